This is an optimization exercise on Yosys and OpenROAD, whose aim is a short achievable clock period and few clock cycles, not a production implementation. At most, simulation tests tie the RTL to the original design; equivalence was not proved. The runs stand in the order in which they began. Some may have run side by side, so a run need not build on the results above it, and the first need not be the original design. Not every run is shown, and edits may drop behaviour that the tests do not exercise. No functional check of the RTL was part of run 1. The clock cells of runs 6 and 7 come from the design's own scripts or RTL, not from TritonCTS. The clock port is modelled as an ideal driver, which makes a skipped or thinned clock tree look cheaper than it is; a real chip needs a root buffer or a tree. Power figures rest on the tool's default switching activity, not on a simulated workload.

### flow/design.v
`timescale 1ns/1ps
`default_nettype none
module dup_compare (
    input  wire [((6 * 9) + 2)-1:0]  primary,     
    input  wire [((6 * 9) + 2)-1:0]  secondary,
    output logic                is_dup
);
    localparam int SHARE_W = $clog2(6 + 1);
    logic [SHARE_W-1:0] shared;      
    logic               same_seed;
    logic [9-1:0] p_id;
    logic [9-1:0] s_id;
    always_comb begin
        shared = '0;
        for (int l = 0; l < 6; l++) begin
            p_id = primary[2 + l*9 +: 9];
            s_id = secondary[2 + l*9 +: 9];
            if (p_id != '0 && p_id == s_id) begin
                shared = shared + 1'b1;
            end
        end
    end
    assign same_seed = (primary[2-1:0] == secondary[2-1:0]);
    assign is_dup = (shared >= SHARE_W'(3)) && !same_seed;
endmodule
`default_nettype wire
`timescale 1ns/1ps
`default_nettype none
module track_loader (
    input  wire                                 clk,
    input  wire                                 rst_pipe,
    input  wire                                 start,
    input  wire                                 busy,
    input  wire [3*(3 + 4 * (6 * 9))-1:0]        seed_in,
    output logic [(3 * 4)*((6 * 9) + 2)-1:0]       track_table,
    output logic [(3 * 4)-1:0]                present,
    output logic                                loaded
);
    logic                           accept;
    logic [3*3-1:0]    count_q;     
    logic [3-1:0]            count_in;
    assign accept = start && !busy;
    always_ff @(posedge clk) begin
        if (rst_pipe) begin
            loaded  <= 1'b0;
            count_q <= '0;
        end else begin
            loaded <= accept;
            if (accept) begin
                for (int s = 0; s < 3; s++) begin
                    count_in = seed_in[s*(3 + 4 * (6 * 9)) + 4*(6 * 9) +: 3];
                    if (count_in > 3'(4)) begin
                        count_q[s*3 +: 3] <= 3'(4);    
                    end else begin
                        count_q[s*3 +: 3] <= count_in;
                    end
                end
            end
        end
    end
    always_ff @(posedge clk) begin
        if (accept) begin
            for (int s = 0; s < 3; s++) begin
                for (int k = 0; k < 4; k++) begin
                    track_table[(s*4 + k)*((6 * 9) + 2) +: ((6 * 9) + 2)] <=
                        {seed_in[s*(3 + 4 * (6 * 9)) + k*(6 * 9) +: (6 * 9)], 2'(s)};
                end
            end
        end
    end
    always_comb begin
        for (int s = 0; s < 3; s++) begin
            for (int k = 0; k < 4; k++) begin
                present[s*4 + k] = (3'(k) < count_q[s*3 +: 3]);
            end
        end
    end
endmodule
`default_nettype wire
`timescale 1ns/1ps
`default_nettype none
module removal_sequencer (
    input  wire                             clk,
    input  wire                             rst_pipe,
    input  wire                             loaded,
    input  wire [(3 * 4)*((6 * 9) + 2)-1:0]    track_table,     
    input  wire [(3 * 4)-1:0]             present,
    output logic                            busy,
    output logic [(4 + 2 + 1)-1:0]           verdict,         
    output logic                            verdict_valid,
    output logic                            done
);
    localparam logic [1:0] ST_IDLE   = 2'd0;
    localparam logic [1:0] ST_RUN    = 2'd1;
    localparam logic [1:0] ST_FINISH = 2'd2;
    logic [1:0]                 state;
    logic [4-1:0]    prim_idx;        
    logic [(3 * 4)-1:0]       dup_flags;       
    logic [((6 * 9) + 2)-1:0]        prim_entry;
    logic                       prim_kept;
    logic [(3 * 4)-1:0]       is_dup;
    logic [(3 * 4)-1:0]       later_mask;      
    logic [4:0]      first_hit;       
    logic [4:0]      next_hit;
    function automatic logic [4:0] find_first(input logic [(3 * 4)-1:0] mask);
        logic [4:0] hit;
        hit = '0;
        for (int i = (3 * 4) - 1; i >= 0; i--) begin
            if (mask[i]) begin
                hit = {1'b1, 4'(i)};
            end
        end
        find_first = hit;
    endfunction
    assign prim_entry = track_table[prim_idx*((6 * 9) + 2) +: ((6 * 9) + 2)];
    assign prim_kept  = !dup_flags[prim_idx];
    for (genvar t = 0; t < (3 * 4); t++) begin : g_cmp
        dup_compare u_cmp (
            .primary   (prim_entry),
            .secondary (track_table[t*((6 * 9) + 2) +: ((6 * 9) + 2)]),
            .is_dup    (is_dup[t])
        );
    end
    always_comb begin
        for (int i = 0; i < (3 * 4); i++) begin
            later_mask[i] = (4'(i) > prim_idx);
        end
    end
    assign first_hit = find_first(present);
    assign next_hit  = find_first(present & later_mask);     
    assign busy = loaded || (state != ST_IDLE);
    always_ff @(posedge clk) begin
        if (rst_pipe) begin
            state         <= ST_IDLE;
            prim_idx      <= '0;
            dup_flags     <= '0;
            verdict_valid <= 1'b0;
            done          <= 1'b0;
        end else begin
            verdict_valid <= 1'b0;
            done          <= 1'b0;
            case (state)
                ST_IDLE: begin
                    if (loaded) begin
                        dup_flags <= '0;
                        if (first_hit[4]) begin
                            prim_idx <= first_hit[4-1:0];
                            state    <= ST_RUN;
                        end else begin
                            state    <= ST_FINISH;   
                        end
                    end
                end
                ST_RUN: begin
                    verdict_valid <= 1'b1;
                    if (prim_kept) begin
                        dup_flags <= dup_flags | (is_dup & present & later_mask);
                    end
                    if (next_hit[4]) begin
                        prim_idx <= next_hit[4-1:0];
                    end else begin
                        state    <= ST_FINISH;
                    end
                end
                ST_FINISH: begin
                    done  <= 1'b1;
                    state <= ST_IDLE;
                end
                default: state <= ST_IDLE;
            endcase
        end
    end
    always_ff @(posedge clk) begin
        if (state == ST_RUN) begin
            verdict <= {prim_idx, prim_entry[2-1:0], prim_kept};
        end
    end
endmodule
`default_nettype wire
`timescale 1ns/1ps
`default_nettype none
module purge_duplicate (
    input  wire                         clk,
    input  wire                         rst_pipe,
    input  wire                         start,
    input  wire [656:0]                 seed_in,         
    output wire                         busy,
    output wire [6:0]                   verdict,         
    output wire                         verdict_valid,
    output wire                         done
);
    wire [(3 * 4)*((6 * 9) + 2)-1:0] track_table;
    wire [(3 * 4)-1:0]    present;
    wire                    loaded;      
    track_loader u_loader (
        .clk         (clk),
        .rst_pipe    (rst_pipe),
        .start       (start),
        .busy        (busy),
        .seed_in     (seed_in),
        .track_table (track_table),
        .present     (present),
        .loaded      (loaded)
    );
    removal_sequencer u_seq (
        .clk           (clk),
        .rst_pipe      (rst_pipe),
        .loaded        (loaded),
        .track_table   (track_table),
        .present       (present),
        .busy          (busy),
        .verdict       (verdict),
        .verdict_valid (verdict_valid),
        .done          (done)
    );
endmodule
`default_nettype wire
### flow/config.mk
export PLATFORM = sky130hd
export DESIGN_NAME = purge_duplicate
export DESIGN_NICKNAME = purge_duplicate
export VERILOG_FILES = /design/flow/design.v
export SDC_FILE = /design/flow/constraint.sdc
export NUM_CORES = 4
export LEC_CHECK = 0
export CAP_MARGIN = 20
export CORE_MARGIN = 2
export CORE_UTILIZATION = 40
export SLEW_MARGIN = 20
### flow/run.sh
#!/bin/bash
# synth_recipe.tcl (not shown) runs the flow's synth.tcl, then flattens the netlist and writes it again
# the make line also repeats each setting of config.mk as NAME=value (left out here)
make -C /OpenROAD-flow-scripts/flow DESIGN_CONFIG=/design/flow/config.mk WORK_HOME=/design/flow/orfs CLKGATE_MAP_FILE= SYNTH_SCRIPT=/design/flow/synth_recipe.tcl finish
### flow/constraint.sdc
create_clock -name core_clock -period 6.0 [get_ports {clk}]
set_input_delay 1.2000 -clock core_clock [delete_from_list [all_inputs] [get_ports {clk}]]
set_output_delay 1.2000 -clock core_clock [all_outputs]
set_load 0.01 [all_outputs]
==> key figures, run 1 <==
Detailed routing
  – DR iter-0 viols: 2291
  – Post-detailed-route wirelength per cell: 27.4 µm
  – Final ANT Viol Nets: 0
  – Via Count: 25.9k
  – 1st-pass router iterations: 6
  – DRC viols: 0
  – Final wirelength: 130000 µm
  – Via density: 5.48

Timing
  – Final setup vio count: 0
  – Final Hold Vio Count: 0
  – Final Skew: 28.5 ps
  – Fmax: 175 MHz
  – Slew Limit Fails: 0
  – Least-Margin Pin Slew: 1120 ps
  – Min Clock Period, post-route: 5700 ps
  – Period utilization: 0.950
  – Worst hold margin: 476 ps
  – Final TNS setup: 0 ps
  – RSZ-0062 raised after global routing: no
  – Slew margin rel.: 0.252
  – Fin worst setup slack: 301 ps

Worst setup path
  – Startpoint Class: flip-flop
  – Crit path capture type: flip-flop
  – Path depth of the worst reg2reg path: 21
  – FF-to-FF End: u_seq.dup_flags[4]
  – Worst r2r src: u_seq.prim_idx[1]
  – Worst Setup Path Type: reg2reg
  – Worst EP arrival: 6230 ps
  – Reg2Reg Setup Slack: 300 ps
  – Crit Path Max Fanout: 30
  – Required @ worst endpoint: 6530 ps

Finish
  – Most frequent cells in the layout: clkdlybuf4s50_1 (669), edfxtp_1 (655), xnor2_1 (367)
  – Nets@finish: 4196
  – Design Area, Final: 48200 µm²
  – P&R area growth vs syn: 30.4%
  – Most common cell after layout, fill and taps aside: clkdlybuf4s50_1
  – Final Util: 0.526
  – Share of cells above drive strength 1: 0.145
  – Non-filler cells, final: 4731

Synth
  – Yosys reg bits: 685
  – Simple-gate share of the synthesized area: 0.0845
  – Post-synthesis mux area share: 0.113
  – Post-synthesis adder-cell area fraction: 0.0196
  – Main combinational cell family by area after synthesis: XOR/XNOR gates
  – Cells after Synth: 2728
  – Post-synth ARST share: 0
  – Synthesized area: 37000 µm²
  – Post-Syn Nets: 3446
  – Yosys cell types: 99
  – Post-synthesis xor/xnor area fraction: 0.153
  – Ys Warns: 3
  – Ys flop type: edfxtp_1
  – EDFF count, synth: 655
  – Avg Inst Size Synth: 13.6 µm²
  – Sequential element share of the synthesized area: 0.548
  – Area fraction in compound gates after synthesis: 0.0494

Worst hold path
  – WHS Path Cells: 1
  – End of the worst hold path: u_seq.dup_flags[0]
  – Hold_sp: u_seq.dup_flags[0]
  – Hold Crit Class: reg2reg

Floorplan
  – I/O pins: 670
  – Die extent in y: 308 µm
  – Initial Util: 0.403
  – Core ar.: 91700 µm²
  – Site row count: 111
  – Die width: 308 µm
  – Die area: 94900 µm²

CTS
  – CTS Buf Count: 77
  – Root Buffer: clkbuf_16
  – CTS sink cnt: 685
  – Worst-Skew Late Latency: 680 ps
  – Clock transition at path regs: 60 ps
  – Htree depth: 3
  – Clock buffer depth: 3
  – CTS tree: done

Power and ir drop
  – Clock power frac: 0.305
  – Peak VDD IR: 0.228 mV
  – Power Density: 333 nW/µm²
  – P_sw: 5.09 mW
  – Switching share of total power: 0.317
  – Pleak: 16.5 nW
  – Internal: 11.0 mW
  – Register share of total power: 0.392
  – Logic pwr share: 0.303
  – Total power: 16.1 mW

Place
  – Dpl ws: 249 ps
  – Post-DP HPWL: 102000 µm
  – Routability cong.: 0.937
  – Port bufs: 669
  – Placed Instance Area: 45600 µm²
  – Inst Count DP: 4584

Run
  – Max Cap Viol: 0

Global routing
  – First-pass GRT wire length: 183000 µm
  – Largest net degree at the start of global routing: 147
  – GRT Total Usage: 0.268
  – Initial antenna violation count: 26
  – Number of global-route vias before repair: 27.2k
  – Routing usage on met2: 0.462
  – Busiest grt layer: met2
  – Met1 usage: 0.324
  – GRT overflow: 0
  – Met3 GRT Util: 0.0648

Run status
  – Status: complete, no violations
## final cells by class
class,count,area [µm²]
Sequential cell,685,20300
Clock buffer,92,2050
Multi-Input combinational cell,1827,15600
Timing Repair Buffer,810,7940
Clock inverter,47,549
Inverter,77,293
Antenna cell,7,17.5
Fill cell,7716,43400
Tap cell,1186,1480
## registers in the layout, indices dropped and copies added, names as in the netlist
| name | flops |
|---|---|
| u_seq.dup_flags | 12 |
| u_seq.verdict | 7 |
| u_loader.loaded | 1 |
| u_loader.track_table | 648 |
| u_seq.prim_idx | 4 |
| u_loader.count_q | 9 |
| u_seq.state | 2 |
| u_seq.verdict_valid | 1 |
| u_seq.done | 1 |
## synth_stat cells (all sizes together), types with 30 or more instances
library cell  instances  area [µm²]
xor2                273        2410
mux2i                99         995
inv                  77         289
nand2               139         524
buf                 113         781
nand3                86         430
nor4                 54         357
nand4                70         444
edfxtp              655       19700
nor2                100         380
nor3                 33         185
o21ai                51         259
mux2                 68         766
a21oi                54         282
xnor2               368        3230
ha                   58         726
mux4                108        2430
dfxtp                30         601
## power groups by stage
stage	Combinational, mW	Clock (mW)	Sequential [mW]
after floorplan	3.23	0	6.39
after global placement	4.80	0	6.38
after detailed placement	4.83	0	6.38
after CTS	4.86	5.00	6.29
after global routing	5.23	5.18	6.32
final	4.87	4.90	6.29
## critical path, cell delays in order (launching register included)
cell and delay [ps]:
dfxtp_4 620, buf_4 420, mux4_2 370, nand2_1 140, o21ai_1 320, xor2_1 250
nor4_1 640, nand4_1 170, nor2_1 180, buf_4 150, ha_1 240, xnor2_1 250
ha_1 280, mux2_2 270, ha_1 290, mux2_2 290, ha_1 190, nand2_1 80
xnor2_1 130, xnor2_1 90, nor2_1 100, a31oi_1 80
## routing by layer
metal | up-vias | part of all wire | wire length [µm]
li1 | 11700 | - | -
met1 | 12800 | 0.39 | 50700
met2 | 1129 | 0.50 | 64200
met3 | 246 | 0.075 | 9680
met4 | 36 | 0.037 | 4760
met5 | - | 0.0017 | 224
## worst max-delay path by stage
stage,slack (ps),start,endpoint,cells after the start
2_1_floorplan,-5660,start,u_loader.track_table[100],2
3_3_place_gp,350,u_seq.prim_idx[2],u_seq.dup_flags[3],18
3_5_place_dp,250,u_seq.prim_idx[0],u_seq.dup_flags[4],22
4_1_cts,240,u_seq.prim_idx[0],u_seq.dup_flags[4],22
5_1_grt,50,u_seq.prim_idx[1],u_seq.dup_flags[4],21
6_report,300,u_seq.prim_idx[1],u_seq.dup_flags[4],21
## kinds of logic (layout without fill, tap and decap cells)
group           count (synthesis)  count (layout)
fa+ha+maj                      58              58
other cells                     0               7
compound gates                260             260
xor+xnor                      642             642
buf+inv                       216            1026
mux                           275             275
flops                         685             685
simple gates                  592             592
## what timing repair did
action,4_1_cts,5_1_grt
endpoints found under the setup margin,0,2
gates resized for setup,0,1
hold buffers,0,0
setup buffers,0,1
==> inputs of run 2 (changes only) <==
==> flow/design.v (replaced) <==
`timescale 1ns/1ps
`default_nettype none
module dup_compare (
    input  wire [(6 * 9)-1:0]  primary,
    input  wire [(6 * 9)-1:0]  secondary,
    output logic [6-1:0] match
);
    always_comb begin
        for (int l = 0; l < 6; l++) begin
            match[l] = (primary[l*9 +: 9] == secondary[l*9 +: 9]) &&
                       (primary[l*9 +: 9] != '0);
        end
    end
endmodule
`default_nettype wire
`timescale 1ns/1ps
`default_nettype none
module track_loader (
    input  wire                                 clk,
    input  wire                                 rst_pipe,
    input  wire                                 start,
    input  wire                                 busy,
    input  wire [3*(3 + 4 * (6 * 9))-1:0]        seed_in,
    output logic [(3 * 4 * 4)*6-1:0]        match_q,     
    output logic [(3 * 4)-1:0]                present_q,
    output logic                                valid_q      
);
    logic [(3 * 4 * 4)*6-1:0]   match_d;
    logic [(3 * 4)-1:0]           present_d;
    for (genvar gp = 0; gp < 3; gp++) begin : g_gp
        localparam int GA = (gp == 2) ? 1 : 0;
        localparam int GB = (gp == 0) ? 1 : 2;
        for (genvar a = 0; a < 4; a++) begin : g_a
            for (genvar b = 0; b < 4; b++) begin : g_b
                dup_compare u_cmp (
                    .primary   (seed_in[GA*(3 + 4 * (6 * 9)) + a*(6 * 9) +: (6 * 9)]),
                    .secondary (seed_in[GB*(3 + 4 * (6 * 9)) + b*(6 * 9) +: (6 * 9)]),
                    .match     (match_d[(gp*16 + a*4 + b)*6 +: 6])
                );
            end
        end
    end
    always_comb begin
        for (int s = 0; s < 3; s++) begin
            for (int k = 0; k < 4; k++) begin
                present_d[s*4 + k] =
                    (seed_in[s*(3 + 4 * (6 * 9)) + 4*(6 * 9) +: 3] > 3'(k));
            end
        end
    end
    always_ff @(posedge clk) begin
        match_q   <= match_d;
        present_q <= present_d;
    end
    always_ff @(posedge clk) begin
        if (rst_pipe) begin
            valid_q <= 1'b0;
        end else begin
            valid_q <= start && !busy;
        end
    end
endmodule
`default_nettype wire
`timescale 1ns/1ps
`default_nettype none
module removal_sequencer (
    input  wire                             clk,
    input  wire                             rst_pipe,
    input  wire                             start,
    input  wire [(3 * 4 * 4)*6-1:0]     match_q,
    input  wire [(3 * 4)-1:0]             present_q,
    input  wire                             valid_q,
    output logic                            busy,
    output logic [(4 + 2 + 1)-1:0]           verdict,         
    output logic                            verdict_valid,
    output logic                            done
);
    localparam int QD = 8;            
    localparam int QW = 2*(3 * 4) + 1;     
    logic [(3 * 4 * 4)-1:0]    dup_q;           
    logic [(3 * 4)-1:0]   pres_q;
    logic                   dvalid_q;
    logic [2:0] shared [(3 * 4 * 4)];
    always_comb begin
        for (int p = 0; p < (3 * 4 * 4); p++) begin
            shared[p] = '0;
            for (int l = 0; l < 6; l++) begin
                shared[p] = shared[p] + 3'(match_q[p*6 + l]);
            end
        end
    end
    always_ff @(posedge clk) begin
        for (int p = 0; p < (3 * 4 * 4); p++) begin
            dup_q[p] <= (shared[p] >= 3'(3));
        end
        pres_q <= present_q;
    end
    always_ff @(posedge clk) begin
        if (rst_pipe) begin
            dvalid_q <= 1'b0;
        end else begin
            dvalid_q <= valid_q;
        end
    end
    logic [(3 * 4)-1:0]   kept;
    logic                   hit;
    always_comb begin
        for (int k = 0; k < 4; k++) begin
            kept[k] = pres_q[k];
        end
        for (int j = 0; j < 4; j++) begin
            hit = 1'b0;
            for (int a = 0; a < 4; a++) begin
                hit = hit | (pres_q[a] & dup_q[0*16 + a*4 + j]);
            end
            kept[4+j] = pres_q[4+j] & !hit;
        end
        for (int j = 0; j < 4; j++) begin
            hit = 1'b0;
            for (int a = 0; a < 4; a++) begin
                hit = hit | (pres_q[a] & dup_q[1*16 + a*4 + j]) | (kept[4+a] & dup_q[2*16 + a*4 + j]);
            end
            kept[8+j] = pres_q[8+j] & !hit;
        end
    end
    logic [QW-1:0]  q_data [QD];
    logic [QD-1:0]  q_vld;
    logic [QW-1:0]  push_data;
    logic           push;
    logic           pop;
    logic [QD:0]    vld_up;              
    assign push      = dvalid_q;
    assign push_data = {(pres_q == '0), kept, pres_q};
    assign vld_up    = {1'b0, q_vld};
    always_ff @(posedge clk) begin
        for (int i = 0; i < QD; i++) begin
            if (pop) begin
                if (push && q_vld[i] && !vld_up[i+1]) begin
                    q_data[i] <= push_data;
                end else if (i + 1 < QD) begin
                    q_data[i] <= q_data[(i + 1 < QD) ? i + 1 : i];
                end
            end else begin
                if (push && !q_vld[i] && (i == 0 || q_vld[(i > 0) ? i - 1 : 0])) begin
                    q_data[i] <= push_data;
                end
            end
        end
    end
    always_ff @(posedge clk) begin
        if (rst_pipe) begin
            q_vld <= '0;
        end else begin
            for (int i = 0; i < QD; i++) begin
                if (pop) begin
                    q_vld[i] <= vld_up[i+1] || (push && q_vld[i]);
                end else begin
                    q_vld[i] <= q_vld[i] || (push && (i == 0 || q_vld[(i > 0) ? i - 1 : 0]));
                end
            end
        end
    end
    logic                   act;         
    logic                   empty;       
    logic [(3 * 4)-1:0]   rem;         
    logic [(3 * 4)-1:0]   kmask;
    logic [(3 * 4)-1:0]   low;         
    logic [(3 * 4)-1:0]   rem_next;
    logic [4-1:0] low_idx;
    assign low      = rem & ~(rem - 1'b1);
    assign rem_next = rem & ~low;
    assign pop      = q_vld[0] && (!act || empty);
    always_comb begin
        low_idx = '0;
        for (int i = 0; i < (3 * 4); i++) begin
            if (low[i]) begin
                low_idx = low_idx | 4'(i);
            end
        end
    end
    always_ff @(posedge clk) begin
        if (!act || empty) begin
            rem   <= q_data[0][(3 * 4)-1:0];
            kmask <= q_data[0][2*(3 * 4)-1:(3 * 4)];
            empty <= q_data[0][QW-1];
        end else begin
            rem   <= rem_next;
            empty <= (rem_next == '0);
        end
        verdict <= {low_idx, low_idx[3:2], |(low & kmask)};
    end
    always_ff @(posedge clk) begin
        if (rst_pipe) begin
            act           <= 1'b0;
            verdict_valid <= 1'b0;
            done          <= 1'b0;
        end else begin
            verdict_valid <= act && !empty;
            done          <= act && empty;
            if (!act || empty) begin
                act <= q_vld[0];
            end
        end
    end
    logic [4-1:0]  n_out;
    logic [4-1:0]  n_left;
    assign n_left = n_out - 4'(act && empty);
    always_ff @(posedge clk) begin
        if (rst_pipe) begin
            n_out <= '0;
            busy  <= 1'b0;
        end else if (start && !busy) begin
            n_out <= n_left + 1'b1;
            busy  <= (n_left >= 4'(8 - 1));
        end else begin
            n_out <= n_left;
            busy  <= (n_left >= 4'(8));
        end
    end
endmodule
`default_nettype wire
`timescale 1ns/1ps
`default_nettype none
module purge_duplicate (
    input  wire                         clk,
    input  wire                         rst_pipe,
    input  wire                         start,
    input  wire [656:0]                 seed_in,         
    output wire                         busy,
    output wire [6:0]                   verdict,         
    output wire                         verdict_valid,
    output wire                         done
);
    wire [(3 * 4 * 4)*6-1:0]    match_q;
    wire [(3 * 4)-1:0]            present_q;
    wire                            valid_q;
    track_loader u_loader (
        .clk       (clk),
        .rst_pipe  (rst_pipe),
        .start     (start),
        .busy      (busy),
        .seed_in   (seed_in),
        .match_q   (match_q),
        .present_q (present_q),
        .valid_q   (valid_q)
    );
    removal_sequencer u_seq (
        .clk           (clk),
        .rst_pipe      (rst_pipe),
        .start         (start),
        .match_q       (match_q),
        .present_q     (present_q),
        .valid_q       (valid_q),
        .busy          (busy),
        .verdict       (verdict),
        .verdict_valid (verdict_valid),
        .done          (done)
    );
endmodule
`default_nettype wire
==> run 2 against run 1 <==
  * Core utilization is 5.4 points lower
  * Power is 27% lower
  * Non-clock buffer count is 92 lower
  * Clock skew is 3.3 ps higher
  * Clock-buffer cell count is 9 lower
  * Worst setup slack better by 2300 ps
  * Sequential power is 34% lower
  * Sequential cell count is 109 lower
  * Maximum frequency is 67% higher
  * Critical endpoint is now u_loader.match_q[192]
==> key figures, run 2 <==
Run status
  – Status: complete, no violations

Power and ir drop
  – Power Density: 188 nW/µm²
  – Pleak: 21.1 nW
  – Peak VDD IR: 0.205 mV

Global routing
  – Number of global-route vias before repair: 45.0k
  – Initial antenna violation count: 32
  – First-pass GRT wire length: 342000 µm
  – Met3 GRT Util: 0.0727
  – Routing usage on met2: 0.548
  – Busiest grt layer: met2
  – Met1 usage: 0.432
  – GRT overflow: 0
  – GRT Total Usage: 0.345
  – Largest net degree at the start of global routing: 49

Synth
  – Ys flop type: dfxtp_1
  – Post-Syn Nets: 6740
  – Cells after Synth: 5885
  – EDFF count, synth: 180
  – Yosys cell types: 56
  – Yosys top cell by area: xor2_1
  – Post-synth ARST share: 0
  – Ys Warns: 5
  – Most instantiated library cell after synthesis: xor2_1
  – Sequential element share of the synthesized area: 0.251
  – Top post-synthesis cells by count: xor2_1 (1905), xnor2_1 (691), nor4_1 (569)
  – Yosys reg bits: 576
  – Area share of the largest cell type after synthesis: 0.314
  – Avg Inst Size Synth: 9.03 µm²
  – Largest cells by area after synthesis: xor2_1 (31%), dfxtp_1 (15%), xnor2_1 (11%)
  – Synthesized area: 53200 µm²

CTS
  – # Post-CTS Setup Buffers: 0
  – Root Buffer: clkbuf_16
  – CTS sink cnt: 576
  – CTS tree: done
  – Worst-Skew Late Latency: 640 ps
  – Htree depth: 3
  – Clock transition at path regs: 60 ps
  – Clock buffer depth: 3
  – Hold buffer count at CTS: 0
  – Gates resized, CTS repair: 0
  – CTS Buf Count: 66

Timing
  – Final Skew: 31.8 ps
  – RSZ-0062 raised after global routing: no
  – Final TNS setup: 0 ps
  – Slew Limit Fails: 0
  – Final setup vio count: 0
  – Fmax: 292 MHz
  – Final Hold Vio Count: 0
  – Period utilization: 0.570
  – Min Clock Period, post-route: 3420 ps
  – Least-Margin Pin Slew: 1240 ps
  – Slew margin rel.: 0.166

Floorplan
  – Die width: 369 µm
  – Initial Util: 0.404
  – Die extent in y: 369 µm
  – Site row count: 133
  – Core ar.: 132000 µm²
  – Die area: 136000 µm²
  – I/O pins: 670

Detailed routing
  – Post-detailed-route wirelength per cell: 31.0 µm
  – Final wirelength: 242000 µm
  – Final ANT Viol Nets: 0
  – Via density: 5.89
  – 1st-pass router iterations: 6
  – DRC viols: 0
  – Via Count: 45.9k
  – DR iter-0 viols: 5106

Finish
  – Share of cells above drive strength 1: 0.0431
  – Fill count: 12.4k
  – Top reg by flops: u_loader.match_q
  – Max reg flops: 288
  – Largest regs: u_loader.match_q (288), u_seq.q_data (168), u_seq.dup_q (48)
  – Most frequent cells in the layout: xor2_1 (1905), xnor2_1 (691), clkdlybuf4s50_1 (669)
  – Nets@finish: 6832
  – P&R area growth vs syn: 16.8%
  – Design Area, Final: 62100 µm²
  – Most common cell after layout, fill and taps aside: xor2_1

Place
  – Port bufs: 669
  – Placed Instance Area: 59800 µm²
  – Routability cong.: 0.987
  – Post-DP HPWL: 178000 µm

Worst setup path
  – Worst EP arrival: 3980 ps
  – Worst path bufs/invs: 2
  – Crit Path Max Fanout: 9
  – Worst stage delay on the critical path: 1070 ps
  – Crit path capture type: flip-flop
  – Required @ worst endpoint: 6560 ps
  – Startpoint Class: primary input
  – Worst Setup Path Type: in2reg
  – Crit-path cells: clkdlybuf4s50_1, nor4_1, nand3_1, nand4_1, nor4_1, buf_4
  – Critical path's most frequent cell: nor4_1
  – Worst path slowest cell: clkdlybuf4s50_1
  – CP delay by family, top: simple AND/OR/NAND/NOR gates

Worst hold path
  – Hold Crit Class: reg2reg

Run
  – Max Cap Viol: 0
run 2: cell types whose count changed after synthesis, moves of 54 or more:
cell	delta
buf_1	+216
clkbuf_1	+389
dfxtp_1	+366
edfxtp_1	-475
fa_1	+144
inv_1	+250
mux2i_1	-98
mux4_2	-108
nand2_1	-68
nand4_1	+224
nor4_1	+518
or4_1	+54
xnor2_1	+324
xor2_1	+1635
run 2: cell families after synthesis:
logic type      Yosys count  synth area share
simple gates           1216             0.137
compound gates          160            0.0187
flops                   576             0.251
buf+inv                1021            0.0737
xor+xnor               2596             0.428
mux                     119            0.0252
fa+ha+maj               197            0.0666
run 2: worst paths after layout:
check	start	endpoint	slack [ps]	cells past startpoint
worst max-delay path	seed_in[223]	u_loader.match_q[192]	2580	6
worst min-delay path	u_loader.present_q[3]	u_seq.pres_q[3]	330	0
worst max register to register	u_seq.act	u_seq.q_data[4][9]	2810	5
worst min register to register	u_loader.present_q[3]	u_seq.pres_q[3]	330	0
run 2: per-layer routing:
layer | share of wire | wire (µm)
met2 | 0.45 | 109000
met4 | 0.070 | 17000
met3 | 0.093 | 22500
met1 | 0.39 | 93200
met5 | 0.00086 | 207
run 2: layout make-up:
cell class / instances / area, µm² / share of cell area
Multi-Input combinational cell: 4288 / 36000 / 0.579
Sequential cell: 576 / 13300 / 0.215
Timing Repair Buffer: 718 / 7070 / 0.114
Tap cell: 1755 / 2200 / 0.0354
Clock buffer: 83 / 1850 / 0.0298
Inverter: 327 / 1230 / 0.0198
Clock inverter: 36 / 429 / 0.00691
Antenna cell: 11 / 27.5 / 0.000443
run 2: power by group:
part           total (mW)  internal [mW]  switching, mW
sequential           4.13           4.08         0.0502
clock                4.31           2.52           1.79
combinational        3.25           1.32           1.93
run 2: worst register-to-register path, cell delays in order, from the launching register on:
cell and delay (ps):
dfxtp_1 300, nor2b_1 120, buf_4 180, inv_2 630, nand2_1 610, nand2_1 930
run 2: through the flow:
step	hold WS, ps	utilization	cells	power (mW)	setup WS, ps
6_report	326	0.472	7794	11.7	2580
5_1_grt	329	0.472	7787	12.1	2580
4_1_cts	324	0.472	7783	11.7	2650
3_5_place_dp	312	0.454	7664	7.38	2040
3_3_place_gp	311	0.454	7663	7.34	2040
2_1_floorplan	310	-	5885	6.30	3140
Testbench counts for the RTL of run 2, summed over its fixed seeds: cycles 44,780.
==> inputs of run 3 (changes only) <==
--- a/flow/design.v
+++ b/flow/design.v
@@ -3,14 +3,19 @@
 module dup_compare (
     input  wire [(6 * 9)-1:0]  primary,
     input  wire [(6 * 9)-1:0]  secondary,
-    output logic [6-1:0] match
-);
-    always_comb begin
+    output logic                is_dup
+);
+    logic [6-1:0]    match;
+    logic [2:0]             shared;      
+    always_comb begin
+        shared = '0;
         for (int l = 0; l < 6; l++) begin
             match[l] = (primary[l*9 +: 9] == secondary[l*9 +: 9]) &&
                        (primary[l*9 +: 9] != '0);
-        end
-    end
+            shared   = shared + 3'(match[l]);
+        end
+    end
+    assign is_dup = (shared >= 3'(3));
 endmodule
 `default_nettype wire
 `timescale 1ns/1ps
@@ -21,11 +26,11 @@
     input  wire                                 start,
     input  wire                                 busy,
     input  wire [3*(3 + 4 * (6 * 9))-1:0]        seed_in,
-    output logic [(3 * 4 * 4)*6-1:0]        match_q,     
+    output logic [(3 * 4 * 4)-1:0]                 dup_q,
     output logic [(3 * 4)-1:0]                present_q,
     output logic                                valid_q      
 );
-    logic [(3 * 4 * 4)*6-1:0]   match_d;
+    logic [(3 * 4 * 4)-1:0]            dup_d;
     logic [(3 * 4)-1:0]           present_d;
     for (genvar gp = 0; gp < 3; gp++) begin : g_gp
         localparam int GA = (gp == 2) ? 1 : 0;
@@ -35,7 +40,7 @@
                 dup_compare u_cmp (
                     .primary   (seed_in[GA*(3 + 4 * (6 * 9)) + a*(6 * 9) +: (6 * 9)]),
                     .secondary (seed_in[GB*(3 + 4 * (6 * 9)) + b*(6 * 9) +: (6 * 9)]),
-                    .match     (match_d[(gp*16 + a*4 + b)*6 +: 6])
+                    .is_dup    (dup_d[gp*16 + a*4 + b])
                 );
             end
         end
@@ -49,7 +54,7 @@
         end
     end
     always_ff @(posedge clk) begin
-        match_q   <= match_d;
+        dup_q     <= dup_d;
         present_q <= present_d;
     end
     always_ff @(posedge clk) begin
@@ -67,41 +72,16 @@
     input  wire                             clk,
     input  wire                             rst_pipe,
     input  wire                             start,
-    input  wire [(3 * 4 * 4)*6-1:0]     match_q,
-    input  wire [(3 * 4)-1:0]             present_q,
-    input  wire                             valid_q,
+    input  wire [(3 * 4 * 4)-1:0]              dup_q,
+    input  wire [(3 * 4)-1:0]             pres_q,
+    input  wire                             dvalid_q,
     output logic                            busy,
     output logic [(4 + 2 + 1)-1:0]           verdict,         
     output logic                            verdict_valid,
     output logic                            done
 );
-    localparam int QD = 8;            
+    localparam int QD = 4;            
     localparam int QW = 2*(3 * 4) + 1;     
-    logic [(3 * 4 * 4)-1:0]    dup_q;           
-    logic [(3 * 4)-1:0]   pres_q;
-    logic                   dvalid_q;
-    logic [2:0] shared [(3 * 4 * 4)];
-    always_comb begin
-        for (int p = 0; p < (3 * 4 * 4); p++) begin
-            shared[p] = '0;
-            for (int l = 0; l < 6; l++) begin
-                shared[p] = shared[p] + 3'(match_q[p*6 + l]);
-            end
-        end
-    end
-    always_ff @(posedge clk) begin
-        for (int p = 0; p < (3 * 4 * 4); p++) begin
-            dup_q[p] <= (shared[p] >= 3'(3));
-        end
-        pres_q <= present_q;
-    end
-    always_ff @(posedge clk) begin
-        if (rst_pipe) begin
-            dvalid_q <= 1'b0;
-        end else begin
-            dvalid_q <= valid_q;
-        end
-    end
     logic [(3 * 4)-1:0]   kept;
     logic                   hit;
     always_comb begin
@@ -202,19 +182,19 @@
             end
         end
     end
-    logic [4-1:0]  n_out;
-    logic [4-1:0]  n_left;
-    assign n_left = n_out - 4'(act && empty);
+    logic [3-1:0]  n_out;
+    logic [3-1:0]  n_left;
+    assign n_left = n_out - 3'(act && empty);
     always_ff @(posedge clk) begin
         if (rst_pipe) begin
             n_out <= '0;
             busy  <= 1'b0;
         end else if (start && !busy) begin
             n_out <= n_left + 1'b1;
-            busy  <= (n_left >= 4'(8 - 1));
+            busy  <= (n_left >= 3'(4 - 1));
         end else begin
             n_out <= n_left;
-            busy  <= (n_left >= 4'(8));
+            busy  <= (n_left >= 3'(4));
         end
     end
 endmodule
@@ -231,7 +211,7 @@
     output wire                         verdict_valid,
     output wire                         done
 );
-    wire [(3 * 4 * 4)*6-1:0]    match_q;
+    wire [(3 * 4 * 4)-1:0]             dup_q;
     wire [(3 * 4)-1:0]            present_q;
     wire                            valid_q;
     track_loader u_loader (
@@ -240,7 +220,7 @@
         .start     (start),
         .busy      (busy),
         .seed_in   (seed_in),
-        .match_q   (match_q),
+        .dup_q     (dup_q),
         .present_q (present_q),
         .valid_q   (valid_q)
     );
@@ -248,9 +228,9 @@
         .clk           (clk),
         .rst_pipe      (rst_pipe),
         .start         (start),
-        .match_q       (match_q),
-        .present_q     (present_q),
-        .valid_q       (valid_q),
+        .dup_q         (dup_q),
+        .pres_q        (present_q),
+        .dvalid_q      (valid_q),
         .busy          (busy),
         .verdict       (verdict),
         .verdict_valid (verdict_valid),
--- a/flow/config.mk
+++ b/flow/config.mk
@@ -8,4 +8,5 @@
 export CAP_MARGIN = 20
 export CORE_MARGIN = 2
 export CORE_UTILIZATION = 40
+export SETUP_SLACK_MARGIN = 3.8
 export SLEW_MARGIN = 20
==> run 3 against run 2 <==
  * Power is 46% lower
  * Clock skew is 14 ps lower
  * Synthesized cell count is 10% lower
  * Highest routed layer unchanged
  * Die area is 18% lower
  * Critical path depth is 3 higher
  * Largest power group is now combinational cells
  * Still clean
==> key figures, run 3 <==
Finish
  – Share of cells above drive strength 1: 0.243
  – Top reg by flops: u_seq.q_data
  – Largest regs: u_seq.q_data (84), u_loader.dup_q (48)
  – Nets@finish: 6723
  – Multi-input logic area: 36700 µm²
  – Fill count: 10.0k
  – Final Util: 0.520
  – Design Area, Final: 55900 µm²
  – Non-filler cells, final: 7306
  – P&R area growth vs syn: 28.6%
  – Most frequent cells in the layout: xor2_1 (1991), xnor2_1 (578), buf_4 (473)
  – Most common cell after layout, fill and taps aside: xor2_1
  – Reg area: 4690 µm²
  – Max reg flops: 84

Worst setup path
  – Crit Path Max Fanout: 8
  – Path depth of the worst reg2reg path: 3
  – Worst Setup Path Type: in2reg
  – Worst EP arrival: 4600 ps
  – Crit-path cells: clkdlybuf4s50_1, xor2_1, nor4_1, nand4_1, nor4_1, ha_2, inv_2, fa_1, o21ai_1
  – Worst path bufs/invs: 2
  – Required @ worst endpoint: 6370 ps
  – Worst stage delay on the critical path: 840 ps
  – Startpoint Class: primary input
  – CP delay by family, top: simple AND/OR/NAND/NOR gates
  – Worst path slowest cell: nor4_1
  – Crit path capture type: flip-flop
  – Critical path's most frequent cell: nor4_1
  – Number of cells on the critical path: 9

Power and ir drop
  – Peak VDD IR: 0.211 mV
  – Pleak: 21.4 nW
  – Total power: 6.29 mW
  – Power Density: 112 nW/µm²

Synth
  – Top post-synthesis cells by count: xor2_1 (2008), xnor2_1 (586), buf_2 (461)
  – Post-synth ARST share: 0
  – Sequential element share of the synthesized area: 0.108
  – Post-Syn Nets: 6155
  – Synthesized area: 43500 µm²
  – Area share of the largest cell type after synthesis: 0.404
  – EDFF count, synth: 96
  – Yosys reg bits: 186
  – Cells after Synth: 5299
  – Ys flop type: edfxtp_1
  – Ys Warns: 4
  – Avg Inst Size Synth: 8.21 µm²
  – Yosys cell types: 49
  – Yosys top cell by area: xor2_1
  – Most instantiated library cell after synthesis: xor2_1
  – Largest cells by area after synthesis: xor2_1 (40%), xnor2_1 (12%), fa_1 (6.6%)

CTS
  – Clock transition at path regs: 80 ps
  – CTS sink cnt: 186
  – Worst-Skew Late Latency: 450 ps
  – Root Buffer: clkbuf_16
  – Htree depth: 4
  – Clock buffer depth: 2
  – Hold buffer count at CTS: 0
  – CTS Buf Count: 17
  – CTS tree: done

Place
  – Port bufs: 669
  – Placed Instance Area: 50800 µm²
  – Dpl ws: 526 ps
  – Routability cong.: 1.05
  – Post-DP HPWL: 169000 µm
  – Inst Count DP: 6899

Global routing
  – First-pass GRT wire length: 322000 µm
  – Initial antenna violation count: 30
  – GRT overflow: 0
  – GRT Total Usage: 0.396
  – Number of global-route vias before repair: 43.2k
  – Largest net degree at the start of global routing: 33

Detailed routing
  – Via density: 6.16
  – 1st-pass router iterations: 8
  – Post-detailed-route wirelength per cell: 31.5 µm
  – Via Count: 45.0k
  – Final ANT Viol Nets: 0
  – Final wirelength: 230000 µm
  – DR iter-0 viols: 5950
  – DRC viols: 0

Run status
  – Status: complete, no violations

Floorplan
  – I/O pins: 670
  – Die area: 111000 µm²
  – Core ar.: 108000 µm²
  – Initial Util: 0.404
  – Die width: 334 µm
  – Die extent in y: 334 µm
  – Site row count: 120

Timing
  – Worst hold margin: 421 ps
  – Period utilization: 0.706
  – RSZ-0062 raised after global routing: yes
  – Final setup vio count: 0
  – Least-Margin Pin Slew: 1070 ps
  – Slew margin rel.: 0.279
  – Final Hold Vio Count: 0
  – Final TNS setup: 0 ps
  – Min Clock Period, post-route: 4230 ps
  – Fmax: 236 MHz
  – Slew Limit Fails: 0
  – Fin worst setup slack: 1770 ps
  – Final Skew: 18.0 ps

Worst hold path
  – WHS Path Cells: 0
  – Hold Crit Class: reg2reg

Run
  – Max Cap Viol: 0
==> run 3: cell count changes in the layout (fill, tap and decap cells not counted), sizes merged, moves of 126 or more <==
cell           change
dfxtp            -306
nor4             -189
inv              -176
nand2            +126
clkdlybuf4s50    -541
buf              +811
or4              +180
==> run 3: power by group <==
group	leakage [nW]	total (mW)	switching [mW]	internal, mW
sequential	1.61	1.45	0.0521	1.40
clock	0.304	1.22	0.514	0.703
combinational	19.4	3.62	2.09	1.53
total	21.4	6.29	2.66	3.63
==> run 3: routing by layer <==
layer | wire length, µm | global-route usage | up-vias
met5 | 87 | 0 | -
met4 | 20600 | 0.256 | 12
met3 | 31100 | 0.127 | 1034
met2 | 95900 | 0.595 | 3700
met1 | 82000 | 0.486 | 21600
li1 | - | - | 18600
==> run 3: cell type report <==
class	count	share of cell area
multi-input combinational	4273	0.656
inverter	157	0.0105
clock buffer	19	0.00774
timing repair buffer	1232	0.206
sequential	186	0.0839
clock inverter	13	0.00340
antenna	23	0.00103
tap	1403	0.0314
==> run 3: final timing paths <==
| kind | start | endpoint | slack [ps] |
|---|---|---|---|
| worst max-delay path | seed_in[619] | u_loader.dup_q[23] | 1770 |
| worst min-delay path | u_seq.q_data[0][17] | u_seq.kmask[5] | 420 |
| worst max register to register | u_loader.present_q[4] | u_seq.q_data[0][16] | 3900 |
| worst min register to register | u_seq.q_data[0][17] | u_seq.kmask[5] | 420 |
==> run 3: cells by family after synthesis <==
kind of cell,Yosys count,share of synthesized area
fa+ha+maj,196,0.0813
buf+inv,840,0.0865
xor+xnor,2594,0.523
simple gates,1337,0.182
flops,186,0.108
compound gates,146,0.0202
==> run 3: worst reg2reg max path, cell delays in order, from the launching register on <==
cell      delay [ps]
dfxtp_1          500
a21boi_0         650
nand2_1          300
o21ai_0          420
==> run 3: timing repair <==
action | in CTS | in global routing
endpoints found under the setup margin | 189 | 75
endpoints found under the hold margin | 0 | 0
setup buffers | 285 | 67
pin swaps | 417 | 213
resized for setup | 2614 | 326
Testbench counts for the RTL of run 3, summed over its fixed seeds: cycles 44,772.
==> inputs of run 4 (changes only) <==
--- a/flow/design.v
+++ b/flow/design.v
@@ -6,16 +6,22 @@
     output logic                is_dup
 );
     logic [6-1:0]    match;
-    logic [2:0]             shared;      
-    always_comb begin
-        shared = '0;
+    logic [1:0]             any_h;       
+    logic [1:0]             two_h;       
+    logic [1:0]             all_h;       
+    always_comb begin
         for (int l = 0; l < 6; l++) begin
             match[l] = (primary[l*9 +: 9] == secondary[l*9 +: 9]) &&
                        (primary[l*9 +: 9] != '0);
-            shared   = shared + 3'(match[l]);
-        end
-    end
-    assign is_dup = (shared >= 3'(3));
+        end
+    end
+    for (genvar h = 0; h < 2; h++) begin : g_half
+        assign any_h[h] = match[3*h] | match[3*h+1] | match[3*h+2];
+        assign two_h[h] = (match[3*h] & match[3*h+1]) | (match[3*h] & match[3*h+2]) |
+                          (match[3*h+1] & match[3*h+2]);
+        assign all_h[h] = match[3*h] & match[3*h+1] & match[3*h+2];
+    end
+    assign is_dup = all_h[0] | all_h[1] | (two_h[0] & any_h[1]) | (any_h[0] & two_h[1]);
 endmodule
 `default_nettype wire
 `timescale 1ns/1ps
@@ -147,7 +153,14 @@
     logic [(3 * 4)-1:0]   low;         
     logic [(3 * 4)-1:0]   rem_next;
     logic [4-1:0] low_idx;
-    assign low      = rem & ~(rem - 1'b1);
+    logic [(3 * 4)-1:0]   below;       
+    always_comb begin
+        below[0] = 1'b0;
+        for (int i = 1; i < (3 * 4); i++) begin
+            below[i] = below[i-1] | rem[i-1];
+        end
+    end
+    assign low      = rem & ~below;
     assign rem_next = rem & ~low;
     assign pop      = q_vld[0] && (!act || empty);
     always_comb begin
--- a/flow/config.mk
+++ b/flow/config.mk
@@ -8,5 +8,5 @@
 export CAP_MARGIN = 20
 export CORE_MARGIN = 2
 export CORE_UTILIZATION = 40
-export SETUP_SLACK_MARGIN = 3.8
+export SETUP_SLACK_MARGIN = 4.0
 export SLEW_MARGIN = 20
==> run 4 against run 3 <==
  * Cell count grew 11%
  * Sequential power is essentially flat
  * Maximum frequency grew 38%
  * Clock skew shrank 4.1 ps
  * Design area grew 18%
  * Worst hold slack gained 2.8 ps
  * Synthesized cell count grew 5.9%
  * Core utilization grew 6.7 points
  * Clock power shrank 3%
==> key figures, run 4 <==
Run status
  – Status: complete, no violations

Floorplan
  – Core ar.: 112000 µm²
  – Site row count: 123
  – Die width: 340 µm
  – Initial Util: 0.402
  – Die extent in y: 340 µm
  – I/O pins: 670
  – Die area: 115000 µm²

Synth
  – Yosys reg bits: 186
  – Synthesized area: 45100 µm²
  – Cells after Synth: 5609
  – Area share of the largest cell type after synthesis: 0.397
  – Ys flop type: edfxtp_1
  – Top post-synthesis cells by count: xnor2_1 (2042), xor2_1 (552), buf_2 (329)
  – Avg Inst Size Synth: 8.03 µm²
  – Most instantiated library cell after synthesis: xnor2_1
  – Yosys top cell by area: xnor2_1
  – Largest cells by area after synthesis: xnor2_1 (40%), xor2_1 (11%), edfxtp_1 (6.4%)
  – Post-Syn Nets: 6273
  – EDFF count, synth: 96
  – Sequential element share of the synthesized area: 0.104
  – Ys Warns: 4
  – Yosys cell types: 68
  – Post-synth ARST share: 0

Power and ir drop
  – Clock power frac: 0.165
  – Power Density: 109 nW/µm²
  – Pleak: 22.4 nW
  – Internal: 4.05 mW
  – Switching share of total power: 0.434
  – Register share of total power: 0.201
  – P_sw: 3.11 mW
  – Logic pwr share: 0.634
  – Peak VDD IR: 0.155 mV
  – Total power: 7.15 mW

Worst setup path
  – Worst path bufs/invs: 2
  – Required @ worst endpoint: 6410 ps
  – Crit-path cells: buf_12, buf_4, xnor2_2, nand2_1, nor4_4, nor3_1, or3_1, o31ai_1, o311a_1
  – Crit path capture type: flip-flop
  – Worst path slowest cell: nor4_4
  – CP delay by family, top: simple AND/OR/NAND/NOR gates
  – Startpoint Class: primary input
  – Worst Setup Path Type: in2reg
  – Worst stage delay on the critical path: 800 ps
  – Crit Path Max Fanout: 7
  – Worst EP arrival: 3490 ps

Detailed routing
  – 1st-pass router iterations: 6
  – Final wirelength: 257000 µm
  – Post-detailed-route wirelength per cell: 31.7 µm
  – DR iter-0 viols: 6595
  – DRC viols: 0
  – Final ANT Viol Nets: 0
  – Via density: 6.27
  – Via Count: 50.8k

Timing
  – Period utilization: 0.513
  – Slew margin rel.: 0.397
  – Final TNS setup: 0 ps
  – Fmax: 325 MHz
  – Final Hold Vio Count: 0
  – Min Clock Period, post-route: 3080 ps
  – Fin worst setup slack: 2920 ps
  – RSZ-0062 raised after global routing: yes
  – Final Skew: 13.9 ps
  – Slew Limit Fails: 0
  – Worst hold margin: 423 ps
  – Final setup vio count: 0
  – Least-Margin Pin Slew: 898 ps

Finish
  – Multi-input logic area: 42200 µm²
  – Fill count: 9740
  – P&R area growth vs syn: 46.1%
  – Most common cell after layout, fill and taps aside: xnor2_1
  – Largest regs: u_seq.q_data (84), u_loader.dup_q (48)
  – Most frequent cells in the layout: xnor2_1 (1867), buf_4 (783), xor2_1 (546)
  – Share of cells above drive strength 1: 0.387
  – Reg area: 4690 µm²
  – Non-filler cells, final: 8096
  – Design Area, Final: 65800 µm²
  – Max reg flops: 84
  – Top reg by flops: u_seq.q_data
  – Final Util: 0.587
  – Nets@finish: 7239

Global routing
  – Initial antenna violation count: 16
  – GRT Total Usage: 0.418
  – Number of global-route vias before repair: 48.3k
  – Largest net degree at the start of global routing: 39
  – First-pass GRT wire length: 355000 µm
  – GRT overflow: 0

Place
  – Inst Count DP: 7263
  – Routability cong.: 1.01
  – Port bufs: 669
  – Placed Instance Area: 51900 µm²
  – Post-DP HPWL: 178000 µm
  – Dpl ws: 1360 ps

CTS
  – Hold buffer count at CTS: 0
  – Root Buffer: clkbuf_16
  – Clock transition at path regs: 80 ps
  – Htree depth: 4
  – CTS Buf Count: 17
  – CTS sink cnt: 186
  – Worst-Skew Late Latency: 470 ps
  – CTS tree: done
  – Clock buffer depth: 2

Worst hold path
  – Hold Crit Class: reg2reg

Run
  – Max Cap Viol: 0
[run 4: area by class of cell]
cell class	count	share of cell area
antenna	8	0.000304
clock buffer	17	0.00646
clock inverter	15	0.00276
inverter	34	0.00198
multi-input combinational	4710	0.641
sequential	186	0.0713
tap	1500	0.0285
timing repair buffer	1626	0.248
[run 4: power groups by stage]
stage               clock (mW)  sequential [mW]  combinational [mW]
finish                    1.18             1.44                4.53
CTS                       1.19             1.44                4.16
global route              1.24             1.45                4.71
global placement             0             1.46                3.60
detailed placement           0             1.46                3.65
floorplan                    0             1.44                2.77
[run 4: what timing repair did]
item | CTS | global route
setup buffers | 627 | 154
gates resized for setup | 4745 | 660
endpoints found under the setup margin | 194 | 122
gates cloned | 8 | 4
pin swaps | 630 | 359
[run 4: path summary, 6_finish.rpt]
kind                          from                   to  slack, ps  cells after the start
max                    seed_in[21]    u_loader.dup_q[0]       2920                      9
min            u_seq.q_data[0][21]       u_seq.kmask[9]        420                      0
max reg2reg  u_loader.present_q[3]  u_seq.q_data[1][20]       3810                      6
min reg2reg    u_seq.q_data[0][21]       u_seq.kmask[9]        420                      0
[run 4: layer usage]
layer | wire [µm] | share of wire | vias to the layer above | GRT usage
met4 | 25100 | 0.098 | 12 | 0.316
li1 | - | - | 21100 | -
met3 | 33600 | 0.13 | 1352 | 0.129
met5 | 83 | 0.00032 | - | 0
met1 | 89300 | 0.35 | 24300 | 0.492
met2 | 109000 | 0.42 | 4054 | 0.636
[run 4: logic make-up (layout without fill, tap and decap cells)]
| kind of cell | after synthesis | after routing | synth area share |
|---|---|---|---|
| xor gates and xnor gates | 2594 | 2594 | 0.504 |
| and+or+nand+nor | 1670 | 1671 | 0.214 |
| buffers and inverters | 716 | 1692 | 0.0963 |
| AOI/OAI and AO/OA | 339 | 341 | 0.0557 |
| DFF | 186 | 186 | 0.104 |
| muxes | 64 | 64 | 0.0160 |
| adders and majority gates | 40 | 40 | 0.00939 |
| other | 0 | 8 | 0 |
Testbench counts for the RTL of run 4, summed over its fixed seeds: cycles 44,772.
==> inputs of run 5 (changes only) <==
--- a/flow/design.v
+++ b/flow/design.v
@@ -3,25 +3,14 @@
 module dup_compare (
     input  wire [(6 * 9)-1:0]  primary,
     input  wire [(6 * 9)-1:0]  secondary,
-    output logic                is_dup
-);
-    logic [6-1:0]    match;
-    logic [1:0]             any_h;       
-    logic [1:0]             two_h;       
-    logic [1:0]             all_h;       
+    output logic [6-1:0] match
+);
     always_comb begin
         for (int l = 0; l < 6; l++) begin
             match[l] = (primary[l*9 +: 9] == secondary[l*9 +: 9]) &&
                        (primary[l*9 +: 9] != '0);
         end
     end
-    for (genvar h = 0; h < 2; h++) begin : g_half
-        assign any_h[h] = match[3*h] | match[3*h+1] | match[3*h+2];
-        assign two_h[h] = (match[3*h] & match[3*h+1]) | (match[3*h] & match[3*h+2]) |
-                          (match[3*h+1] & match[3*h+2]);
-        assign all_h[h] = match[3*h] & match[3*h+1] & match[3*h+2];
-    end
-    assign is_dup = all_h[0] | all_h[1] | (two_h[0] & any_h[1]) | (any_h[0] & two_h[1]);
 endmodule
 `default_nettype wire
 `timescale 1ns/1ps
@@ -32,11 +21,11 @@
     input  wire                                 start,
     input  wire                                 busy,
     input  wire [3*(3 + 4 * (6 * 9))-1:0]        seed_in,
-    output logic [(3 * 4 * 4)-1:0]                 dup_q,
+    output logic [(3 * 4 * 4)*6-1:0]        match_q,     
     output logic [(3 * 4)-1:0]                present_q,
     output logic                                valid_q      
 );
-    logic [(3 * 4 * 4)-1:0]            dup_d;
+    logic [(3 * 4 * 4)*6-1:0]   match_d;
     logic [(3 * 4)-1:0]           present_d;
     for (genvar gp = 0; gp < 3; gp++) begin : g_gp
         localparam int GA = (gp == 2) ? 1 : 0;
@@ -46,7 +35,7 @@
                 dup_compare u_cmp (
                     .primary   (seed_in[GA*(3 + 4 * (6 * 9)) + a*(6 * 9) +: (6 * 9)]),
                     .secondary (seed_in[GB*(3 + 4 * (6 * 9)) + b*(6 * 9) +: (6 * 9)]),
-                    .is_dup    (dup_d[gp*16 + a*4 + b])
+                    .match     (match_d[(gp*16 + a*4 + b)*6 +: 6])
                 );
             end
         end
@@ -60,7 +49,7 @@
         end
     end
     always_ff @(posedge clk) begin
-        dup_q     <= dup_d;
+        match_q   <= match_d;
         present_q <= present_d;
     end
     always_ff @(posedge clk) begin
@@ -78,9 +67,9 @@
     input  wire                             clk,
     input  wire                             rst_pipe,
     input  wire                             start,
-    input  wire [(3 * 4 * 4)-1:0]              dup_q,
-    input  wire [(3 * 4)-1:0]             pres_q,
-    input  wire                             dvalid_q,
+    input  wire [(3 * 4 * 4)*6-1:0]     match_q,
+    input  wire [(3 * 4)-1:0]             present_q,
+    input  wire                             valid_q,
     output logic                            busy,
     output logic [(4 + 2 + 1)-1:0]           verdict,         
     output logic                            verdict_valid,
@@ -88,6 +77,36 @@
 );
     localparam int QD = 4;            
     localparam int QW = 2*(3 * 4) + 1;     
+    logic [(3 * 4 * 4)-1:0]    dup_q;           
+    logic [(3 * 4)-1:0]   pres_q;
+    logic                   dvalid_q;
+    logic [(3 * 4 * 4)-1:0]    dup_d;
+    logic [5:0]             m;
+    logic [1:0]             any_h;           
+    logic [1:0]             two_h;           
+    logic [1:0]             all_h;           
+    always_comb begin
+        for (int p = 0; p < (3 * 4 * 4); p++) begin
+            m = match_q[p*6 +: 6];
+            for (int h = 0; h < 2; h++) begin
+                any_h[h] = m[3*h] | m[3*h+1] | m[3*h+2];
+                two_h[h] = (m[3*h] & m[3*h+1]) | (m[3*h] & m[3*h+2]) | (m[3*h+1] & m[3*h+2]);
+                all_h[h] = m[3*h] & m[3*h+1] & m[3*h+2];
+            end
+            dup_d[p] = all_h[0] | all_h[1] | (two_h[0] & any_h[1]) | (any_h[0] & two_h[1]);
+        end
+    end
+    always_ff @(posedge clk) begin
+        dup_q  <= dup_d;
+        pres_q <= present_q;
+    end
+    always_ff @(posedge clk) begin
+        if (rst_pipe) begin
+            dvalid_q <= 1'b0;
+        end else begin
+            dvalid_q <= valid_q;
+        end
+    end
     logic [(3 * 4)-1:0]   kept;
     logic                   hit;
     always_comb begin
@@ -224,7 +243,7 @@
     output wire                         verdict_valid,
     output wire                         done
 );
-    wire [(3 * 4 * 4)-1:0]             dup_q;
+    wire [(3 * 4 * 4)*6-1:0]    match_q;
     wire [(3 * 4)-1:0]            present_q;
     wire                            valid_q;
     track_loader u_loader (
@@ -233,7 +252,7 @@
         .start     (start),
         .busy      (busy),
         .seed_in   (seed_in),
-        .dup_q     (dup_q),
+        .match_q   (match_q),
         .present_q (present_q),
         .valid_q   (valid_q)
     );
@@ -241,9 +260,9 @@
         .clk           (clk),
         .rst_pipe      (rst_pipe),
         .start         (start),
-        .dup_q         (dup_q),
-        .pres_q        (present_q),
-        .dvalid_q      (valid_q),
+        .match_q       (match_q),
+        .present_q     (present_q),
+        .valid_q       (valid_q),
         .busy          (busy),
         .verdict       (verdict),
         .verdict_valid (verdict_valid),
==> run 5 against run 4 <==
  * Cell count fell by 9.3%
  * Still clean
  * Largest power group is now the clock network
  * Die area rose by 4.9%
  * Via count fell by 10%
==> key figures, run 5 <==
Floorplan
  – Die area: 121000 µm²
  – Site row count: 126
  – Die extent in y: 348 µm
  – I/O pins: 670
  – Core ar.: 118000 µm²
  – Initial Util: 0.402
  – Die width: 348 µm

Synth
  – Ys flop type: dfxtp_1
  – Most instantiated library cell after synthesis: xor2_1
  – EDFF count, synth: 96
  – Ys Warns: 4
  – Top post-synthesis cells by count: xor2_1 (1920), xnor2_1 (674), nor4_1 (577)
  – Largest cells by area after synthesis: xor2_1 (36%), dfxtp_1 (17%), xnor2_1 (12%)
  – Sequential element share of the synthesized area: 0.226
  – Avg Inst Size Synth: 8.44 µm²
  – Yosys top cell by area: xor2_1
  – Post-Syn Nets: 6267
  – Synthesized area: 47300 µm²
  – Yosys cell types: 54
  – Area share of the largest cell type after synthesis: 0.356
  – Cells after Synth: 5603
  – Yosys reg bits: 487
  – Post-synth ARST share: 0

Timing
  – Min Clock Period, post-route: 2310 ps
  – Period utilization: 0.384
  – Final Skew: 44.5 ps
  – Least-Margin Pin Slew: 679 ps
  – Final Hold Vio Count: 0
  – Final TNS setup: 0 ps
  – RSZ-0062 raised after global routing: yes
  – Slew Limit Fails: 0
  – Fmax: 434 MHz
  – Worst hold margin: 327 ps
  – Final setup vio count: 0
  – Slew margin rel.: 0.546

CTS
  – Clock transition at path regs: 60 ps
  – Clock buffer depth: 3
  – CTS tree: done
  – Htree depth: 2
  – Hold buffer count at CTS: 0
  – CTS Buf Count: 59
  – Worst-Skew Late Latency: 670 ps
  – Root Buffer: clkbuf_16
  – CTS sink cnt: 487

Detailed routing
  – DR iter-0 viols: 5458
  – Post-detailed-route wirelength per cell: 31.5 µm
  – Via Count: 45.6k
  – DRC viols: 0
  – Final ANT Viol Nets: 0
  – Via density: 6.20
  – Final wirelength: 231000 µm
  – 1st-pass router iterations: 6

Global routing
  – Number of global-route vias before repair: 43.1k
  – Initial antenna violation count: 52
  – Largest net degree at the start of global routing: 32
  – First-pass GRT wire length: 325000 µm
  – GRT overflow: 0
  – GRT Total Usage: 0.365

Worst setup path
  – Crit path capture type: output pin
  – Crit-path cells: buf_6
  – Crit Path Max Fanout: 2
  – Worst stage delay on the critical path: 350 ps
  – Worst Setup Path Type: reg2out
  – Startpoint Class: flip-flop
  – Worst path bufs/invs: 1
  – Worst path slowest cell: dfxtp_2
  – CP delay by family, top: flip-flops
  – Required @ worst endpoint: 4800 ps
  – Worst EP arrival: 1110 ps

Place
  – Routability cong.: 1.03
  – Post-DP HPWL: 165000 µm
  – Port bufs: 669

Run status
  – Status: complete, no violations

Finish
  – Fill count: 11.2k
  – Most frequent cells in the layout: xor2_1 (1920), xnor2_1 (659), dfxtp_1 (380)
  – Largest regs: u_loader.match_q (288), u_seq.q_data (84), u_seq.dup_q (48)
  – Max reg flops: 288
  – Share of cells above drive strength 1: 0.224
  – Reg area: 10700 µm²
  – Most common cell after layout, fill and taps aside: xor2_1
  – Top reg by flops: u_loader.match_q
  – P&R area growth vs syn: 21.3%
  – Nets@finish: 6395
  – Multi-input logic area: 37100 µm²

Worst hold path
  – Hold Crit Class: reg2reg

Run
  – Max Cap Viol: 0

Power and ir drop
  – Switching share of total power: 0.358
  – P_sw: 3.79 mW
  – Pleak: 21.4 nW
  – Clock power frac: 0.364
  – Power Density: 185 nW/µm²
  – Internal: 6.80 mW
  – Register share of total power: 0.324
  – Peak VDD IR: 0.220 mV
  – Logic pwr share: 0.312
==> run 5: cell types whose count changed after synthesis, sizes merged, moves of 49 or more <==
cell / change
a211oi: -51
buf: -371
clkbuf: +372
dfxtp: +301
nand2: -116
nand3: -182
nor4: +221
or3: -49
xnor2: -1368
xor2: +1368
==> run 5: routing by layer <==
layer	vias up	GRT usage	share of wire
met5	-	0	0.00084
met4	30	0.199	0.070
met3	863	0.0921	0.11
met2	3331	0.561	0.43
met1	22100	0.468	0.39
li1	19300	-	-
==> run 5: final cells by class <==
type                            instances  area share
Antenna cell                           31     0.00135
Clock buffer                           72      0.0278
Clock inverter                         38     0.00857
Inverter                               12    0.000850
Multi-Input combinational cell       4421       0.647
Sequential cell                       487       0.187
Tap cell                             1536      0.0335
Timing Repair Buffer                  750      0.0943
==> run 5: per-stage QoR <==
stage                     setup WS [ps]  area, µm²  instances   util  power (mW)
final                              3690      57400       7347  0.488        10.6
after global routing               3630      57400       7336  0.488        10.9
after CTS                          3640      57000       7298  0.484        10.5
after detailed placement           2140      53900       7153  0.458        6.57
after global placement             1950      53900       7153  0.458        6.52
after floorplan                    3590      51600       5603      -        5.84
==> run 5: cell families after synthesis <==
kind of cell | after synthesis | synth area share
compound gates | 231 | 0.0382
xor+xnor | 2594 | 0.480
fa+ha+maj | 53 | 0.0114
buf+inv | 695 | 0.0564
flops | 487 | 0.226
mux | 17 | 0.00405
simple gates | 1526 | 0.183
==> run 5: path summary, 6_finish.rpt <==
kind	slack, ps	end	cells past startpoint	startpoint
max	3690	verdict[6]	1	u_seq.verdict[2]
min	330	u_seq.pres_q[5]	0	u_loader.present_q[5]
max reg2reg	4070	u_seq.q_data[1][21]	4	u_seq.pres_q[2]
min reg2reg	330	u_seq.pres_q[5]	0	u_loader.present_q[5]
==> run 5: power groups by stage <==
stage	logic (mW)	clock network [mW]	registers, mW
2_1_floorplan	2.37	0	3.47
3_3_place_gp	3.02	0	3.50
3_5_place_dp	3.07	0	3.50
4_1_cts	3.14	3.90	3.43
5_1_grt	3.47	4.03	3.44
6_report	3.31	3.86	3.43
==> run 5: repair_timing <==
action	in CTS	in global routing
pin swaps	98	136
setup endpoints to repair	362	279
resized for setup	3225	666
setup buffers	35	18
hold endpoints to repair	0	0
==> run 5: worst reg2reg max path, stage by stage, from the launching register on <==
cell and delay [ps]:
dfxtp_2 450, a222oi_1 600, and3_1 240, nand4_1 240, o21ai_0 250
Testbench counts for the RTL of run 5, summed over its fixed seeds: cycles 44,780.
==> inputs of run 6 (changes only) <==
--- a/flow/design.v
+++ b/flow/design.v
@@ -25,6 +25,11 @@
     output logic [(3 * 4)-1:0]                present_q,
     output logic                                valid_q      
 );
+    logic [3*(3 + 4 * (6 * 9))-1:0]  seed_q;
+    logic                           acc_q;       
+    always_ff @(posedge clk) begin
+        seed_q <= seed_in;
+    end
     logic [(3 * 4 * 4)*6-1:0]   match_d;
     logic [(3 * 4)-1:0]           present_d;
     for (genvar gp = 0; gp < 3; gp++) begin : g_gp
@@ -33,8 +38,8 @@
         for (genvar a = 0; a < 4; a++) begin : g_a
             for (genvar b = 0; b < 4; b++) begin : g_b
                 dup_compare u_cmp (
-                    .primary   (seed_in[GA*(3 + 4 * (6 * 9)) + a*(6 * 9) +: (6 * 9)]),
-                    .secondary (seed_in[GB*(3 + 4 * (6 * 9)) + b*(6 * 9) +: (6 * 9)]),
+                    .primary   (seed_q[GA*(3 + 4 * (6 * 9)) + a*(6 * 9) +: (6 * 9)]),
+                    .secondary (seed_q[GB*(3 + 4 * (6 * 9)) + b*(6 * 9) +: (6 * 9)]),
                     .match     (match_d[(gp*16 + a*4 + b)*6 +: 6])
                 );
             end
@@ -44,7 +49,7 @@
         for (int s = 0; s < 3; s++) begin
             for (int k = 0; k < 4; k++) begin
                 present_d[s*4 + k] =
-                    (seed_in[s*(3 + 4 * (6 * 9)) + 4*(6 * 9) +: 3] > 3'(k));
+                    (seed_q[s*(3 + 4 * (6 * 9)) + 4*(6 * 9) +: 3] > 3'(k));
             end
         end
     end
@@ -54,9 +59,11 @@
     end
     always_ff @(posedge clk) begin
         if (rst_pipe) begin
+            acc_q   <= 1'b0;
             valid_q <= 1'b0;
         end else begin
-            valid_q <= start && !busy;
+            acc_q   <= start && !busy;
+            valid_q <= acc_q;
         end
     end
 endmodule
==> flow/flow/run.sh (new file) <==
#!/bin/bash
# The standard layout (standard.sh) with one change: the clock tree is built
# by flow/manual_cts.tcl, run as ORFS's PRE_CTS hook, in place of TritonCTS.
# make's output goes to standard_finish.log; ORFS keeps each step's log
# under orfs/logs/.
set -euo pipefail
W=$(pwd)
bash standard.sh PRE_CTS_TCL="$W/flow/pre_cts.tcl" finish > "$W/standard_finish.log" 2>&1
==> flow/flow/manual_cts.tcl (new file) <==

proc mcts_env {name default} {
  if {[info exists ::env($name)]} { return $::env($name) }
  return $default
}

# items: list of {x y payload}; split into n parts of near equal size
proc mcts_bisect {items n} {
  if {$n <= 1 || [llength $items] <= 1} { return [list $items] }
  set xs [lmap i $items {lindex $i 0}]
  set ys [lmap i $items {lindex $i 1}]
  set w [expr {[tcl::mathfunc::max {*}$xs] - [tcl::mathfunc::min {*}$xs]}]
  set h [expr {[tcl::mathfunc::max {*}$ys] - [tcl::mathfunc::min {*}$ys]}]
  set axis [expr {$w >= $h ? 0 : 1}]
  set sorted [lsort -real -index $axis $items]
  set n1 [expr {$n / 2}]
  set cut [expr {int(round(double([llength $sorted]) * $n1 / $n))}]
  return [concat [mcts_bisect [lrange $sorted 0 [expr {$cut - 1}]] $n1] \
                 [mcts_bisect [lrange $sorted $cut end] [expr {$n - $n1}]]]
}

proc mcts_centroid {items} {
  set sx 0.0; set sy 0.0
  foreach i $items { set sx [expr {$sx + [lindex $i 0]}]; set sy [expr {$sy + [lindex $i 1]}] }
  set n [llength $items]
  return [list [expr {$sx / $n}] [expr {$sy / $n}]]
}

proc mcts_buffer {block master name xy in_net out_net} {
  set inst [odb::dbInst_create $block $master $name]
  set w [$master getWidth]; set h [$master getHeight]
  $inst setLocation [expr {int([lindex $xy 0] - $w / 2)}] [expr {int([lindex $xy 1] - $h / 2)}]
  $inst setPlacementStatus PLACED
  [$inst findITerm A] connect $in_net
  [$inst findITerm X] connect $out_net
  return $inst
}

proc manual_cts {} {
  set db [ord::get_db]
  set block [ord::get_db_block]
  set leaf_size [mcts_env MCTS_LEAF 24]
  set n_roots [mcts_env MCTS_ROOTS 4]
  set root_m [$db findMaster [mcts_env MCTS_ROOT_BUF sky130_fd_sc_hd__clkbuf_16]]
  set leaf_m [$db findMaster [mcts_env MCTS_LEAF_BUF sky130_fd_sc_hd__clkbuf_16]]

  set clk_port [$block findBTerm [mcts_env MCTS_CLK_PORT clk]]
  set clk_net [$clk_port getNet]
  set items {}
  foreach it [$clk_net getITerms] {
    set bb [[$it getInst] getBBox]
    lappend items [list [expr {([$bb xMin] + [$bb xMax]) / 2.0}] [expr {([$bb yMin] + [$bb yMax]) / 2.0}] $it]
  }
  set n [llength $items]
  set n_leaf [expr {max(1, ($n + $leaf_size - 1) / $leaf_size)}]
  # leaves per region, the same for every region
  set per_root [expr {max(1, ($n_leaf + $n_roots - 1) / $n_roots)}]
  set n_leaf [expr {$per_root * $n_roots}]
  puts "manual_cts: $n sinks, $n_roots region buffers, $n_leaf leaf buffers"

  foreach it [$clk_net getITerms] { $it disconnect }

  set r 0
  foreach region [mcts_bisect $items $n_roots] {
    set groups [mcts_bisect $region $per_root]
    set centres [lmap g $groups {mcts_centroid $g}]
    set rnet [odb::dbNet_create $block "clknet_mcts_r$r"]
    $rnet setSigType CLOCK
    mcts_buffer $block $root_m "clkbuf_mcts_r$r" [mcts_centroid $centres] $clk_net $rnet
    set l 0
    foreach g $groups c $centres {
      set lnet [odb::dbNet_create $block "clknet_mcts_r${r}_l$l"]
      $lnet setSigType CLOCK
      mcts_buffer $block $leaf_m "clkbuf_mcts_r${r}_l$l" $c $rnet $lnet
      foreach i $g { [lindex $i 2] connect $lnet }
      incr l
    }
    incr r
  }
  $clk_net setSigType CLOCK
}
==> flow/flow/pre_cts.tcl (new file) <==
# PRE_CTS hook: build the clock tree by hand (manual_cts.tcl), then make the
# clock_tree_synthesis call that follows in ORFS's cts.tcl a no-op, so the
# rest of the CTS step (legalisation, timing repair) runs on this tree.
source [file join [file dirname [file normalize [info script]]] manual_cts.tcl]
manual_cts
rename clock_tree_synthesis tritoncts_unused
proc clock_tree_synthesis {args} {
  puts "clock_tree_synthesis $args: skipped, the clock tree was built by manual_cts"
  set_propagated_clock [all_clocks]
}
==> flow/standard.sh (new file) <==
#!/bin/bash
# synth_recipe.tcl (not shown) runs the flow's synth.tcl, then flattens the netlist and writes it again
# the make line also repeats each setting of config.mk as NAME=value (left out here)
make -C /OpenROAD-flow-scripts/flow DESIGN_CONFIG=/design/flow/config.mk WORK_HOME=/design/flow/orfs CLKGATE_MAP_FILE= SYNTH_SCRIPT=/design/flow/synth_recipe.tcl "${@:-finish}"
--- a/flow/config.mk
+++ b/flow/config.mk
@@ -8,5 +8,5 @@
 export CAP_MARGIN = 20
 export CORE_MARGIN = 2
 export CORE_UTILIZATION = 40
-export SETUP_SLACK_MARGIN = 4.0
+export SETUP_SLACK_MARGIN = 4.2
 export SLEW_MARGIN = 20
removed: flow/run.sh
==> run 6 against run 5 <==
  * Via count rose by 8.9%
  * Power is 46% higher
  * Maximum frequency increased by 8.5%
  * Register-to-register slack better by 40 ps
  * Wire length up 13%
==> key figures, run 6 <==
Finish
  – Most common cell after layout, fill and taps aside: xor2_1
  – Non-filler cells, final: 8563
  – Top reg by flops: u_loader.seed_q
  – P&R area growth vs syn: 21.3%
  – Max reg flops: 657
  – Largest regs: u_loader.seed_q (657), u_loader.match_q (288), u_seq.q_data (84)
  – Nets@finish: 7189
  – Fill count: 13.9k
  – Design Area, Final: 73700 µm²
  – Final Util: 0.487
  – Most frequent cells in the layout: xor2_1 (1920), xnor2_1 (666), clkdlybuf4s50_1 (658)
  – Share of cells above drive strength 1: 0.195

Worst setup path
  – Worst path bufs/invs: 1
  – Crit Path Max Fanout: 2
  – Crit-path cells: buf_6
  – Crit path capture type: output pin
  – Startpoint Class: flip-flop
  – Required @ worst endpoint: 4800 ps
  – Worst stage delay on the critical path: 360 ps
  – Worst Setup Path Type: reg2out
  – Worst path slowest cell: dfxtp_2
  – Worst EP arrival: 920 ps
  – CP delay by family, top: flip-flops

Synth
  – Sequential element share of the synthesized area: 0.393
  – Post-Syn Nets: 6925
  – Ys flop type: dfxtp_1
  – Post-synthesis adder-cell area fraction: 0.00873
  – Yosys cell types: 52
  – EDFF count, synth: 96
  – Simple-gate share of the synthesized area: 0.143
  – Yosys reg bits: 1145
  – Largest cells by area after synthesis: dfxtp_1 (35%), xor2_1 (28%), xnor2_1 (9.7%)
  – Post-synthesis mux area share: 0.00315
  – Yosys top cell by area: dfxtp_1
  – Synthesized area: 60700 µm²
  – Top post-synthesis cells by count: xor2_1 (1920), dfxtp_1 (1049), xnor2_1 (674)
  – Area share of the largest cell type after synthesis: 0.346
  – Most instantiated library cell after synthesis: xor2_1
  – Ys Warns: 4
  – Main combinational cell family by area after synthesis: XOR/XNOR gates
  – Area fraction in compound gates after synthesis: 0.0298
  – Post-synth ARST share: 0
  – Post-synthesis xor/xnor area fraction: 0.374
  – Cells after Synth: 6261
  – Avg Inst Size Synth: 9.70 µm²

Detailed routing
  – Final wirelength: 261000 µm
  – Via density: 5.80
  – Post-detailed-route wirelength per cell: 30.5 µm
  – DRC viols: 0
  – 1st-pass router iterations: 8
  – Final ANT Viol Nets: 0
  – DR iter-0 viols: 6147
  – Via Count: 49.6k

Floorplan
  – I/O pins: 670
  – Initial Util: 0.401
  – Core ar.: 151000 µm²
  – Site row count: 143
  – Die extent in y: 394 µm
  – Die area: 155000 µm²
  – Die width: 394 µm

Global routing
  – First-pass GRT wire length: 364000 µm
  – Busiest grt layer: met2
  – Number of global-route vias before repair: 47.7k
  – Largest net degree at the start of global routing: 45
  – Met1 usage: 0.422
  – Met3 GRT Util: 0.0505
  – Routing usage on met2: 0.507
  – GRT overflow: 0
  – GRT Total Usage: 0.320
  – Initial antenna violation count: 28

Place
  – Port bufs: 669
  – Post-DP HPWL: 186000 µm
  – Inst Count DP: 8321
  – Placed Instance Area: 67500 µm²
  – Dpl ws: 3050 ps
  – Routability cong.: 0.986

CTS
  – Hold buffer count at CTS: 0
  – Worst-Skew Late Latency: 480 ps
  – Clock transition at path regs: 100 ps

Timing
  – Final TNS setup: 0 ps
  – Min Clock Period, post-route: 2120 ps
  – Fmax: 471 MHz
  – Worst hold margin: 327 ps
  – Final Skew: 36.3 ps
  – Final setup vio count: 0
  – Slew margin rel.: 0.420
  – Fin worst setup slack: 3880 ps
  – Slew Limit Fails: 0
  – Final Hold Vio Count: 0
  – Least-Margin Pin Slew: 869 ps
  – Period utilization: 0.354
  – RSZ-0062 raised after global routing: yes

Run
  – Max Cap Viol: 0

Power and ir drop
  – Peak VDD IR: 0.308 mV
  – Total power: 15.5 mW
  – Pleak: 26.9 nW
  – Power Density: 210 nW/µm²

Worst hold path
  – Hold Crit Class: reg2reg

Run status
  – Status: complete, no violations
[run 6: final cells by class]
class / count / area (µm²) / area share
antenna: 10 / 25.0 / 0.000340
buffer: 52 / 1300 / 0.0177
inverter: 15 / 68.8 / 0.000934
multi-input combinational: 4423 / 36000 / 0.488
sequential: 1145 / 25200 / 0.342
tap: 2030 / 2540 / 0.0345
timing repair buffer: 885 / 8540 / 0.116
timing repair inverter: 3 / 26.3 / 0.000357
[run 6: per-layer routing]
metal	wire (µm)	vias to the layer above
met2	116000	3101
li1	-	21500
met1	104000	24300
met4	16800	12
met5	78	-
met3	24300	768
[run 6: power breakdown]
group	switching [mW]	internal [mW]
Clock	2.39	1.55
Combinational	0.912	1.37
Sequential	1.30	7.97
[run 6: cell families after synthesis]
kind of cell | count (synthesis)
AND/OR/NAND/NOR | 1519
XOR/XNOR | 2594
buffers and inverters | 695
multiplexers | 17
adder cells (fa/ha/maj) | 52
AO/OA/AOI/OAI | 239
flip-flops | 1145
[run 6: path summary, 6_finish.rpt]
kind                                       startpoint                   end  slack [ps]  depth (start not counted)
worst max-delay path                 u_seq.verdict[2]            verdict[6]        3880                          1
worst min register to register  u_loader.present_q[7]       u_seq.pres_q[7]         330                          0
worst max register to register   u_loader.seed_q[113]  u_loader.match_q[60]        4110                          6
worst min-delay path            u_loader.present_q[7]       u_seq.pres_q[7]         330                          0
[run 6: repair_timing]
| item | 4_1_cts | 5_1_grt |
|---|---|---|
| pin swaps | 35 | 53 |
| setup buffers | 86 | 88 |
| gates resized for setup | 987 | 248 |
| gates cloned | 1 | 5 |
| setup endpoints to repair | 382 | 248 |
Testbench counts for the RTL of run 6, summed over its fixed seeds: cycles 44,788.
==> inputs of run 7 (changes only) <==
--- a/flow/config.mk
+++ b/flow/config.mk
@@ -7,6 +7,6 @@
 export LEC_CHECK = 0
 export CAP_MARGIN = 20
 export CORE_MARGIN = 2
-export CORE_UTILIZATION = 40
+export CORE_UTILIZATION = 60
 export SETUP_SLACK_MARGIN = 4.2
 export SLEW_MARGIN = 20
==> run 7 against run 6 <==
  * Combinational power is 6% lower
  * Cell count is 9.0% lower
  * First-iteration DRC count is 7.9% higher
  * Sequential cell count stayed put
  * Largest cell class unchanged
  * Largest power group unchanged
  * Register-to-register slack worse by 20 ps
  * Maximum frequency is 1.1% higher
  * Worst setup slack better by 24 ps
  * Clock power is 2% lower
  * Via count is 0.31% higher
==> key figures, run 7 <==
Power and ir drop
  – Peak VDD IR: 0.387 mV
  – Pleak: 26.2 nW
  – Power Density: 214 nW/µm²

Global routing
  – First-pass GRT wire length: 330000 µm
  – GRT Total Usage: 0.431
  – GRT overflow: 0
  – Number of global-route vias before repair: 47.1k
  – Largest net degree at the start of global routing: 45
  – Initial antenna violation count: 22

Floorplan
  – Initial Util: 0.606
  – Site row count: 116
  – Die area: 104000 µm²
  – Die extent in y: 322 µm
  – Die width: 322 µm
  – I/O pins: 670
  – Core ar.: 100000 µm²

Timing
  – Final setup vio count: 0
  – Slew margin rel.: 0.449
  – Final TNS setup: 0 ps
  – Min Clock Period, post-route: 2100 ps
  – Final Skew: 47.2 ps
  – Final Hold Vio Count: 0
  – Period utilization: 0.350
  – Fmax: 476 MHz
  – RSZ-0062 raised after global routing: yes
  – Least-Margin Pin Slew: 826 ps
  – Slew Limit Fails: 0

Finish
  – Reg area: 25000 µm²
  – Share of cells above drive strength 1: 0.179
  – Multi-input logic area: 35700 µm²
  – Non-filler cells, final: 7789
  – Most frequent cells in the layout: xor2_1 (1920), xnor2_1 (672), clkdlybuf4s50_1 (657)
  – Top reg by flops: u_loader.seed_q
  – Nets@finish: 7092
  – P&R area growth vs syn: 17.6%
  – Max reg flops: 657
  – Largest regs: u_loader.seed_q (657), u_loader.match_q (288), u_seq.q_data (84)
  – Fill count: 7435
  – Most common cell after layout, fill and taps aside: xor2_1

Detailed routing
  – Met1 WL: 87500 µm
  – Met3 WL: 29300 µm
  – 1st-pass router iterations: 8
  – Final ANT Viol Nets: 0
  – Final wirelength: 234000 µm
  – DR iter-0 viols: 6631
  – Routed wl met2: 99800 µm
  – Max Used Layer: met5
  – DRC viols: 0
  – Post-detailed-route wirelength per cell: 30.1 µm
  – Via Count: 49.8k
  – Via density: 6.39

Worst hold path
  – Hold Crit Class: reg2reg

Synth
  – Synthesized area: 60700 µm²
  – Area share of the largest cell type after synthesis: 0.346
  – Sequential element share of the synthesized area: 0.393
  – Post-Syn Nets: 6925
  – Top post-synthesis cells by count: xor2_1 (1920), dfxtp_1 (1049), xnor2_1 (674)
  – Cells after Synth: 6261
  – Simple-gate share of the synthesized area: 0.143
  – Ys flop type: dfxtp_1
  – Largest cells by area after synthesis: dfxtp_1 (35%), xor2_1 (28%), xnor2_1 (9.7%)
  – Area fraction in compound gates after synthesis: 0.0298
  – Main combinational cell family by area after synthesis: XOR/XNOR gates
  – Yosys reg bits: 1145
  – Post-synthesis mux area share: 0.00315
  – Post-synthesis adder-cell area fraction: 0.00873
  – Post-synthesis xor/xnor area fraction: 0.374
  – Ys Warns: 4
  – Avg Inst Size Synth: 9.70 µm²
  – Most instantiated library cell after synthesis: xor2_1
  – Yosys cell types: 52
  – Yosys top cell by area: dfxtp_1
  – EDFF count, synth: 96
  – Post-synth ARST share: 0

CTS
  – Hold buffer count at CTS: 0
  – Clock transition at path regs: 100 ps
  – Worst-Skew Late Latency: 480 ps

Worst setup path
  – Worst path slowest cell: dfxtp_2
  – CP delay by family, top: flip-flops
  – Crit-path cells: buf_6
  – Worst path bufs/invs: 1
  – Startpoint Class: flip-flop
  – Worst stage delay on the critical path: 360 ps
  – Required @ worst endpoint: 4800 ps
  – Crit Path Max Fanout: 2
  – Worst Setup Path Type: reg2out
  – Worst EP arrival: 900 ps
  – Crit path capture type: output pin

Place
  – Inst Count DP: 7619
  – Post-DP HPWL: 166000 µm
  – Port bufs: 669
  – Routability cong.: 1.07

Run
  – Max Cap Viol: 0

Run status
  – Status: complete, no violations
run 7: cell counts after synthesis:
No cell type changed its count.
run 7: path summary, 6_finish.rpt:
check                          to  cells after the start  slack, ps                  start
min reg2reg       u_seq.pres_q[0]                      0        330  u_loader.present_q[0]
max                    verdict[6]                      1       3900       u_seq.verdict[2]
max reg2reg  u_loader.match_q[48]                      6       4090   u_loader.seed_q[114]
min               u_seq.pres_q[0]                      0        330  u_loader.present_q[0]
run 7: layout make-up:
| cell class | instances | area share |
|---|---|---|
| Buffer | 52 | 0.0182 |
| Timing Repair inverter | 3 | 0.000368 |
| Inverter | 15 | 0.000963 |
| Multi-Input combinational cell | 4423 | 0.499 |
| Antenna cell | 6 | 0.000210 |
| Timing Repair Buffer | 788 | 0.107 |
| Tap cell | 1357 | 0.0238 |
| Sequential cell | 1145 | 0.351 |
run 7: kinds of logic after synthesis:
kind of cell / Yosys count
adder cells (fa/ha/maj): 52
AO/OA/AOI/OAI: 239
XOR/XNOR: 2594
AND/OR/NAND/NOR: 1519
multiplexers: 17
flip-flops: 1145
buffers and inverters: 695
run 7: per-layer routing:
layer,global-route usage,vias up
li1,-,21300
met1,0.558,24000
met2,0.656,3603
met3,0.106,962
met4,0.247,16
met5,0.00556,-
run 7: metrics by stage:
stage	total power [mW]	cell area [µm²]	setup slack [ps]	hold slack (ps)	util
3_5_place_dp	11.3	66400	3260	312	0.662
2_1_floorplan	10.3	60800	3850	310	-
4_1_cts	15.1	69800	3880	331	0.696
5_1_grt	15.7	71400	3870	335	0.712
3_3_place_gp	11.2	66400	3370	310	0.662
6_report	15.3	71400	3900	326	0.712
run 7: what timing repair did:
| item | 4_1_cts | 5_1_grt |
|---|---|---|
| setup buffers | 34 | 73 |
| gates resized for setup | 838 | 259 |
| pin swaps | 18 | 20 |
| endpoints found under the setup margin | 380 | 270 |
| gates cloned | 1 | 4 |
run 7: report_power, final:
part / switching, mW / total, mW / internal [mW]
registers: 1.28 / 9.27 / 7.99
logic: 0.833 / 2.15 / 1.32
clock network: 2.31 / 3.86 / 1.55
total: 4.43 / 15.3 / 10.9

separate check: timing with driven ports:
In the flow no input, the clock included, has a driving cell. The finished layouts below were timed again as built, in two steps.
Step 1, drivers: a clkbuf_16 drives clk and a buf_2 each remaining input, both assumed.
Step 2 also shifts input and output timing later by t, the mid clock arrival at the registers, as if the neighbouring blocks saw the same clock.
a / b / c = ideal / step 1 / step 2; a / b = the first two.
run	t (ns)	setup WS [ns]	worst register clock-pin slew, ns
run 1	0.728	0.301 / 0.301 / 0.301	0.07 / 0.07
run 2	0.699	2.577 / 2.627 / 1.928	0.07 / 0.07
run 3	0.488	1.766 / 1.775 / 1.287	0.08 / 0.08
run 4	0.516	2.924 / 2.923 / 2.406	0.08 / 0.08
run 5	0.708	3.694 / 3.634 / 3.250	0.07 / 0.07
run 6	0.641	3.875 / 3.703 / 3.746	0.12 / 0.12
run 7	0.633	3.899 / 3.722 / 3.957	0.12 / 0.12
After both steps every run listed still meets setup and hold. The setup slack of run 2, which loses most, moves by +0.050 ns with the drivers and by -0.649 ns with both steps.
